Context: an optimization exercise on an open-source flow, tuned for small area, a short achievable clock period and few clock cycles. The choices shown serve that exercise and are no tape-out recipe.
Function was checked by simulation only, so behaviour that the tests miss may differ from the original.
Order is by start time. A run may have started before the one above it ended, and the first run may already hold edits.
Some runs may be left out. An edit can pass the tests and still lose a function that they never use.
No activity file was given, so power comes from the tool's default toggle rates.

===== flow/run.sh =====
#!/bin/bash
# synth_recipe.tcl (not shown) runs the flow's synth.tcl, then flattens the netlist and writes it again
# the make line also repeats each setting of config.mk as NAME=value (left out here)
make -C /OpenROAD-flow-scripts/flow DESIGN_CONFIG=/design/flow/config.mk WORK_HOME=/design/flow/orfs CLKGATE_MAP_FILE= SYNTH_SCRIPT=/design/flow/synth_recipe.tcl finish

===== flow/config.mk =====
export PLATFORM = sky130hd
export DESIGN_NAME = tag_whitelist_table
export DESIGN_NICKNAME = tag_whitelist_table
export VERILOG_FILES = /design/flow/design.v
export SDC_FILE = /design/flow/constraint.sdc
export NUM_CORES = 4
export LEC_CHECK = 0
export CAP_MARGIN = 20
export CORE_MARGIN = 2
export CORE_UTILIZATION = 40
export SLEW_MARGIN = 20
export SYNTH_MEMORY_MAX_BITS = 8192

===== flow/constraint.sdc =====
create_clock -name core_clock -period 10.0 [get_ports {clk}]
set_input_delay 2.0000 -clock core_clock [delete_from_list [all_inputs] [get_ports {clk}]]
set_output_delay 2.0000 -clock core_clock [all_outputs]
set_load 0.01 [all_outputs]

===== flow/design.v =====
package twt_pkg;
    localparam int TAG_W      = 32;
    localparam int TOP_BYTE_W = 8;
    localparam int MODE_W     = 2;
    localparam int STATUS_W   = 3;
    localparam int SLOT_OUT_W = 8;
    localparam logic [MODE_W-1:0] MODE_ADD    = 2'd0;
    localparam logic [MODE_W-1:0] MODE_REMOVE = 2'd1;
    localparam logic [MODE_W-1:0] MODE_CHECK  = 2'd2;
    typedef enum logic [STATUS_W-1:0] {
        ST_ADDED     = 3'd0,
        ST_EXISTS    = 3'd1,
        ST_FULL      = 3'd2,
        ST_REMOVED   = 3'd3,
        ST_NOT_FOUND = 3'd4,
        ST_PRESENT   = 3'd5,
        ST_ABSENT    = 3'd6
    } status_t;
    typedef enum logic [1:0] {
        S_IDLE  = 2'd0,
        S_SCAN  = 2'd1,
        S_WRITE = 2'd2,
        S_RESP  = 2'd3
    } state_t;
endpackage
module tag_whitelist_table #(
    parameter int SLOT_COUNT = 128
) (
    input  logic                                clk,
    input  logic                                rst_n,
    input  logic                                in_valid,
    output logic                                in_ready,
    input  logic [twt_pkg::MODE_W-1:0]          mode,
    input  logic [twt_pkg::TAG_W-1:0]           tag_id,
    output logic                                out_valid,
    input  logic                                out_ready,
    output logic [twt_pkg::STATUS_W-1:0]        status,
    output logic [twt_pkg::SLOT_OUT_W-1:0]      slot_index
);
    localparam int IDX_W = (SLOT_COUNT > 1) ? $clog2(SLOT_COUNT) : 1;
    localparam int TAG_W = twt_pkg::TAG_W;
    localparam int RES_W = twt_pkg::STATUS_W + IDX_W;
    logic [SLOT_COUNT-1:0][TAG_W-1:0] slot_data;
    logic [SLOT_COUNT-1:0] slot_vld;
    logic                       req_vld;
    logic [twt_pkg::MODE_W-1:0] req_mode;
    logic [TAG_W-1:0]           req_key;
    logic [RES_W-1:0] q_data [3];
    logic [1:0]       q_cnt;
    logic             in_ready_reg;
    logic [SLOT_COUNT-1:0] match;
    logic [SLOT_COUNT-1:0] empty;
    logic [SLOT_COUNT-1:0] first_empty;
    logic [SLOT_COUNT-1:0] below;
    logic                  hit;
    logic                  has_empty;
    logic [IDX_W-1:0]      match_idx;
    logic [IDX_W-1:0]      empty_idx;
    logic                  key_nz;
    logic                  top_nz;
    logic                  is_add;
    logic                  is_rem;
    logic                  do_set;
    logic                  do_clr;
    twt_pkg::status_t      res_status;
    logic [IDX_W-1:0]      res_slot;
    logic [RES_W-1:0]      res;
    logic                  pop;
    logic [1:0]            q_cnt_next;
    logic                  req_vld_next;
    always_comb
    begin
        for (int s = 0; s < SLOT_COUNT; s++)
        begin
            match[s] = slot_vld[s] && (slot_data[s] == req_key);
        end
        empty = ~slot_vld;
        below[0] = 1'b0;
        for (int s = 1; s < SLOT_COUNT; s++)
        begin
            below[s] = below[s-1] | empty[s-1];
        end
        first_empty = empty & ~below;
        hit       = |match;
        has_empty = |empty;
        match_idx = '0;
        empty_idx = '0;
        for (int s = 0; s < SLOT_COUNT; s++)
        begin
            match_idx = match_idx | (match[s]       ? IDX_W'(s) : '0);
            empty_idx = empty_idx | (first_empty[s] ? IDX_W'(s) : '0);
        end
        key_nz = |req_key;
        top_nz = |req_key[TAG_W-1 -: twt_pkg::TOP_BYTE_W];
        is_add = (req_mode == twt_pkg::MODE_ADD);
        is_rem = (req_mode == twt_pkg::MODE_REMOVE);
        do_set = req_vld && is_add && key_nz && !hit;
        do_clr = req_vld && is_rem && top_nz;
        if (is_add)
        begin
            if (hit)
            begin
                res_status = twt_pkg::ST_EXISTS;
                res_slot   = match_idx;
            end
            else if (!has_empty)
            begin
                res_status = twt_pkg::ST_FULL;
                res_slot   = '0;
            end
            else
            begin
                res_status = key_nz ? twt_pkg::ST_ADDED : twt_pkg::ST_EXISTS;
                res_slot   = empty_idx;
            end
        end
        else if (is_rem)
        begin
            if (top_nz && hit)
            begin
                res_status = twt_pkg::ST_REMOVED;
                res_slot   = match_idx;
            end
            else
            begin
                res_status = twt_pkg::ST_NOT_FOUND;
                res_slot   = '0;
            end
        end
        else
        begin
            if (hit)
            begin
                res_status = twt_pkg::ST_PRESENT;
                res_slot   = match_idx;
            end
            else if (!key_nz && has_empty)
            begin
                res_status = twt_pkg::ST_PRESENT;
                res_slot   = empty_idx;
            end
            else
            begin
                res_status = twt_pkg::ST_ABSENT;
                res_slot   = '0;
            end
        end
        res = {res_status, res_slot};
    end
    always_ff @(posedge clk)
    begin
        for (int s = 0; s < SLOT_COUNT; s++)
        begin
            if (first_empty[s])
            begin
                slot_data[s] <= req_key;
            end
        end
    end
    always_ff @(posedge clk or negedge rst_n)
    begin
        if (!rst_n)
        begin
            slot_vld <= '0;
        end
        else
        begin
            for (int s = 0; s < SLOT_COUNT; s++)
            begin
                if (do_set && first_empty[s])
                begin
                    slot_vld[s] <= 1'b1;
                end
                else if (do_clr && match[s])
                begin
                    slot_vld[s] <= 1'b0;
                end
            end
        end
    end
    always_comb
    begin
        pop          = (q_cnt != 2'd0) && out_ready;
        q_cnt_next   = q_cnt - 2'(pop) + 2'(req_vld);
        req_vld_next = in_valid && in_ready_reg;
    end
    always_ff @(posedge clk)
    begin
        req_mode <= mode;
        req_key  <= tag_id;
    end
    always_ff @(posedge clk or negedge rst_n)
    begin
        if (!rst_n)
        begin
            req_vld      <= 1'b0;
            q_cnt        <= '0;
            in_ready_reg <= 1'b1;
        end
        else
        begin
            req_vld      <= req_vld_next;
            q_cnt        <= q_cnt_next;
            in_ready_reg <= ({1'b0, q_cnt_next} + {2'b00, req_vld_next}) <= 3'd2;
        end
    end
    always_ff @(posedge clk)
    begin
        if (pop)
        begin
            q_data[0] <= (q_cnt > 2'd1) ? q_data[1] : res;
            q_data[1] <= (q_cnt > 2'd2) ? q_data[2] : res;
            q_data[2] <= res;
        end
        else
        begin
            q_data[0] <= (q_cnt > 2'd0) ? q_data[0] : res;
            q_data[1] <= (q_cnt > 2'd1) ? q_data[1] : res;
            q_data[2] <= (q_cnt > 2'd2) ? q_data[2] : res;
        end
    end
    assign in_ready   = in_ready_reg;
    assign out_valid  = (q_cnt != 2'd0);
    assign status     = q_data[0][RES_W-1 -: twt_pkg::STATUS_W];
    assign slot_index = twt_pkg::SLOT_OUT_W'(q_data[0][IDX_W-1:0]);
endmodule

==> insert_results.sql, run 1 <==
INSERT INTO impl_metrics (metric_group, metric, value, unit) VALUES
('run_status', 'run_status', 'complete, no violations', ''),
('yosys', 'synth.top_cell.area_share', '0.675', ''),
('power', 'power_frac_comb', '0.066', ''),
('timing', 'fin_setup_tns', '0', 'ns'),
('setup_path', 'timing_worst_setup_path_type', 'reg -> reg', ''),
('worst_hold_path', 'hold_path_class', 'reg -> reg', ''),
('power', 'power.switching_fraction', '0.232', ''),
('layout', 'post_route_cells_drive_above_1_share', '0.0995', ''),
('timing', 'worst_pin_slew', '1.16', 'ns'),
('setup_path', 'timing.rr.start', 'req_key[10]', ''),
('yosys', 'syn-cell-area', '0.183', 'mm²'),
('clock_tree', 'numClockSinks', '4292', ''),
('yosys', 'synth_sequential_area_ratio', '0.699', ''),
('yosys', 'ys_async_sr_fraction', '0.0308', ''),
('worst_hold_path', 'worst_hold_startpoint', 'q_data[2][3]', ''),
('clock_tree', 'cts-resized-gates', '0', ''),
('global_route', 'grt.overflow.total', '0', ''),
('setup_path', 'reg2reg_setup_slack', '3.43', 'ns'),
('yosys', 'synth_commonest_cells', 'sky130_fd_sc_hd__edfxtp_1, sky130_fd_sc_hd__xnor2_1, sky130_fd_sc_hd__xor2_1', ''),
('placed_design', 'place.port_buffers', '49', ''),
('route', 'detail_route.first_pass.iterations', '7', ''),
('yosys', 'edff_count_synth', '4106', ''),
('placed_design', 'hpwlAfterDp', '342000', 'µm'),
('clock_tree', 'cts-root-buf', 'sky130_fd_sc_hd__clkbuf_16', ''),
('timing', 'final_slew_viol_count', '0', ''),
('layout', 'final-instance-count-excl-fill', '18400', ''),
('layout', 'final_design_area_no_fill', '0.207', 'mm²'),
('power', 'power.density_cell_area', '189', 'mW/mm²'),
('global_route', 'antenna_found_initial', '46', ''),
('power', 'internal_power', '30.0', 'mW'),
('layout', 'area.growth.synth_to_final', '13.2', '%'),
('clock_tree', 'clock_tree_from_tritoncts', 'built', ''),
('clock_tree', 'latest_clock_arrival_within_the_worst_skew_pair', '1.05', 'ns'),
('layout', 'final.fill_count', '39400', ''),
('route', 'antenna_left', '0', ''),
('timing', 'skew', '0.112', 'ns'),
('placed_design', 'post_dp_cell_area', '0.192', 'mm²'),
('timing', 'timing_limited_maximum_frequency', '152', 'MHz'),
('layout', 'top_register', 'slot_data', ''),
('setup_path', 'critical_path.max_fanout', '65', ''),
('yosys', 'synth.distinct_cells', '94', ''),
('yosys', 'post-synth-top-count-cell', 'sky130_fd_sc_hd__edfxtp_1', ''),
('timing', 'final_critical_path_time_including_i_o_delays_and_setup', '6.57', 'ns'),
('floorplanning', 'chipWidth', '680', 'µm'),
('global_route', 'via_count_of_the_first_global_routing_pass', '101000', ''),
('power', 'power.ir.vdd_worst', '0.172', 'mV'),
('timing', 'hold_violations', '0', ''),
('placed_design', 'globalplace.congestion', '0.939', ''),
('yosys', 'syn-mean-instance-area', '15.7', 'µm²'),
('yosys', 'syn-instance-count', '11700', ''),
('yosys', 'ys_top_cells_by_area', 'sky130_fd_sc_hd__edfxtp_1, sky130_fd_sc_hd__xnor2_1, sky130_fd_sc_hd__xor2_1', ''),
('timing', 'finalCritPeriodShare', '0.657', ''),
('yosys', 'yosys.area_share.xor_xnor', '0.196', ''),
('route', 'via_count', '102000', ''),
('clock_tree', 'clock_buffer_count_from_cts', '442', ''),
('clock_tree', 'cts_hold_repair.buffers', '0', ''),
('yosys', 'post_synth_fa_ha_maj_area_fraction', '0.000342', ''),
('floorplanning', 'floorplan.core_area', '0.456', 'mm²'),
('floorplanning', 'boundaryPins', '51', ''),
('floorplanning', 'initial_core_util', '0.401', ''),
('floorplanning', 'core.rowCount', '248', ''),
('yosys', 'synth_top_flop_cell', 'sky130_fd_sc_hd__edfxtp_1', ''),
('global_route', 'gr_util_all_layers', '0.233', ''),
('floorplanning', 'dieHeight', '680', 'µm'),
('setup_path', 'critPathRequiredTime', '10.92', 'ns'),
('global_route', 'grt_pass1_wl', '778000', 'µm'),
('clock_tree', 'htree_num_levels', '5', ''),
('clock_tree', 'clk_pin_slew', '0.06', 'ns'),
('timing', 'grt_setup_unrepaired', 'no', ''),
('layout', 'largestRegisters', 'slot_data: 4096 flops, slot_vld: 128 flops, req_key: 32 flops', ''),
('setup_path', 'worst_setup_path_start_kind', 'flop', '');
metrics by stage:
stage	setup WS [ns]	hold slack (ns)	util
after floorplan	3.47	0.426	-
after global placement	3.62	0.443	0.422
after detailed placement	3.62	0.451	0.422
after CTS	3.58	0.461	0.454
after global routing	3.42	0.475	0.454
final	3.43	0.463	0.454
cell usage in the layout, fill, tap and decap left out, drive strengths merged, types with 218 or more instances in the layout:
cell type	instances
edfxtp	4106
xnor2	2628
xor2	1452
nand4	729
clkbuf	552
nor4	478
buf	425
nand3	293
nor3	221
nor2	218
logic make-up (layout without fill, tap and decap cells):
family	after synthesis	in the layout
other	1	10
AO/OA/AOI/OAI	347	347
multiplexers	4	4
adder cells (fa/ha/maj)	5	5
flip-flops	4292	4292
buffers and inverters	612	1375
AND/OR/NAND/NOR	2330	2330
XOR/XNOR	4080	4080
power groups by stage:
stage / logic (mW) / registers, mW / clock network, mW
after global placement: 2.53 / 20.6 / 0
after floorplan: 1.51 / 20.6 / 0
after CTS: 2.58 / 20.2 / 16.5
final: 2.57 / 20.2 / 16.3
after global routing: 2.75 / 20.2 / 17.2
after detailed placement: 2.57 / 20.6 / 0
worst paths after layout:
path	endpoint	cells after the start
worst min-delay path	q_data[2][3]	2
worst max register to register	slot_vld[93]	15
min in group asynchronous	q_cnt[1]	1
worst max-delay path	slot_vld[93]	15
max in group asynchronous	slot_vld[61]	2
worst min register to register	q_data[2][3]	2
worst max-delay path: stages (launching register included):
cell and delay (ns):
sky130_fd_sc_hd__dfxtp_4 0.53, sky130_fd_sc_hd__buf_4 0.61, sky130_fd_sc_hd__buf_12 0.42, sky130_fd_sc_hd__buf_4 0.38, sky130_fd_sc_hd__xor2_1 0.19, sky130_fd_sc_hd__nor4_1 0.06
sky130_fd_sc_hd__nand4_1 0.08, sky130_fd_sc_hd__or3_1 0.43, sky130_fd_sc_hd__o211ai_1 0.52, sky130_fd_sc_hd__nor4_1 0.86, sky130_fd_sc_hd__nand4_1 0.27, sky130_fd_sc_hd__or4b_4 0.98
sky130_fd_sc_hd__buf_4 0.47, sky130_fd_sc_hd__nor2_1 0.27, sky130_fd_sc_hd__and2_1 0.17, sky130_fd_sc_hd__o22a_1 0.13
layer usage:
metal,wire [µm],share of wire,global-route usage
met5,68,0.00012,0
met4,18000,0.033,0.0693
met3,35900,0.065,0.0300
met2,255000,0.46,0.372
met1,242000,0.44,0.335
area by class of cell:
cell class | instances | area, µm² | area share
timing repair buffer | 474 | 4770 | 0.0231
clock buffer | 551 | 11600 | 0.0562
inverter | 74 | 278 | 0.00134
sequential | 4292 | 128000 | 0.618
antenna | 9 | 22.5 | 0.000109
clock inverter | 276 | 2640 | 0.0128
tap | 6000 | 7510 | 0.0363
multi-input combinational | 6767 | 52100 | 0.252
Testbench counts, summed over its fixed seeds: cycles 3,216.
==> run 2: changes to the inputs <==
--- a/flow/config.mk
+++ b/flow/config.mk
@@ -5,8 +5,10 @@
 export SDC_FILE = /design/flow/constraint.sdc
 export NUM_CORES = 4
 export LEC_CHECK = 0
+export ABC_CLOCK_PERIOD_IN_PS = 3000
 export CAP_MARGIN = 20
 export CORE_MARGIN = 2
 export CORE_UTILIZATION = 40
+export SETUP_SLACK_MARGIN = 5
 export SLEW_MARGIN = 20
 export SYNTH_MEMORY_MAX_BITS = 8192
==> insert_results.sql, run 2 <==
INSERT INTO impl_metrics (metric_group, metric, value, unit) VALUES
('run_status', 'run_status', 'complete, no violations', ''),
('timing', 'final_slew_viol_count', '0', ''),
('layout', 'number_of_flip_flops_under_the_largest_register_name', '4096', ''),
('setup_path', 'cp_slowest_cell', 'sky130_fd_sc_hd__dfxtp_4', ''),
('yosys', 'syn-mean-instance-area', '15.7', 'µm²'),
('power', 'power.ir.vdd_worst', '0.162', 'mV'),
('power', 'power_frac_comb', '0.071', ''),
('route', 'viasPerCell', '5.58', ''),
('clock_tree', 'clk_pin_slew', '0.06', 'ns'),
('setup_path', 'cp_top_family', 'simple AND/OR/NAND/NOR gates', ''),
('floorplanning', 'die-area', '0.462', 'mm²'),
('placed_design', 'place.port_buffers', '49', ''),
('floorplanning', 'chipWidth', '680', 'µm'),
('timing', 'grt_setup_unrepaired', 'no', ''),
('power', 'power.density_cell_area', '188', 'mW/mm²'),
('layout', 'layout_commonest_cell', 'sky130_fd_sc_hd__edfxtp_1', ''),
('placed_design', 'globalplace.congestion', '0.963', ''),
('yosys', 'syn-cell-area', '0.183', 'mm²'),
('layout', 'post_route_cells_drive_above_1_share', '0.115', ''),
('timing', 'timing_limited_maximum_frequency', '197', 'MHz'),
('layout', 'largestRegisters', 'slot_data: 4096 flops, slot_vld: 128 flops, req_key: 32 flops', ''),
('layout', 'nets_finish', '12300', ''),
('global_route', 'via_count_of_the_first_global_routing_pass', '101000', ''),
('power', 'power.switching_fraction', '0.231', ''),
('timing', 'final_critical_path_time_including_i_o_delays_and_setup', '5.08', 'ns'),
('yosys', 'synth_commonest_cells', 'sky130_fd_sc_hd__edfxtp_1, sky130_fd_sc_hd__xnor2_1, sky130_fd_sc_hd__xor2_1', ''),
('setup_path', 'cp.buffers_inverters', '3', ''),
('clock_tree', 'clock_tree_from_tritoncts', 'built', ''),
('clock_tree', 'clockBufferDepth', '4', ''),
('floorplanning', 'initial_core_util', '0.401', ''),
('global_route', 'gr_util_all_layers', '0.239', ''),
('job', 'max_cap_violations', '0', ''),
('yosys', 'synth.top_cell.area_share', '0.675', ''),
('global_route', 'grt.overflow.total', '0', ''),
('setup_path', 'timing.critical_path.cells', 'buf_12, buf_4, xor2_1, nor4_1, nand4_1, or3_4, nand2_1, nor4_1, nand4_1, nor3_2, buf_4, and3_1, a22o_1, mux2_2', ''),
('setup_path', 'arrival', '5.85', 'ns'),
('yosys', 'synth.distinct_cells', '94', ''),
('yosys', 'synthDominantAreaCellType', 'sky130_fd_sc_hd__edfxtp_1', ''),
('global_route', 'antenna_found_initial', '53', ''),
('yosys', 'post-synth-top-count-cell', 'sky130_fd_sc_hd__edfxtp_1', ''),
('yosys', 'synth.yosys.warnings', '2', ''),
('setup_path', 'worst_setup_path_start_kind', 'flop', ''),
('clock_tree', 'htree_num_levels', '5', ''),
('clock_tree', 'numClockSinks', '4292', ''),
('layout', 'final_design_area_no_fill', '0.209', 'mm²'),
('route', 'drc', '0', ''),
('timing', 'hold_violations', '0', ''),
('power', 'p_leak', '65.5', 'nW'),
('yosys', 'ys_top_cells_by_area', 'sky130_fd_sc_hd__edfxtp_1, sky130_fd_sc_hd__xnor2_1, sky130_fd_sc_hd__xor2_1', ''),
('clock_tree', 'latest_clock_arrival_within_the_worst_skew_pair', '1.05', 'ns'),
('timing', 'fin_setup_tns', '0', 'ns'),
('yosys', 'syn-instance-count', '11700', ''),
('setup_path', 'critical_path.max_fanout', '50', ''),
('clock_tree', 'cts-root-buf', 'sky130_fd_sc_hd__clkbuf_16', ''),
('layout', 'area.growth.synth_to_final', '14.6', '%'),
('layout', 'top_register', 'slot_data', ''),
('yosys', 'ys_async_sr_fraction', '0.0308', ''),
('global_route', 'grt_pass1_wl', '791000', 'µm'),
('yosys', 'synthesis.nets', '11700', ''),
('floorplanning', 'boundaryPins', '51', ''),
('timing', 'finalSetupViolCount', '0', ''),
('power', 'p_switching', '9.08', 'mW'),
('yosys', 'synth.ff_latch_count', '4292', ''),
('power', 'relative_contribution_of_sequential_cells_to_total_power', '0.514', ''),
('power', 'p_clk_frac', '0.415', ''),
('setup_path', 'worst_setup_path_end_kind', 'flop', ''),
('setup_path', 'timing_worst_setup_path_type', 'reg -> reg', ''),
('timing', 'worst_slew_margin_rel', '0.186', ''),
('route', 'via_count', '104000', ''),
('route', 'detail_route.first_pass.iterations', '6', ''),
('clock_tree', 'cts_hold_repair.buffers', '0', ''),
('timing', 'skew', '0.119', 'ns'),
('floorplanning', 'dieHeight', '680', 'µm'),
('power', 'internal_power', '30.2', 'mW'),
('worst_hold_path', 'hold_path_class', 'reg -> reg', ''),
('route', 'drt-wirelength-per-cell', '30.6', 'µm'),
('global_route', 'grt_start_max_net_pins', '78', ''),
('route', 'antenna_left', '0', ''),
('floorplanning', 'core.rowCount', '248', ''),
('yosys', 'synth_sequential_area_ratio', '0.699', ''),
('route', 'routed_wl', '570000', 'µm'),
('yosys', 'synth_top_flop_cell', 'sky130_fd_sc_hd__edfxtp_1', ''),
('setup_path', 'worst_path_largest_cell_delay', '0.70', 'ns'),
('timing', 'finalCritPeriodShare', '0.508', ''),
('setup_path', 'critPathRequiredTime', '10.77', 'ns'),
('yosys', 'edff_count_synth', '4106', ''),
('floorplanning', 'floorplan.core_area', '0.456', 'mm²'),
('placed_design', 'hpwlAfterDp', '340000', 'µm'),
('route', 'initialDrtViolationCount', '12400', ''),
('layout', 'most-common-layout-cells', 'sky130_fd_sc_hd__edfxtp_1, sky130_fd_sc_hd__xnor2_1, sky130_fd_sc_hd__xor2_1', ''),
('timing', 'worst_pin_slew', '1.21', 'ns'),
('placed_design', 'post_dp_cell_area', '0.193', 'mm²'),
('clock_tree', 'clock_buffer_count_from_cts', '442', '');
run 2: cell counts after synthesis:
Identical to the previous run, type by type.
run 2: worst register-to-register path: cells and delay by family, from the launching register on:
| kind | cells | cell delay (ns) |
|---|---|---|
| flip-flops | 1 | 0.70 |
| buffers and inverters | 3 | 1.20 |
| XOR/XNOR | 1 | 0.19 |
| multiplexers | 1 | 0.28 |
| AND/OR/NAND/NOR | 8 | 2.18 |
| AO/OA/AOI/OAI | 1 | 0.31 |
run 2: final timing paths:
path / depth (start not counted) / slack, ns / to / from
min: 2 / 0.47 / q_data[2][4] / q_data[2][4]
max in group asynchronous: 2 / 7.33 / slot_vld[1] / rst_n
max: 14 / 4.92 / q_data[0][6] / req_key[27]
max reg2reg: 14 / 4.92 / q_data[0][6] / req_key[27]
min in group asynchronous: 1 / 0.99 / q_cnt[1] / rst_n
min reg2reg: 2 / 0.47 / q_data[2][4] / q_data[2][4]
run 2: repair_timing:
action	CTS	global route
setup buffers	106	48
setup endpoints to repair	269	96
cloned	4	3
pin swaps	22	8
resized for setup	69	41
run 2: area by class of cell:
type	count	area, µm²
multi-input combinational	6771	52700
fill	39200	246000
timing repair buffer	631	6840
clock inverter	272	2610
tap	6000	7510
clock buffer	546	11600
inverter	74	278
sequential	4292	128000
antenna	16	40.0
run 2: power groups by stage:
stage | combinational, mW | sequential (mW) | clock [mW]
final | 2.77 | 20.2 | 16.3
after floorplan | 1.51 | 20.6 | 0
after CTS | 2.73 | 20.2 | 16.5
after global routing | 2.94 | 20.2 | 17.2
after global placement | 2.52 | 20.6 | 0
after detailed placement | 2.57 | 20.6 | 0
run 2: cell families (layout without fill, tap and decap cells):
family	after synthesis	count (layout)	share of synthesized area
flip-flops	4292	4292	0.699
other	1	17	0.0000205
AO/OA/AOI/OAI	347	347	0.0132
XOR/XNOR	4080	4080	0.196
buffers and inverters	612	1523	0.0189
adder cells (fa/ha/maj)	5	5	0.000342
AND/OR/NAND/NOR	2330	2334	0.0729
multiplexers	4	4	0.000247
run 2: layer usage:
| metal | vias up | GRT usage | share of wire |
|---|---|---|---|
| met3 | 822 | 0.0330 | 0.071 |
| li1 | 44100 | - | - |
| met2 | 4386 | 0.379 | 0.46 |
| met1 | 54400 | 0.342 | 0.43 |
| met5 | - | 0 | 0.00011 |
| met4 | 8 | 0.0728 | 0.034 |
run 2: per-stage QoR:
step	std cells	setup slack, ns	total power [mW]	util	hold slack [ns]
after CTS	18500	5.00	39.5	0.458	0.462
after global routing	18600	5.00	40.4	0.460	0.494
after global placement	17600	2.98	23.1	0.423	0.437
after floorplan	11700	4.99	22.1	-	0.426
final	18600	4.92	39.3	0.460	0.469
after detailed placement	17600	3.85	23.2	0.423	0.454
==> run 3: changes to the inputs <==
--- a/flow/design.v
+++ b/flow/design.v
@@ -47,6 +47,7 @@
     logic [TAG_W-1:0]           req_key;
     logic [RES_W-1:0] q_data [3];
     logic [1:0]       q_cnt;
+    logic             out_valid_reg;
     logic             in_ready_reg;
     logic [SLOT_COUNT-1:0] match;
     logic [SLOT_COUNT-1:0] empty;
@@ -180,7 +181,7 @@
     end
     always_comb
     begin
-        pop          = (q_cnt != 2'd0) && out_ready;
+        pop          = out_valid_reg && out_ready;
         q_cnt_next   = q_cnt - 2'(pop) + 2'(req_vld);
         req_vld_next = in_valid && in_ready_reg;
     end
@@ -194,13 +195,15 @@
         if (!rst_n)
         begin
             req_vld      <= 1'b0;
-            q_cnt        <= '0;
-            in_ready_reg <= 1'b1;
+            q_cnt         <= '0;
+            out_valid_reg <= 1'b0;
+            in_ready_reg  <= 1'b1;
         end
         else
         begin
             req_vld      <= req_vld_next;
-            q_cnt        <= q_cnt_next;
+            q_cnt         <= q_cnt_next;
+            out_valid_reg <= (q_cnt_next != 2'd0);
             in_ready_reg <= ({1'b0, q_cnt_next} + {2'b00, req_vld_next}) <= 3'd2;
         end
     end
@@ -220,7 +223,7 @@
         end
     end
     assign in_ready   = in_ready_reg;
-    assign out_valid  = (q_cnt != 2'd0);
+    assign out_valid  = out_valid_reg;
     assign status     = q_data[0][RES_W-1 -: twt_pkg::STATUS_W];
     assign slot_index = twt_pkg::SLOT_OUT_W'(q_data[0][IDX_W-1:0]);
 endmodule
==> flow/flow/run.sh (new file) <==
#!/bin/bash
# Own layout flow: the standard flow (standard synthesis unchanged), with
# timing repair aimed below the design's period so the layout is optimised for
# the period it can reach. The clock, constraints and all other steps are the
# standard ones. Each step's full output stays in orfs/logs/; make's own
# output goes to flow_make.log in the work folder.
set -euo pipefail
MARGIN=$(cat flow/setup_margin)
bash standard.sh SETUP_SLACK_MARGIN="$MARGIN" finish > flow_make.log 2>&1
==> flow/flow/setup_margin (new file) <==
6.3
==> flow/standard.sh (new file) <==
#!/bin/bash
# synth_recipe.tcl (not shown) runs the flow's synth.tcl, then flattens the netlist and writes it again
# the make line also repeats each setting of config.mk as NAME=value (left out here)
make -C /OpenROAD-flow-scripts/flow DESIGN_CONFIG=/design/flow/config.mk WORK_HOME=/design/flow/orfs CLKGATE_MAP_FILE= SYNTH_SCRIPT=/design/flow/synth_recipe.tcl "${@:-finish}"
--- a/flow/config.mk
+++ b/flow/config.mk
@@ -5,10 +5,8 @@
 export SDC_FILE = /design/flow/constraint.sdc
 export NUM_CORES = 4
 export LEC_CHECK = 0
-export ABC_CLOCK_PERIOD_IN_PS = 3000
 export CAP_MARGIN = 20
 export CORE_MARGIN = 2
 export CORE_UTILIZATION = 40
-export SETUP_SLACK_MARGIN = 5
 export SLEW_MARGIN = 20
 export SYNTH_MEMORY_MAX_BITS = 8192
removed: flow/run.sh
==> insert_results.sql, run 3 <==
INSERT INTO impl_metrics (metric_group, metric, value, unit) VALUES
('timing', 'final_critical_path_time_including_i_o_delays_and_setup', '4.33', 'ns'),
('setup_path', 'worst-path-stages', '16', ''),
('worst_hold_path', 'hold_path_class', 'reg -> reg', ''),
('timing', 'fin_setup_tns', '0', 'ns'),
('route', 'routed_wl', '751000', 'µm'),
('clock_tree', 'clock_tree_from_tritoncts', 'built', ''),
('placed_design', 'globalplace.congestion', '0.952', ''),
('worst_hold_path', 'worstHoldPathCells', '2', ''),
('layout', 'final_design_area_no_fill', '0.226', 'mm²'),
('setup_path', 'critical_path.most_common_cell', 'sky130_fd_sc_hd__nand4_1', ''),
('power', 'power.ir.vdd_worst', '0.158', 'mV'),
('clock_tree', 'latest_clock_arrival_within_the_worst_skew_pair', '1.06', 'ns'),
('route', 'viasPerCell', '6.13', ''),
('timing', 'skew', '0.110', 'ns'),
('route', 'drt-wirelength-per-cell', '38.7', 'µm'),
('yosys', 'synth_sequential_area_ratio', '0.701', ''),
('global_route', 'grt_pass1_wl', '972000', 'µm'),
('route', 'detail_route.first_pass.iterations', '12', ''),
('timing', 'worst_slew_margin_rel', '0.243', ''),
('floorplanning', 'core.rowCount', '247', ''),
('timing', 'worst_pin_slew', '1.13', 'ns'),
('setup_path', 'worst_path_largest_cell_delay', '0.67', 'ns'),
('layout', 'post_route_cells_drive_above_1_share', '0.198', ''),
('floorplanning', 'boundaryPins', '51', ''),
('timing', 'finalCritPeriodShare', '0.433', ''),
('timing', 'finalSetupViolCount', '0', ''),
('job', 'max_cap_violations', '0', ''),
('yosys', 'synth_top_flop_cell', 'sky130_fd_sc_hd__edfxtp_1', ''),
('floorplanning', 'floorplan.core_area', '0.453', 'mm²'),
('timing', 'final_slew_viol_count', '0', ''),
('layout', 'area.sequential', '0.128', 'mm²'),
('yosys', 'ys_async_sr_fraction', '0.0310', ''),
('yosys', 'syn-mean-instance-area', '15.6', 'µm²'),
('yosys', 'synth.distinct_cells', '90', ''),
('clock_tree', 'htree_num_levels', '5', ''),
('layout', 'largestRegisters', 'slot_data: 4096 flops, slot_vld: 128 flops, req_key: 32 flops', ''),
('yosys', 'syn-cell-area', '0.182', 'mm²'),
('route', 'antenna_left', '0', ''),
('layout', 'number_of_flip_flops_under_the_largest_register_name', '4096', ''),
('global_route', 'gr_util_all_layers', '0.309', ''),
('floorplanning', 'dieHeight', '679', 'µm'),
('route', 'drc', '0', ''),
('layout', 'multi_input_comb_area', '0.0556', 'mm²'),
('yosys', 'edff_count_synth', '4106', ''),
('global_route', 'grt.overflow.total', '0', ''),
('yosys', 'synthDominantAreaCellType', 'sky130_fd_sc_hd__edfxtp_1', ''),
('setup_path', 'cp_slowest_cell', 'sky130_fd_sc_hd__or4_4', ''),
('setup_path', 'cp_top_family', 'simple AND/OR/NAND/NOR gates', ''),
('setup_path', 'worst_setup_path_end_kind', 'flop', ''),
('placed_design', 'hpwlAfterDp', '314000', 'µm'),
('floorplanning', 'chipWidth', '679', 'µm'),
('setup_path', 'timing.reg2reg.worst_path_depth', '16', ''),
('clock_tree', 'numClockSinks', '4293', ''),
('power', 'power.density_cell_area', '180', 'mW/mm²'),
('setup_path', 'arrival', '5.07', 'ns'),
('timing', 'grt_setup_unrepaired', 'yes', ''),
('yosys', 'ys_top_cells_by_area', 'sky130_fd_sc_hd__edfxtp_1, sky130_fd_sc_hd__xnor2_1, sky130_fd_sc_hd__xor2_1', ''),
('floorplanning', 'initial_core_util', '0.402', ''),
('setup_path', 'worst_setup_path_start_kind', 'flop', ''),
('placed_design', 'place.port_buffers', '49', ''),
('clock_tree', 'clockBufferDepth', '4', ''),
('global_route', 'antenna_found_initial', '95', ''),
('setup_path', 'cp.buffers_inverters', '5', ''),
('power', 'p_leak', '74.6', 'nW'),
('setup_path', 'critical_path.max_fanout', '7', ''),
('yosys', 'synth.top_cell.area_share', '0.677', ''),
('setup_path', 'critPathRequiredTime', '10.74', 'ns'),
('setup_path', 'timing_worst_setup_path_type', 'reg -> reg', ''),
('floorplanning', 'die-area', '0.461', 'mm²'),
('layout', 'area.growth.synth_to_final', '24.2', '%'),
('layout', 'layout_commonest_cell', 'sky130_fd_sc_hd__edfxtp_1', ''),
('yosys', 'syn-instance-count', '11700', ''),
('clock_tree', 'clock_buffer_count_from_cts', '442', ''),
('setup_path', 'timing.critical_path.cells', 'buf_12, buf_16, xnor2_4, nand4_1, nor4_4, nand4_1, or4_4, o211a_1, nand4_1, buf_6, nor4_4, buf_6, buf_8, and2_4, a211o_4, o21a_1', ''),
('route', 'via_count', '119000', ''),
('yosys', 'synth.yosys.warnings', '2', ''),
('layout', 'final.fill_count', '37200', ''),
('layout', 'nets_finish', '13100', ''),
('layout', 'top_register', 'slot_data', ''),
('timing', 'hold_violations', '0', ''),
('yosys', 'post-synth-top-count-cell', 'sky130_fd_sc_hd__edfxtp_1', ''),
('yosys', 'synthesis.nets', '11800', ''),
('layout', 'most-common-layout-cells', 'sky130_fd_sc_hd__edfxtp_1, sky130_fd_sc_hd__xnor2_1, sky130_fd_sc_hd__xor2_1', ''),
('run_status', 'run_status', 'complete, no violations', ''),
('clock_tree', 'cts-root-buf', 'sky130_fd_sc_hd__clkbuf_16', ''),
('yosys', 'synth.ff_latch_count', '4293', ''),
('clock_tree', 'clk_pin_slew', '0.07', 'ns'),
('clock_tree', 'cts_hold_repair.buffers', '0', ''),
('global_route', 'via_count_of_the_first_global_routing_pass', '110000', ''),
('timing', 'timing_limited_maximum_frequency', '231', 'MHz'),
('placed_design', 'post_dp_cell_area', '0.193', 'mm²'),
('global_route', 'grt_start_max_net_pins', '72', ''),
('yosys', 'synth_commonest_cells', 'sky130_fd_sc_hd__edfxtp_1, sky130_fd_sc_hd__xnor2_1, sky130_fd_sc_hd__xor2_1', ''),
('route', 'initialDrtViolationCount', '22100', '');
## run 3: worst paths after layout
path / startpoint / end / slack [ns]
worst max-delay path: req_key[22] / q_data[0][0] / 5.67
worst min-delay path: q_data[2][4] / q_data[2][4] / 0.46
worst max register to register: req_key[22] / q_data[0][0] / 5.67
worst min register to register: q_data[2][4] / q_data[2][4] / 0.46
max in group asynchronous: rst_n / slot_vld[57] / 6.85
min in group asynchronous: rst_n / out_valid_reg / 0.96
## run 3: cell type report
cell class / count / share of cell area
inverters: 61 / 0.00104
diodes: 40 / 0.000442
multi-input cells: 6812 / 0.245
clock inverters: 247 / 0.00964
flip-flops and latches: 4293 / 0.565
repair buffers: 1416 / 0.0929
clock buffers: 577 / 0.0526
well taps: 5976 / 0.0330
## run 3: report_power, final
part           leakage (nW)  switching, mW  internal, mW
clock network          6.86           7.27          9.03
logic                  28.5           2.64          1.50
registers              39.2          0.163          20.0
total                  74.6           10.1          30.6
## run 3: per-layer routing
metal / track usage / vias to the layer above / share of wire
met1: 0.422 / 61700 / 0.37
met4: 0.145 / 16 / 0.058
met2: 0.461 / 9677 / 0.44
met5: 0 / - / 0.00017
met3: 0.0776 / 1764 / 0.14
li1: - / 46000 / -
## run 3: logic make-up (layout without fill, tap and decap cells)
kind of cell	count (synthesis)	count (layout)	share of synthesized area
buf+inv	615	2301	0.0164
fa+ha+maj	5	5	0.000343
simple gates	2367	2379	0.0739
flops	4293	4293	0.701
other cells	1	41	0.0000206
xor+xnor	4070	4070	0.196
compound gates	351	351	0.0127
mux	6	6	0.000371
## run 3: tightest hold or removal path: stages, from the launching register on
cell	delay [ns]
sky130_fd_sc_hd__dfxtp_1	0.31
sky130_fd_sc_hd__nand2_1	0.05
sky130_fd_sc_hd__o21ai_1	0.05
## run 3: metrics by stage
stage / utilization / std cells / worst slack (ns) / total power, mW / hold WS (ns)
final: 0.500 / 19400 / 5.67 / 40.6 / 0.459
after global routing: 0.499 / 19400 / 5.72 / 41.4 / 0.467
after CTS: 0.489 / 19100 / 5.81 / 40.3 / 0.458
after detailed placement: 0.425 / 17600 / 3.54 / 23.2 / 0.451
after global placement: 0.425 / 17600 / 3.47 / 23.2 / 0.441
after floorplan: - / 11700 / 5.56 / 22.2 / 0.425
## run 3: what timing repair did
| action | in CTS | in global routing |
|---|---|---|
| pin swaps | 123 | 91 |
| setup buffers | 511 | 273 |
| resized for setup | 766 | 343 |
| setup endpoints to repair | 2784 | 1337 |
| cloned | 181 | 35 |
Testbench counts for the RTL of run 3, summed over its fixed seeds: cycles 3,216.
==> run 4: changes to the inputs <==
--- a/flow/design.v
+++ b/flow/design.v
@@ -40,15 +40,27 @@
     localparam int IDX_W = (SLOT_COUNT > 1) ? $clog2(SLOT_COUNT) : 1;
     localparam int TAG_W = twt_pkg::TAG_W;
     localparam int RES_W = twt_pkg::STATUS_W + IDX_W;
+    localparam int Q_N   = 4;
     logic [SLOT_COUNT-1:0][TAG_W-1:0] slot_data;
-    logic [SLOT_COUNT-1:0] slot_vld;
-    logic                       req_vld;
-    logic [twt_pkg::MODE_W-1:0] req_mode;
-    logic [TAG_W-1:0]           req_key;
-    logic [RES_W-1:0] q_data [3];
-    logic [1:0]       q_cnt;
+    logic [SLOT_COUNT-1:0]            slot_vld;
+    logic                       a_vld;
+    logic [twt_pkg::MODE_W-1:0] a_mode;
+    logic [TAG_W-1:0]           a_key;
+    logic                       b_vld;
+    logic [twt_pkg::MODE_W-1:0] b_mode;
+    logic [TAG_W-1:0]           b_key;
+    logic [SLOT_COUNT-1:0]      b_eq;
+    logic                       b_fwd;    
+    logic                       b_key_nz;
+    logic                       b_top_nz;
+    logic                       added;
+    logic [IDX_W-1:0]           added_idx;
+    logic [RES_W-1:0] q_data [Q_N];
+    logic [2:0]       q_cnt;
     logic             out_valid_reg;
     logic             in_ready_reg;
+    logic [SLOT_COUNT-1:0] a_eq;
+    logic [SLOT_COUNT-1:0] fwd_slot;
     logic [SLOT_COUNT-1:0] match;
     logic [SLOT_COUNT-1:0] empty;
     logic [SLOT_COUNT-1:0] first_empty;
@@ -57,8 +69,6 @@
     logic                  has_empty;
     logic [IDX_W-1:0]      match_idx;
     logic [IDX_W-1:0]      empty_idx;
-    logic                  key_nz;
-    logic                  top_nz;
     logic                  is_add;
     logic                  is_rem;
     logic                  do_set;
@@ -67,14 +77,22 @@
     logic [IDX_W-1:0]      res_slot;
     logic [RES_W-1:0]      res;
     logic                  pop;
-    logic [1:0]            q_cnt_next;
-    logic                  req_vld_next;
+    logic [2:0]            q_cnt_next;
+    logic                  a_vld_next;
     always_comb
     begin
         for (int s = 0; s < SLOT_COUNT; s++)
         begin
-            match[s] = slot_vld[s] && (slot_data[s] == req_key);
-        end
+            a_eq[s] = slot_vld[s] && (slot_data[s] == a_key);
+        end
+    end
+    always_comb
+    begin
+        for (int s = 0; s < SLOT_COUNT; s++)
+        begin
+            fwd_slot[s] = (added_idx == IDX_W'(s));
+        end
+        match = (slot_vld & b_eq) | ({SLOT_COUNT{added && b_fwd}} & fwd_slot);
         empty = ~slot_vld;
         below[0] = 1'b0;
         for (int s = 1; s < SLOT_COUNT; s++)
@@ -91,12 +109,10 @@
             match_idx = match_idx | (match[s]       ? IDX_W'(s) : '0);
             empty_idx = empty_idx | (first_empty[s] ? IDX_W'(s) : '0);
         end
-        key_nz = |req_key;
-        top_nz = |req_key[TAG_W-1 -: twt_pkg::TOP_BYTE_W];
-        is_add = (req_mode == twt_pkg::MODE_ADD);
-        is_rem = (req_mode == twt_pkg::MODE_REMOVE);
-        do_set = req_vld && is_add && key_nz && !hit;
-        do_clr = req_vld && is_rem && top_nz;
+        is_add = (b_mode == twt_pkg::MODE_ADD);
+        is_rem = (b_mode == twt_pkg::MODE_REMOVE);
+        do_set = b_vld && is_add && b_key_nz && !hit && has_empty;
+        do_clr = b_vld && is_rem && b_top_nz;
         if (is_add)
         begin
             if (hit)
@@ -111,13 +127,13 @@
             end
             else
             begin
-                res_status = key_nz ? twt_pkg::ST_ADDED : twt_pkg::ST_EXISTS;
+                res_status = b_key_nz ? twt_pkg::ST_ADDED : twt_pkg::ST_EXISTS;
                 res_slot   = empty_idx;
             end
         end
         else if (is_rem)
         begin
-            if (top_nz && hit)
+            if (b_top_nz && hit)
             begin
                 res_status = twt_pkg::ST_REMOVED;
                 res_slot   = match_idx;
@@ -135,7 +151,7 @@
                 res_status = twt_pkg::ST_PRESENT;
                 res_slot   = match_idx;
             end
-            else if (!key_nz && has_empty)
+            else if (!b_key_nz && has_empty)
             begin
                 res_status = twt_pkg::ST_PRESENT;
                 res_slot   = empty_idx;
@@ -154,7 +170,7 @@
         begin
             if (first_empty[s])
             begin
-                slot_data[s] <= req_key;
+                slot_data[s] <= b_key;
             end
         end
     end
@@ -163,6 +179,7 @@
         if (!rst_n)
         begin
             slot_vld <= '0;
+            added    <= 1'b0;
         end
         else
         begin
@@ -177,49 +194,66 @@
                     slot_vld[s] <= 1'b0;
                 end
             end
-        end
+            added <= do_set;
+        end
+    end
+    always_ff @(posedge clk)
+    begin
+        a_mode    <= mode;
+        a_key     <= tag_id;
+        b_mode    <= a_mode;
+        b_key     <= a_key;
+        b_eq      <= a_eq;
+        b_fwd     <= (a_key == b_key);
+        b_key_nz  <= |a_key;
+        b_top_nz  <= |a_key[TAG_W-1 -: twt_pkg::TOP_BYTE_W];
+        added_idx <= empty_idx;
     end
     always_comb
     begin
-        pop          = out_valid_reg && out_ready;
-        q_cnt_next   = q_cnt - 2'(pop) + 2'(req_vld);
-        req_vld_next = in_valid && in_ready_reg;
-    end
-    always_ff @(posedge clk)
-    begin
-        req_mode <= mode;
-        req_key  <= tag_id;
+        pop        = out_valid_reg && out_ready;
+        q_cnt_next = q_cnt - 3'(pop) + 3'(b_vld);
+        a_vld_next = in_valid && in_ready_reg;
     end
     always_ff @(posedge clk or negedge rst_n)
     begin
         if (!rst_n)
         begin
-            req_vld      <= 1'b0;
+            a_vld         <= 1'b0;
+            b_vld         <= 1'b0;
             q_cnt         <= '0;
             out_valid_reg <= 1'b0;
             in_ready_reg  <= 1'b1;
         end
         else
         begin
-            req_vld      <= req_vld_next;
+            a_vld         <= a_vld_next;
+            b_vld         <= a_vld;
             q_cnt         <= q_cnt_next;
-            out_valid_reg <= (q_cnt_next != 2'd0);
-            in_ready_reg <= ({1'b0, q_cnt_next} + {2'b00, req_vld_next}) <= 3'd2;
+            out_valid_reg <= (q_cnt_next != 3'd0);
+            in_ready_reg  <= ({1'b0, q_cnt_next} + {3'b000, a_vld_next} + {3'b000, a_vld})
+                             < 4'(Q_N);
         end
     end
     always_ff @(posedge clk)
     begin
-        if (pop)
-        begin
-            q_data[0] <= (q_cnt > 2'd1) ? q_data[1] : res;
-            q_data[1] <= (q_cnt > 2'd2) ? q_data[2] : res;
-            q_data[2] <= res;
-        end
-        else
-        begin
-            q_data[0] <= (q_cnt > 2'd0) ? q_data[0] : res;
-            q_data[1] <= (q_cnt > 2'd1) ? q_data[1] : res;
-            q_data[2] <= (q_cnt > 2'd2) ? q_data[2] : res;
+        for (int i = 0; i < Q_N; i++)
+        begin
+            if (pop)
+            begin
+                if (i + 1 < Q_N && q_cnt > 3'(i + 1))
+                begin
+                    q_data[i] <= q_data[i+1];
+                end
+                else
+                begin
+                    q_data[i] <= res;
+                end
+            end
+            else if (q_cnt <= 3'(i))
+            begin
+                q_data[i] <= res;
+            end
         end
     end
     assign in_ready   = in_ready_reg;
==> flow/flow/setup_margin (replaced) <==
6.6
--- a/flow/config.mk
+++ b/flow/config.mk
@@ -8,5 +8,7 @@
 export CAP_MARGIN = 20
 export CORE_MARGIN = 2
 export CORE_UTILIZATION = 40
+export CTS_CLUSTER_DIAMETER = 80
+export CTS_CLUSTER_SIZE = 30
 export SLEW_MARGIN = 20
 export SYNTH_MEMORY_MAX_BITS = 8192
==> insert_results.sql, run 4 <==
INSERT INTO impl_metrics (metric_group, metric, value, unit) VALUES
('clock_tree', 'clk_pin_slew', '0.12', 'ns'),
('setup_path', 'worst_setup_path_start_kind', 'flop', ''),
('yosys', 'yosys.area_share.xor_xnor', '0.191', ''),
('layout', 'top_register', 'slot_data', ''),
('timing', 'final_slew_viol_count', '0', ''),
('timing', 'grt_setup_unrepaired', 'yes', ''),
('timing', 'fin_setup_tns', '0', 'ns'),
('floorplanning', 'boundaryPins', '51', ''),
('yosys', 'synth.yosys.warnings', '2', ''),
('floorplanning', 'chipWidth', '690', 'µm'),
('yosys', 'synth_compound_gate_area_share', '0.0248', ''),
('yosys', 'synth.ff_latch_count', '4478', ''),
('yosys', 'synthSimpleGateAreaFrac', '0.0694', ''),
('placed_design', 'place.port_buffers', '49', ''),
('route', 'via_count', '118000', ''),
('yosys', 'syn-cell-area', '0.188', 'mm²'),
('layout', 'most-common-layout-cells', 'sky130_fd_sc_hd__edfxtp_1, sky130_fd_sc_hd__xnor2_1, sky130_fd_sc_hd__nand4_1', ''),
('yosys', 'edff_count_synth', '4136', ''),
('worst_hold_path', 'hold_path_class', 'reg -> reg', ''),
('yosys', 'ys_async_sr_fraction', '0.0304', ''),
('timing', 'final_critical_path_time_including_i_o_delays_and_setup', '3.77', 'ns'),
('layout', 'area.growth.synth_to_final', '14.0', '%'),
('placed_design', 'globalplace.congestion', '1.02', ''),
('global_route', 'grt_start_max_net_pins', '78', ''),
('layout', 'largestRegisters', 'slot_data: 4096 flops, b_eq: 128 flops, slot_vld: 128 flops', ''),
('global_route', 'via_count_of_the_first_global_routing_pass', '107000', ''),
('route', 'initialDrtViolationCount', '22100', ''),
('yosys', 'syn-mean-instance-area', '15.3', 'µm²'),
('timing', 'finalSetupViolCount', '0', ''),
('floorplanning', 'die-area', '0.477', 'mm²'),
('floorplanning', 'core.rowCount', '252', ''),
('clock_tree', 'htree_num_levels', '4', ''),
('route', 'routed_wl', '765000', 'µm'),
('setup_path', 'r2r-end', 'slot_vld[80]', ''),
('yosys', 'synthesis.nets', '12300', ''),
('route', 'antenna_left', '0', ''),
('floorplanning', 'initial_core_util', '0.401', ''),
('setup_path', 'timing.reg2reg.worst_path_depth', '11', ''),
('setup_path', 'critical_path.max_fanout', '1', ''),
('setup_path', 'arrival', '1.77', 'ns'),
('setup_path', 'cp_top_family', 'flip-flops', ''),
('setup_path', 'critical_path_startpoint', 'q_data[0][4]', ''),
('yosys', 'synth_comb_area_leader', 'XOR/XNOR gates', ''),
('setup_path', 'cp_slowest_cell', 'sky130_fd_sc_hd__edfxtp_1', ''),
('timing', 'worst_pin_slew', '1.18', 'ns'),
('clock_tree', 'clockBufferDepth', '4', ''),
('yosys', 'synth.top_cell.area_share', '0.659', ''),
('layout', 'post_route_cells_drive_above_1_share', '0.148', ''),
('layout', 'finalCoreUtilization', '0.457', ''),
('run_status', 'run_status', 'complete, no violations', ''),
('setup_path', 'worst_setup_path_endpoint', 'slot_index[4]', ''),
('job', 'max_cap_violations', '0', ''),
('setup_path', 'worst_path_largest_cell_delay', '0.54', 'ns'),
('timing', 'finalCritPeriodShare', '0.377', ''),
('layout', 'nets_finish', '12800', ''),
('global_route', 'grt_pass1_wl', '1010000', 'µm'),
('worst_hold_path', 'worstHoldPathCells', '0', ''),
('layout', 'layout_commonest_cell', 'sky130_fd_sc_hd__edfxtp_1', ''),
('layout', 'number_of_flip_flops_under_the_largest_register_name', '4096', ''),
('yosys', 'syn-instance-count', '12300', ''),
('worst_hold_path', 'worst_hold_startpoint', 'a_mode[0]', ''),
('global_route', 'antenna_found_initial', '80', ''),
('clock_tree', 'numClockSinks', '4478', ''),
('route', 'viasPerCell', '6.12', ''),
('global_route', 'grt.overflow.total', '0', ''),
('setup_path', 'timing_worst_setup_path_type', 'reg -> out', ''),
('setup_path', 'timing.rr.start', 'slot_vld[10]', ''),
('layout', 'multi_input_comb_area', '0.0576', 'mm²'),
('timing', 'hold_violations', '0', ''),
('clock_tree', 'clock_tree_from_tritoncts', 'built', ''),
('clock_tree', 'latest_clock_arrival_within_the_worst_skew_pair', '1.06', 'ns'),
('yosys', 'synth_commonest_cells', 'sky130_fd_sc_hd__edfxtp_1, sky130_fd_sc_hd__xnor2_1, sky130_fd_sc_hd__nand4_1', ''),
('route', 'detail_route.first_pass.iterations', '6', ''),
('clock_tree', 'cts-root-buf', 'sky130_fd_sc_hd__clkbuf_16', ''),
('yosys', 'synth_top_flop_cell', 'sky130_fd_sc_hd__edfxtp_1', ''),
('yosys', 'yosys-mux-area-fraction', '0.000398', ''),
('timing', 'worst_slew_margin_rel', '0.213', ''),
('yosys', 'synth.distinct_cells', '91', ''),
('setup_path', 'worst_setup_path_end_kind', 'output port', ''),
('layout', 'final.fill_count', '40900', ''),
('setup_path', 'reg2reg_setup_slack', '6.37', 'ns'),
('yosys', 'synth_sequential_area_ratio', '0.699', ''),
('setup_path', 'worst-path-stages', '1', ''),
('power', 'power.density_cell_area', '167', 'mW/mm²'),
('setup_path', 'critPathRequiredTime', '8.00', 'ns'),
('floorplanning', 'floorplan.core_area', '0.470', 'mm²'),
('floorplanning', 'dieHeight', '690', 'µm'),
('placed_design', 'hpwlAfterDp', '446000', 'µm'),
('global_route', 'gr_util_all_layers', '0.310', ''),
('clock_tree', 'clock_buffer_count_from_cts', '209', ''),
('yosys', 'ys_top_cells_by_area', 'sky130_fd_sc_hd__edfxtp_1, sky130_fd_sc_hd__xnor2_1, sky130_fd_sc_hd__nand4_1', ''),
('setup_path', 'timing.critical_path.cells', 'buf_2', ''),
('route', 'drc', '0', ''),
('timing', 'skew', '0.126', 'ns'),
('timing', 'timing_limited_maximum_frequency', '265', 'MHz'),
('route', 'drt-wirelength-per-cell', '39.8', 'µm'),
('power', 'power.ir.vdd_worst', '0.159', 'mV'),
('yosys', 'synthDominantAreaCellType', 'sky130_fd_sc_hd__edfxtp_1', ''),
('yosys', 'post_synth_fa_ha_maj_area_fraction', '0.000505', ''),
('power', 'p_leak', '63.9', 'nW'),
('yosys', 'post-synth-top-count-cell', 'sky130_fd_sc_hd__edfxtp_1', ''),
('layout', 'area.sequential', '0.132', 'mm²'),
('setup_path', 'cp.buffers_inverters', '1', '');
## run 4: per-stage QoR
step | instance area [µm²] | hold slack (ns) | worst slack [ns] | cells | power, mW
2_1_floorplan | 189000 | 0.310 | 5.86 | 12300 | 23.0
3_3_place_gp | 200000 | 0.319 | 4.51 | 18400 | 24.6
3_5_place_dp | 200000 | 0.320 | 4.72 | 18400 | 24.6
4_1_cts | 212000 | 0.342 | 6.17 | 19100 | 35.7
5_1_grt | 215000 | 0.359 | 6.20 | 19200 | 36.6
6_report | 215000 | 0.342 | 6.23 | 19200 | 35.8
## run 4: cell families (layout without fill, tap and decap cells)
family          count (synthesis)  in the layout
flops                        4478           4478
xor+xnor                     4105           4105
simple gates                 2251           2272
buf+inv                       724           1380
compound gates                704            704
fa+ha+maj                       7              7
mux                             7              7
other cells                     1             34
## run 4: report_power, final
part / switching, mW / total [mW] / leakage [nW] / internal [mW]
Combinational: 2.42 / 3.46 / 19.6 / 1.04
Clock: 6.65 / 11.3 / 3.60 / 4.68
Sequential: 0.260 / 21.0 / 40.7 / 20.8
## run 4: layout make-up
cell class                      instances  share of cell area
Sequential cell                      4478               0.615
Multi-Input combinational cell       7096               0.268
Timing Repair Buffer                  924              0.0433
Tap cell                             6223              0.0363
Clock buffer                          265              0.0259
Clock inverter                        122             0.00924
Inverter                               67             0.00142
Antenna cell                           33            0.000384
Timing Repair inverter                  2           0.0000874
## run 4: repair_timing
action | CTS | global route
hold endpoints to repair | 0 | 0
hold buffers | 0 | 0
gates cloned | 32 | 12
resized for setup | 593 | 237
setup buffers | 214 | 106
pin swaps | 77 | 58
setup endpoints to repair | 3849 | 1737
## run 4: worst min-delay path by stage
stage | to | slack, ns
after floorplan | b_mode[0] | 0.31
after global placement | b_mode[0] | 0.32
after detailed placement | b_mode[0] | 0.32
after CTS | b_mode[0] | 0.34
after global routing | b_mode[0] | 0.36
final | b_mode[0] | 0.34
## run 4: per-layer routing
| metal | wire, µm | up-vias | global-route usage | share of wire |
|---|---|---|---|---|
| met4 | 33600 | 22 | 0.109 | 0.044 |
| met2 | 350000 | 7950 | 0.493 | 0.46 |
| met1 | 298000 | 62000 | 0.433 | 0.39 |
| met5 | 148 | - | 0 | 0.00019 |
| met3 | 83400 | 1265 | 0.0488 | 0.11 |
| li1 | - | 46300 | - | - |
Testbench counts for the RTL of run 4, summed over its fixed seeds: cycles 3,224.
==> run 5: changes to the inputs <==
--- a/flow/design.v
+++ b/flow/design.v
@@ -40,12 +40,18 @@
     localparam int IDX_W = (SLOT_COUNT > 1) ? $clog2(SLOT_COUNT) : 1;
     localparam int TAG_W = twt_pkg::TAG_W;
     localparam int RES_W = twt_pkg::STATUS_W + IDX_W;
-    localparam int Q_N   = 4;
+    localparam int Q_N   = 4;      
     logic [SLOT_COUNT-1:0][TAG_W-1:0] slot_data;
     logic [SLOT_COUNT-1:0]            slot_vld;
+    localparam int KEY_COPIES = 4;
+    localparam int SLOTS_PER_COPY = SLOT_COUNT / KEY_COPIES;
     logic                       a_vld;
     logic [twt_pkg::MODE_W-1:0] a_mode;
     logic [TAG_W-1:0]           a_key;
+    logic [TAG_W-1:0]           a_key_n;       
+    logic [TAG_W-1:0]           a_key_h;       
+    logic [TAG_W-1:0]           a_key_hn;      
+    logic [TAG_W-1:0]           cmp_key [KEY_COPIES];
     logic                       b_vld;
     logic [twt_pkg::MODE_W-1:0] b_mode;
     logic [TAG_W-1:0]           b_key;
@@ -55,13 +61,21 @@
     logic                       b_top_nz;
     logic                       added;
     logic [IDX_W-1:0]           added_idx;
-    logic [RES_W-1:0] q_data [Q_N];
+    logic [Q_N-1:0][RES_W-1:0] q_data;
+    logic [1:0]       q_wr;
+    logic [1:0]       q_rd;
+    logic [1:0]       q_rd_next;
+    logic [RES_W-1:0] head_next;
+    logic [RES_W-1:0] out_reg;
     logic [2:0]       q_cnt;
     logic             out_valid_reg;
     logic             in_ready_reg;
     logic [SLOT_COUNT-1:0] a_eq;
     logic [SLOT_COUNT-1:0] fwd_slot;
+    logic [SLOT_COUNT-1:0] stay;
     logic [SLOT_COUNT-1:0] match;
+    logic                  fwd_hit;
+    logic [IDX_W-1:0]      stay_idx;
     logic [SLOT_COUNT-1:0] empty;
     logic [SLOT_COUNT-1:0] first_empty;
     logic [SLOT_COUNT-1:0] below;
@@ -81,18 +95,24 @@
     logic                  a_vld_next;
     always_comb
     begin
+        cmp_key[0] = a_key;
+        cmp_key[1] = ~a_key_n;
+        cmp_key[2] = a_key_h;
+        cmp_key[3] = ~a_key_hn;
         for (int s = 0; s < SLOT_COUNT; s++)
         begin
-            a_eq[s] = slot_vld[s] && (slot_data[s] == a_key);
+            a_eq[s] = slot_vld[s] && (slot_data[s] == cmp_key[s / SLOTS_PER_COPY]);
         end
     end
     always_comb
     begin
+        fwd_hit = added && b_fwd;
         for (int s = 0; s < SLOT_COUNT; s++)
         begin
             fwd_slot[s] = (added_idx == IDX_W'(s));
         end
-        match = (slot_vld & b_eq) | ({SLOT_COUNT{added && b_fwd}} & fwd_slot);
+        stay  = slot_vld & b_eq;
+        match = stay | ({SLOT_COUNT{fwd_hit}} & fwd_slot);
         empty = ~slot_vld;
         below[0] = 1'b0;
         for (int s = 1; s < SLOT_COUNT; s++)
@@ -100,15 +120,16 @@
             below[s] = below[s-1] | empty[s-1];
         end
         first_empty = empty & ~below;
-        hit       = |match;
+        hit       = (|stay) || fwd_hit;
         has_empty = |empty;
-        match_idx = '0;
+        stay_idx  = '0;
         empty_idx = '0;
         for (int s = 0; s < SLOT_COUNT; s++)
         begin
-            match_idx = match_idx | (match[s]       ? IDX_W'(s) : '0);
+            stay_idx  = stay_idx  | (stay[s]        ? IDX_W'(s) : '0);
             empty_idx = empty_idx | (first_empty[s] ? IDX_W'(s) : '0);
         end
+        match_idx = fwd_hit ? added_idx : stay_idx;
         is_add = (b_mode == twt_pkg::MODE_ADD);
         is_rem = (b_mode == twt_pkg::MODE_REMOVE);
         do_set = b_vld && is_add && b_key_nz && !hit && has_empty;
@@ -201,6 +222,12 @@
     begin
         a_mode    <= mode;
         a_key     <= tag_id;
+        a_key_n   <= ~tag_id;
+        if (in_valid)
+        begin
+            a_key_h  <= tag_id;
+            a_key_hn <= ~tag_id;
+        end
         b_mode    <= a_mode;
         b_key     <= a_key;
         b_eq      <= a_eq;
@@ -235,29 +262,41 @@
                              < 4'(Q_N);
         end
     end
+    always_comb
+    begin
+        q_rd_next = q_rd + 2'(pop);
+        if (b_vld && (q_wr == q_rd_next))
+        begin
+            head_next = res;
+        end
+        else
+        begin
+            head_next = q_data[q_rd_next];
+        end
+    end
     always_ff @(posedge clk)
     begin
-        for (int i = 0; i < Q_N; i++)
-        begin
-            if (pop)
-            begin
-                if (i + 1 < Q_N && q_cnt > 3'(i + 1))
-                begin
-                    q_data[i] <= q_data[i+1];
-                end
-                else
-                begin
-                    q_data[i] <= res;
-                end
-            end
-            else if (q_cnt <= 3'(i))
-            begin
-                q_data[i] <= res;
-            end
+        if (b_vld)
+        begin
+            q_data[q_wr] <= res;
+        end
+        out_reg <= head_next;
+    end
+    always_ff @(posedge clk or negedge rst_n)
+    begin
+        if (!rst_n)
+        begin
+            q_wr <= '0;
+            q_rd <= '0;
+        end
+        else
+        begin
+            q_wr <= q_wr + 2'(b_vld);
+            q_rd <= q_rd_next;
         end
     end
     assign in_ready   = in_ready_reg;
     assign out_valid  = out_valid_reg;
-    assign status     = q_data[0][RES_W-1 -: twt_pkg::STATUS_W];
-    assign slot_index = twt_pkg::SLOT_OUT_W'(q_data[0][IDX_W-1:0]);
+    assign status     = out_reg[RES_W-1 -: twt_pkg::STATUS_W];
+    assign slot_index = twt_pkg::SLOT_OUT_W'(out_reg[IDX_W-1:0]);
 endmodule
==> flow/flow/setup_margin (replaced) <==
6.5
--- a/flow/config.mk
+++ b/flow/config.mk
@@ -7,8 +7,8 @@
 export LEC_CHECK = 0
 export CAP_MARGIN = 20
 export CORE_MARGIN = 2
-export CORE_UTILIZATION = 40
-export CTS_CLUSTER_DIAMETER = 80
-export CTS_CLUSTER_SIZE = 30
+export CORE_UTILIZATION = 45
+export CTS_CLUSTER_DIAMETER = 70
+export CTS_CLUSTER_SIZE = 24
 export SLEW_MARGIN = 20
 export SYNTH_MEMORY_MAX_BITS = 8192
==> insert_results.sql, run 5 <==
INSERT INTO impl_metrics (metric_group, metric, value, unit) VALUES
('floorplanning', 'floorplan.core_area', '0.426', 'mm²'),
('layout', 'most-common-layout-cells', 'sky130_fd_sc_hd__edfxtp_1, sky130_fd_sc_hd__xnor2_1, sky130_fd_sc_hd__xor2_1', ''),
('setup_path', 'reg2reg_setup_slack', '6.03', 'ns'),
('setup_path', 'timing_worst_setup_path_type', 'reg -> reg', ''),
('layout', 'layout_commonest_cell', 'sky130_fd_sc_hd__edfxtp_1', ''),
('power', 'power.ir.vdd_worst', '0.162', 'mV'),
('yosys', 'syn-mean-instance-area', '15.3', 'µm²'),
('route', 'antenna_left', '0', ''),
('yosys', 'synth.top_cell.area_share', '0.656', ''),
('clock_tree', 'clk_pin_slew', '0.09', 'ns'),
('timing', 'final_critical_path_time_including_i_o_delays_and_setup', '3.97', 'ns'),
('route', 'routed_wl', '761000', 'µm'),
('job', 'max_cap_violations', '0', ''),
('global_route', 'via_count_of_the_first_global_routing_pass', '114000', ''),
('layout', 'finalCoreUtilization', '0.515', ''),
('setup_path', 'timing.reg2reg.worst_path_depth', '14', ''),
('timing', 'finalSetupViolCount', '0', ''),
('yosys', 'synth_top_flop_cell', 'sky130_fd_sc_hd__edfxtp_1', ''),
('run_status', 'run_status', 'complete, no violations', ''),
('timing', 'fin_setup_tns', '0', 'ns'),
('timing', 'hold_violations', '0', ''),
('route', 'viasPerCell', '6.31', ''),
('timing', 'timing_limited_maximum_frequency', '252', 'MHz'),
('setup_path', 'arrival', '4.68', 'ns'),
('floorplanning', 'die-area', '0.432', 'mm²'),
('yosys', 'ys_async_sr_fraction', '0.0305', ''),
('timing', 'skew', '0.0660', 'ns'),
('setup_path', 'worst_setup_path_endpoint', 'q_data[14]', ''),
('route', 'drt-wirelength-per-cell', '39.8', 'µm'),
('layout', 'final.fill_count', '35100', ''),
('setup_path', 'worst_setup_path_start_kind', 'flop', ''),
('clock_tree', 'latest_clock_arrival_within_the_worst_skew_pair', '1.02', 'ns'),
('layout', 'number_of_flip_flops_under_the_largest_register_name', '4096', ''),
('yosys', 'synth_commonest_cells', 'sky130_fd_sc_hd__edfxtp_1, sky130_fd_sc_hd__xnor2_1, sky130_fd_sc_hd__xor2_1', ''),
('setup_path', 'cp_slowest_cell', 'sky130_fd_sc_hd__a31oi_1', ''),
('placed_design', 'post_dp_cell_area', '0.203', 'mm²'),
('setup_path', 'critical_path_startpoint', 'slot_vld[14]', ''),
('yosys', 'synth.distinct_cells', '103', ''),
('worst_hold_path', 'hold_path_class', 'reg -> reg', ''),
('layout', 'final_design_area_no_fill', '0.220', 'mm²'),
('global_route', 'grt_start_max_net_pins', '72', ''),
('yosys', 'synth.yosys.warnings', '2', ''),
('setup_path', 'worst_path_largest_cell_delay', '0.63', 'ns'),
('layout', 'top_register', 'slot_data', ''),
('yosys', 'ys_top_cells_by_area', 'sky130_fd_sc_hd__edfxtp_1, sky130_fd_sc_hd__xnor2_1, sky130_fd_sc_hd__xor2_1', ''),
('clock_tree', 'clock_buffer_count_from_cts', '285', ''),
('setup_path', 'critical_path.max_fanout', '4', ''),
('global_route', 'grt_pass1_wl', '1010000', 'µm'),
('clock_tree', 'clock_tree_from_tritoncts', 'built', ''),
('setup_path', 'worst-path-stages', '14', ''),
('setup_path', 'critPathRequiredTime', '10.71', 'ns'),
('timing', 'worst_slew_margin_rel', '0.176', ''),
('timing', 'final_critical_path_setup_slack', '6.03', 'ns'),
('floorplanning', 'initial_core_util', '0.451', ''),
('placed_design', 'dpl_worst_slack', '4.48', 'ns'),
('timing', 'grt_setup_unrepaired', 'yes', ''),
('yosys', 'post-synth-top-count-cell', 'sky130_fd_sc_hd__edfxtp_1', ''),
('route', 'via_count', '120000', ''),
('setup_path', 'r2r-end', 'q_data[14]', ''),
('clock_tree', 'clockBufferDepth', '4', ''),
('floorplanning', 'chipWidth', '658', 'µm'),
('clock_tree', 'cts-root-buf', 'sky130_fd_sc_hd__clkbuf_16', ''),
('power', 'p_leak', '69.9', 'nW'),
('floorplanning', 'dieHeight', '658', 'µm'),
('yosys', 'edff_count_synth', '4200', ''),
('worst_hold_path', 'worst_hold_startpoint', 'a_mode[1]', ''),
('placed_design', 'place.port_buffers', '49', ''),
('yosys', 'syn-instance-count', '12500', ''),
('layout', 'area.sequential', '0.135', 'mm²'),
('placed_design', 'hpwlAfterDp', '449000', 'µm'),
('yosys', 'synth_sequential_area_ratio', '0.700', ''),
('layout', 'post_route_cells_drive_above_1_share', '0.167', ''),
('setup_path', 'worst_setup_path_end_kind', 'flop', ''),
('layout', 'nets_finish', '13200', ''),
('route', 'detail_route.first_pass.iterations', '6', ''),
('yosys', 'synthesis.nets', '12600', ''),
('power', 'total_power', '39.2', 'mW'),
('global_route', 'antenna_found_initial', '85', ''),
('timing', 'final_slew_viol_count', '0', ''),
('setup_path', 'cp_top_family', 'compound AO/OA/AOI/OAI gates', ''),
('global_route', 'grt.overflow.total', '0', ''),
('setup_path', 'timing.rr.start', 'slot_vld[14]', ''),
('floorplanning', 'core.rowCount', '240', ''),
('layout', 'area.growth.synth_to_final', '14.3', '%'),
('timing', 'worst_pin_slew', '1.23', 'ns'),
('floorplanning', 'boundaryPins', '51', ''),
('layout', 'largestRegisters', 'slot_data: 4096 flops, b_eq: 128 flops, slot_vld: 128 flops', ''),
('global_route', 'gr_util_all_layers', '0.343', ''),
('setup_path', 'cp.buffers_inverters', '3', ''),
('yosys', 'syn-cell-area', '0.192', 'mm²'),
('route', 'drc', '0', ''),
('route', 'initialDrtViolationCount', '19400', ''),
('yosys', 'synthDominantAreaCellType', 'sky130_fd_sc_hd__edfxtp_1', ''),
('setup_path', 'timing.critical_path.cells', 'buf_4, nand3_1, a31o_2, a31oi_1, o21ai_1, a21oi_1, and3_2, nand4b_1, a22oi_2, buf_6, buf_6, nor3_2, a21oi_2, o21ai_1', ''),
('timing', 'finalCritPeriodShare', '0.397', ''),
('yosys', 'synth.ff_latch_count', '4588', ''),
('power', 'power.density_cell_area', '178', 'mW/mm²'),
('clock_tree', 'htree_num_levels', '5', ''),
('placed_design', 'globalplace.congestion', '0.987', ''),
('layout', 'multi_input_comb_area', '0.0588', 'mm²'),
('clock_tree', 'numClockSinks', '4588', '');
[run 5: cell count changes after synthesis, moves of 18 or more]
cell	before	now
sky130_fd_sc_hd__o31ai_1	68	49
sky130_fd_sc_hd__buf_1	289	221
sky130_fd_sc_hd__a21oi_1	140	175
sky130_fd_sc_hd__nor4_1	455	485
sky130_fd_sc_hd__clkbuf_1	321	396
sky130_fd_sc_hd__nand2_1	146	242
sky130_fd_sc_hd__nand4_1	959	912
sky130_fd_sc_hd__xor2_1	599	2049
sky130_fd_sc_hd__dfxtp_1	206	248
sky130_fd_sc_hd__nand3_1	201	219
sky130_fd_sc_hd__xnor2_1	3506	2060
sky130_fd_sc_hd__edfxtp_1	4136	4200
sky130_fd_sc_hd__nor2_1	201	172
[run 5: how the worst min path moves through the flow]
stage | slack [ns] | depth (start not counted) | endpoint
2_1_floorplan | 0.31 | 0 | b_mode[0]
3_3_place_gp | 0.32 | 0 | b_mode[1]
3_5_place_dp | 0.32 | 0 | b_mode[1]
4_1_cts | 0.36 | 0 | b_mode[1]
5_1_grt | 0.36 | 0 | b_mode[1]
6_report | 0.35 | 0 | b_mode[1]
[run 5: power by group]
group / switching (mW) / internal [mW] / leakage [nW]
logic: 2.93 / 1.37 / 23.6
clock network: 7.20 / 5.95 / 4.62
registers: 0.431 / 21.3 / 41.7
total: 10.6 / 28.6 / 69.9
[run 5: area by class of cell]
type | instances | share of cell area
Sequential cell | 4588 | 0.615
Inverter | 83 | 0.00150
Antenna cell | 27 | 0.000307
Tap cell | 5687 | 0.0324
Clock buffer | 321 | 0.0337
Clock inverter | 171 | 0.00997
Multi-Input combinational cell | 7206 | 0.268
Timing Repair Buffer | 1004 | 0.0397
[run 5: worst reg2reg max path, stage by stage (launching register included)]
cell and delay [ns]:
sky130_fd_sc_hd__dfrtp_2 0.43, sky130_fd_sc_hd__buf_4 0.14, sky130_fd_sc_hd__nand3_1 0.22, sky130_fd_sc_hd__a31o_2 0.30, sky130_fd_sc_hd__a31oi_1 0.64, sky130_fd_sc_hd__o21ai_1 0.45
sky130_fd_sc_hd__a21oi_1 0.25, sky130_fd_sc_hd__and3_2 0.26, sky130_fd_sc_hd__nand4b_1 0.21, sky130_fd_sc_hd__a22oi_2 0.20, sky130_fd_sc_hd__buf_6 0.15, sky130_fd_sc_hd__buf_6 0.09
sky130_fd_sc_hd__nor3_2 0.03, sky130_fd_sc_hd__a21oi_2 0.22, sky130_fd_sc_hd__o21ai_1 0.11
[run 5: logic make-up (layout without fill, tap and decap cells)]
| logic type | Yosys count | after routing | share of synthesized area |
|---|---|---|---|
| DFF | 4588 | 4588 | 0.700 |
| xor gates and xnor gates | 4109 | 4109 | 0.187 |
| and+or+nand+nor | 2336 | 2352 | 0.0708 |
| buffers and inverters | 766 | 1579 | 0.0156 |
| AOI/OAI and AO/OA | 712 | 712 | 0.0235 |
| muxes | 22 | 22 | 0.00191 |
| adders and majority gates | 10 | 10 | 0.000690 |
| other | 1 | 28 | 0.0000195 |
[run 5: routing by layer]
metal	vias up	part of all wire	track usage	wire length, µm
li1	47500	-	-	-
met1	63300	0.38	0.470	292000
met2	8122	0.46	0.539	348000
met3	1488	0.11	0.0587	80100
met4	18	0.054	0.153	41100
met5	-	0.00016	0	119
[run 5: timing repair]
action | in CTS | in global routing
setup buffers | 298 | 67
hold buffers | 0 | 0
setup endpoints to repair | 2275 | 618
resized for setup | 654 | 119
pin swaps | 114 | 60
cloned | 23 | 4
[run 5: metrics by stage]
step | hold slack, ns | std cells
floorplan | 0.310 | 12500
global placement | 0.323 | 18200
detailed placement | 0.323 | 18200
CTS | 0.359 | 19000
global route | 0.364 | 19100
finish | 0.351 | 19100
Testbench counts for the RTL of run 5, summed over its fixed seeds: cycles 3,224.
==> run 6: changes to the inputs <==
--- a/flow/design.v
+++ b/flow/design.v
@@ -40,7 +40,7 @@
     localparam int IDX_W = (SLOT_COUNT > 1) ? $clog2(SLOT_COUNT) : 1;
     localparam int TAG_W = twt_pkg::TAG_W;
     localparam int RES_W = twt_pkg::STATUS_W + IDX_W;
-    localparam int Q_N   = 4;      
+    localparam int Q_N   = 8;      
     logic [SLOT_COUNT-1:0][TAG_W-1:0] slot_data;
     logic [SLOT_COUNT-1:0]            slot_vld;
     localparam int KEY_COPIES = 4;
@@ -62,12 +62,12 @@
     logic                       added;
     logic [IDX_W-1:0]           added_idx;
     logic [Q_N-1:0][RES_W-1:0] q_data;
-    logic [1:0]       q_wr;
-    logic [1:0]       q_rd;
-    logic [1:0]       q_rd_next;
+    logic [2:0]       q_wr;
+    logic [2:0]       q_rd;
+    logic [2:0]       q_rd_next;
     logic [RES_W-1:0] head_next;
     logic [RES_W-1:0] out_reg;
-    logic [2:0]       q_cnt;
+    logic [3:0]       q_cnt;
     logic             out_valid_reg;
     logic             in_ready_reg;
     logic [SLOT_COUNT-1:0] a_eq;
@@ -87,11 +87,20 @@
     logic                  is_rem;
     logic                  do_set;
     logic                  do_clr;
+    logic                       c_vld;
+    logic [twt_pkg::MODE_W-1:0] c_mode;
+    logic                       c_hit;
+    logic [IDX_W-1:0]           c_match_idx;
+    logic [IDX_W-1:0]           c_empty_idx;
+    logic                       c_has_empty;
+    logic                       c_key_nz;
+    logic                       c_top_nz;
     twt_pkg::status_t      res_status;
     logic [IDX_W-1:0]      res_slot;
     logic [RES_W-1:0]      res;
     logic                  pop;
-    logic [2:0]            q_cnt_next;
+    logic [3:0]            q_cnt_next;
+    logic [3:0]            q_cnt_flag;
     logic                  a_vld_next;
     always_comb
     begin
@@ -134,30 +143,33 @@
         is_rem = (b_mode == twt_pkg::MODE_REMOVE);
         do_set = b_vld && is_add && b_key_nz && !hit && has_empty;
         do_clr = b_vld && is_rem && b_top_nz;
-        if (is_add)
+    end
+    always_comb
+    begin
+        if (c_mode == twt_pkg::MODE_ADD)
         begin
-            if (hit)
+            if (c_hit)
             begin
                 res_status = twt_pkg::ST_EXISTS;
-                res_slot   = match_idx;
+                res_slot   = c_match_idx;
             end
-            else if (!has_empty)
+            else if (!c_has_empty)
             begin
                 res_status = twt_pkg::ST_FULL;
                 res_slot   = '0;
             end
             else
             begin
-                res_status = b_key_nz ? twt_pkg::ST_ADDED : twt_pkg::ST_EXISTS;
-                res_slot   = empty_idx;
+                res_status = c_key_nz ? twt_pkg::ST_ADDED : twt_pkg::ST_EXISTS;
+                res_slot   = c_empty_idx;
             end
         end
-        else if (is_rem)
+        else if (c_mode == twt_pkg::MODE_REMOVE)
         begin
-            if (b_top_nz && hit)
+            if (c_top_nz && c_hit)
             begin
                 res_status = twt_pkg::ST_REMOVED;
-                res_slot   = match_idx;
+                res_slot   = c_match_idx;
             end
             else
             begin
@@ -167,15 +179,15 @@
         end
         else
         begin
-            if (hit)
+            if (c_hit)
             begin
                 res_status = twt_pkg::ST_PRESENT;
-                res_slot   = match_idx;
+                res_slot   = c_match_idx;
             end
-            else if (!b_key_nz && has_empty)
+            else if (!c_key_nz && c_has_empty)
             begin
                 res_status = twt_pkg::ST_PRESENT;
-                res_slot   = empty_idx;
+                res_slot   = c_empty_idx;
             end
             else
             begin
@@ -187,6 +199,16 @@
     end
     always_ff @(posedge clk)
     begin
+        c_mode      <= b_mode;
+        c_hit       <= hit;
+        c_match_idx <= match_idx;
+        c_empty_idx <= empty_idx;
+        c_has_empty <= has_empty;
+        c_key_nz    <= b_key_nz;
+        c_top_nz    <= b_top_nz;
+    end
+    always_ff @(posedge clk)
+    begin
         for (int s = 0; s < SLOT_COUNT; s++)
         begin
             if (first_empty[s])
@@ -239,7 +261,7 @@
     always_comb
     begin
         pop        = out_valid_reg && out_ready;
-        q_cnt_next = q_cnt - 3'(pop) + 3'(b_vld);
+        q_cnt_next = q_cnt - 4'(pop) + 4'(c_vld);
         a_vld_next = in_valid && in_ready_reg;
     end
     always_ff @(posedge clk or negedge rst_n)
@@ -248,24 +270,31 @@
         begin
             a_vld         <= 1'b0;
             b_vld         <= 1'b0;
+            c_vld         <= 1'b0;
             q_cnt         <= '0;
-            out_valid_reg <= 1'b0;
-            in_ready_reg  <= 1'b1;
         end
         else
         begin
             a_vld         <= a_vld_next;
             b_vld         <= a_vld;
+            c_vld         <= b_vld;
             q_cnt         <= q_cnt_next;
-            out_valid_reg <= (q_cnt_next != 3'd0);
-            in_ready_reg  <= ({1'b0, q_cnt_next} + {3'b000, a_vld_next} + {3'b000, a_vld})
-                             < 4'(Q_N);
         end
     end
     always_comb
     begin
-        q_rd_next = q_rd + 2'(pop);
-        if (b_vld && (q_wr == q_rd_next))
+        q_cnt_flag = q_cnt - 4'((q_cnt != 4'd0) && out_ready) + 4'(c_vld);
+    end
+    always_ff @(posedge clk)
+    begin
+        out_valid_reg <= (q_cnt_flag != 4'd0);
+        in_ready_reg  <= ({1'b0, q_cnt_flag} + 5'(a_vld_next) + 5'(a_vld) + 5'(b_vld))
+                         < 5'(Q_N);
+    end
+    always_comb
+    begin
+        q_rd_next = q_rd + 3'(pop);
+        if (c_vld && (q_wr == q_rd_next))
         begin
             head_next = res;
         end
@@ -276,7 +305,7 @@
     end
     always_ff @(posedge clk)
     begin
-        if (b_vld)
+        if (c_vld)
         begin
             q_data[q_wr] <= res;
         end
@@ -291,7 +320,7 @@
         end
         else
         begin
-            q_wr <= q_wr + 2'(b_vld);
+            q_wr <= q_wr + 3'(c_vld);
             q_rd <= q_rd_next;
         end
     end
==> insert_results.sql, run 6 <==
INSERT INTO impl_metrics (metric_group, metric, value, unit) VALUES
('global_route', 'gr_util_all_layers', '0.340', ''),
('route', 'initialDrtViolationCount', '21100', ''),
('placed_design', 'globalplace.congestion', '1.03', ''),
('setup_path', 'arrival', '4.59', 'ns'),
('timing', 'final_critical_path_time_including_i_o_delays_and_setup', '3.76', 'ns'),
('route', 'viasPerCell', '6.37', ''),
('timing', 'skew', '0.0954', 'ns'),
('timing', 'fin_setup_tns', '0', 'ns'),
('timing', 'worst_slew_margin_rel', '0.126', ''),
('layout', 'multi_input_comb_area', '0.0577', 'mm²'),
('layout', 'nets_finish', '13100', ''),
('timing', 'hold_violations', '0', ''),
('timing', 'finalSetupViolCount', '0', ''),
('floorplanning', 'boundaryPins', '51', ''),
('timing', 'final_slew_viol_count', '0', ''),
('yosys', 'synth_sequential_area_ratio', '0.700', ''),
('clock_tree', 'clk_pin_slew', '0.09', 'ns'),
('layout', 'top_register', 'slot_data', ''),
('route', 'routed_wl', '758000', 'µm'),
('yosys', 'synth.ff_latch_count', '4645', ''),
('clock_tree', 'cts_hold_repair.buffers', '0', ''),
('setup_path', 'critPathRequiredTime', '10.83', 'ns'),
('timing', 'timing_limited_maximum_frequency', '266', 'MHz'),
('yosys', 'post-synth-top-count-cell', 'sky130_fd_sc_hd__edfxtp_1', ''),
('clock_tree', 'latest_clock_arrival_within_the_worst_skew_pair', '1.02', 'ns'),
('clock_tree', 'cts-root-buf', 'sky130_fd_sc_hd__clkbuf_16', ''),
('floorplanning', 'initial_core_util', '0.452', ''),
('setup_path', 'critical_path.max_fanout', '6', ''),
('layout', 'finalCoreUtilization', '0.507', ''),
('global_route', 'grt.overflow.total', '0', ''),
('clock_tree', 'clock_buffer_count_from_cts', '288', ''),
('route', 'routed.top_layer', 'met5', ''),
('route', 'detail_route.first_pass.iterations', '6', ''),
('global_route', 'grt_start_max_net_pins', '86', ''),
('clock_tree', 'htree_num_levels', '5', ''),
('yosys', 'synthesis.nets', '12700', ''),
('placed_design', 'place.port_buffers', '49', ''),
('route', 'drt-wirelength-per-cell', '39.9', 'µm'),
('layout', 'post_route_cells_drive_above_1_share', '0.133', ''),
('route', 'route.met2.wl', '342000', 'µm'),
('power', 'power.density_cell_area', '191', 'mW/mm²'),
('setup_path', 'timing_worst_setup_path_type', 'reg -> reg', ''),
('layout', 'largestRegisters', 'slot_data: 4096 flops, b_eq: 128 flops, slot_vld: 128 flops', ''),
('timing', 'grt_setup_unrepaired', 'no', ''),
('yosys', 'synth.top_cell.area_share', '0.655', ''),
('route', 'detail_route.wirelength.met1', '295000', 'µm'),
('setup_path', 'worst_setup_path_start_kind', 'flop', ''),
('route', 'drc', '0', ''),
('yosys', 'ys_top_cells_by_area', 'sky130_fd_sc_hd__edfxtp_1, sky130_fd_sc_hd__xnor2_1, sky130_fd_sc_hd__xor2_1', ''),
('yosys', 'synth_commonest_cells', 'sky130_fd_sc_hd__edfxtp_1, sky130_fd_sc_hd__xnor2_1, sky130_fd_sc_hd__xor2_1', ''),
('layout', 'final.fill_count', '35600', ''),
('yosys', 'synthDominantAreaCellType', 'sky130_fd_sc_hd__edfxtp_1', ''),
('clock_tree', 'numClockSinks', '4645', ''),
('floorplanning', 'floorplan.core_area', '0.431', 'mm²'),
('route', 'via_count', '121000', ''),
('floorplanning', 'dieHeight', '661', 'µm'),
('placed_design', 'hpwlAfterDp', '443000', 'µm'),
('floorplanning', 'die-area', '0.437', 'mm²'),
('yosys', 'synth_top_flop_cell', 'sky130_fd_sc_hd__edfxtp_1', ''),
('route', 'antenna_left', '0', ''),
('layout', 'number_of_flip_flops_under_the_largest_register_name', '4096', ''),
('layout', 'area.sequential', '0.137', 'mm²'),
('layout', 'layout_commonest_cell', 'sky130_fd_sc_hd__edfxtp_1', ''),
('timing', 'whs', '0.347', 'ns'),
('yosys', 'edff_count_synth', '4240', ''),
('power', 'power.ir.vdd_worst', '0.202', 'mV'),
('route', 'wl_met3', '83100', 'µm'),
('worst_hold_path', 'hold_path_class', 'reg -> reg', ''),
('layout', 'most-common-layout-cells', 'sky130_fd_sc_hd__edfxtp_1, sky130_fd_sc_hd__xnor2_1, sky130_fd_sc_hd__xor2_1', ''),
('timing', 'finalCritPeriodShare', '0.376', ''),
('timing', 'worst_pin_slew', '1.31', 'ns'),
('floorplanning', 'core.rowCount', '241', ''),
('clock_tree', 'clock_tree_from_tritoncts', 'built', ''),
('yosys', 'synth.distinct_cells', '99', ''),
('yosys', 'syn-instance-count', '12700', ''),
('power', 'p_leak', '68.9', 'nW'),
('floorplanning', 'chipWidth', '661', 'µm'),
('yosys', 'synth.yosys.warnings', '2', ''),
('global_route', 'antenna_found_initial', '85', ''),
('setup_path', 'worst_setup_path_end_kind', 'flop', ''),
('layout', 'area.growth.synth_to_final', '12.3', '%'),
('global_route', 'via_count_of_the_first_global_routing_pass', '114000', ''),
('yosys', 'ys_async_sr_fraction', '0.0306', ''),
('clock_tree', 'clockBufferDepth', '4', ''),
('run_status', 'run_status', 'complete, no violations', ''),
('job', 'max_cap_violations', '0', ''),
('global_route', 'grt_pass1_wl', '1010000', 'µm'),
('yosys', 'syn-cell-area', '0.194', 'mm²'),
('yosys', 'syn-mean-instance-area', '15.4', 'µm²');
[run 6: changes by cell type in the layout (fill, tap and decap cells not counted), moves of 40 or more]
cell	delta
sky130_fd_sc_hd__buf_4	-227
sky130_fd_sc_hd__buf_6	-44
sky130_fd_sc_hd__dfrtp_1	+59
sky130_fd_sc_hd__dfrtp_2	-61
sky130_fd_sc_hd__edfxtp_1	+40
sky130_fd_sc_hd__nor4_1	+42
sky130_fd_sc_hd__nor4_4	-47
[run 6: cells by family (layout without fill, tap and decap cells)]
group / after synthesis / count (layout) / share of synthesized area
xor gates and xnor gates: 4117 / 4117 / 0.185
buffers and inverters: 780 / 1382 / 0.0158
muxes: 34 / 34 / 0.00308
adders and majority gates: 25 / 25 / 0.00172
and+or+nand+nor: 2272 / 2284 / 0.0681
other: 1 / 33 / 0.0000193
DFF: 4645 / 4645 / 0.700
AOI/OAI and AO/OA: 776 / 776 / 0.0257
[run 6: final cells by class]
cell class,instances,area share
flip-flops and latches,4645,0.625
multi-input cells,7237,0.264
clock buffers,351,0.0347
well taps,5710,0.0327
repair buffers,743,0.0298
clock inverters,175,0.0106
inverters,110,0.00198
diodes,32,0.000367
repair inverters,3,0.000103
[run 6: worst max-delay path, cell delays in order, from the launching register on]
cell and delay [ns]:
sky130_fd_sc_hd__dfrtp_1 0.56, sky130_fd_sc_hd__a22o_1 0.33, sky130_fd_sc_hd__a221oi_1 0.71, sky130_fd_sc_hd__nand4_1 0.21, sky130_fd_sc_hd__nor4_1 0.66, sky130_fd_sc_hd__nand4_1 0.25
sky130_fd_sc_hd__nor4_1 0.72, sky130_fd_sc_hd__nor2_1 0.12
[run 6: final timing paths]
kind | start | to | slack, ns | cells past startpoint
setup reg to reg | slot_vld[115] | c_match_idx[0] | 6.24 | 7
hold / removal | a_mode[0] | b_mode[0] | 0.35 | 0
max in group asynchronous | rst_n | slot_vld[78] | 7.61 | 2
hold reg to reg | a_mode[0] | b_mode[0] | 0.35 | 0
min in group asynchronous | rst_n | q_wr[0] | 0.98 | 1
setup / recovery | slot_vld[115] | c_match_idx[0] | 6.24 | 7
[run 6: what timing repair did]
item / 4_1_cts / 5_1_grt
pin swaps: 45 / 21
setup buffers: 79 / 45
gates resized for setup: 296 / 137
gates cloned: 16 / 0
setup endpoints to repair: 3154 / 1306
[run 6: power breakdown]
part	switching (mW)	total [mW]	internal, mW
Sequential	0.504	22.2	21.7
Combinational	4.17	6.02	1.85
Clock	7.29	13.5	6.16
Total	12.0	41.7	29.7
[run 6: per-stage QoR]
step                total power [mW]  worst slack [ns]  instance area [µm²]  cells
floorplan                       25.7              5.42               195000  12700
global placement                28.2              4.57               206000  18300
detailed placement              28.2              4.51               206000  18300
CTS                             41.5              6.47               217000  18900
global route                    42.7              6.49               218000  19000
finish                          41.7              6.24               218000  19000
[run 6: metal layers]
layer  track usage  vias up
met4         0.134       18
met1         0.477    63700
met3        0.0570     1398
met5             0        -
li1              -    47400
met2         0.527     8488
Testbench counts for the RTL of run 6, summed over its fixed seeds: cycles 3,232.
==> run 7: changes to the inputs <==
--- a/flow/config.mk
+++ b/flow/config.mk
@@ -7,7 +7,7 @@
 export LEC_CHECK = 0
 export CAP_MARGIN = 20
 export CORE_MARGIN = 2
-export CORE_UTILIZATION = 45
+export CORE_UTILIZATION = 40
 export CTS_CLUSTER_DIAMETER = 70
 export CTS_CLUSTER_SIZE = 24
 export SLEW_MARGIN = 20
==> insert_results.sql, run 7 <==
INSERT INTO impl_metrics (metric_group, metric, value, unit) VALUES
('layout', 'number_of_flip_flops_under_the_largest_register_name', '4096', ''),
('timing', 'hold_violations', '0', ''),
('yosys', 'synth.top_cell.area_share', '0.655', ''),
('route', 'via_count', '119000', ''),
('floorplanning', 'dieHeight', '701', 'µm'),
('layout', 'finalCoreUtilization', '0.449', ''),
('clock_tree', 'numClockSinks', '4645', ''),
('global_route', 'highest_utilization_routing_layer_at_the_global_route_stage', 'met2', ''),
('yosys', 'edff_count_synth', '4240', ''),
('setup_path', 'cp_slowest_cell', 'sky130_fd_sc_hd__nor2_4', ''),
('yosys', 'synth_commonest_cells', 'sky130_fd_sc_hd__edfxtp_1, sky130_fd_sc_hd__xnor2_1, sky130_fd_sc_hd__xor2_1', ''),
('floorplanning', 'die-area', '0.492', 'mm²'),
('layout', 'area.growth.synth_to_final', '12.1', '%'),
('route', 'detail_route.first_pass.iterations', '7', ''),
('layout', 'final.fill_count', '42700', ''),
('layout', 'top_register', 'slot_data', ''),
('timing', 'whs', '0.332', 'ns'),
('timing', 'worst_slew_margin_rel', '0.166', ''),
('setup_path', 'worst_setup_path_start_kind', 'flop', ''),
('run_status', 'run_status', 'complete, no violations', ''),
('yosys', 'synthDominantAreaCellType', 'sky130_fd_sc_hd__edfxtp_1', ''),
('layout', 'post_route_cells_drive_above_1_share', '0.126', ''),
('setup_path', 'worst_setup_path_end_kind', 'flop', ''),
('clock_tree', 'clock_tree_from_tritoncts', 'built', ''),
('placed_design', 'dp.cells', '19000', ''),
('worst_hold_path', 'hold_path_class', 'reg -> reg', ''),
('global_route', 'gr_util_all_layers', '0.297', ''),
('clock_tree', 'latest_clock_arrival_within_the_worst_skew_pair', '1.03', 'ns'),
('floorplanning', 'floorplan.core_area', '0.485', 'mm²'),
('clock_tree', 'clock_buffer_count_from_cts', '272', ''),
('route', 'antenna_left', '0', ''),
('power', 'p_switching', '11.7', 'mW'),
('setup_path', 'critical_path.max_fanout', '32', ''),
('timing', 'fin_setup_tns', '0', 'ns'),
('placed_design', 'place.port_buffers', '49', ''),
('floorplanning', 'chipWidth', '701', 'µm'),
('yosys', 'synth.distinct_cells', '99', ''),
('global_route', 'antenna_found_initial', '69', ''),
('clock_tree', 'clockBufferDepth', '4', ''),
('timing', 'timing_limited_maximum_frequency', '277', 'MHz'),
('yosys', 'syn-cell-area', '0.194', 'mm²'),
('route', 'viasPerCell', '6.04', ''),
('global_route', 'via_count_of_the_first_global_routing_pass', '109000', ''),
('floorplanning', 'boundaryPins', '51', ''),
('yosys', 'synth_top_flop_cell', 'sky130_fd_sc_hd__edfxtp_1', ''),
('power', 'power_frac_comb', '0.143', ''),
('setup_path', 'arrival', '4.22', 'ns'),
('floorplanning', 'initial_core_util', '0.401', ''),
('yosys', 'post-synth-top-count-cell', 'sky130_fd_sc_hd__edfxtp_1', ''),
('timing', 'finalSetupViolCount', '0', ''),
('clock_tree', 'cts_hold_repair.buffers', '0', ''),
('power', 'p_leak', '68.3', 'nW'),
('placed_design', 'hpwlAfterDp', '447000', 'µm'),
('global_route', 'grt_pass1_wl', '996000', 'µm'),
('yosys', 'ys_async_sr_fraction', '0.0306', ''),
('yosys', 'ys_top_cells_by_area', 'sky130_fd_sc_hd__edfxtp_1, sky130_fd_sc_hd__xnor2_1, sky130_fd_sc_hd__xor2_1', ''),
('power', 'relative_contribution_of_sequential_cells_to_total_power', '0.545', ''),
('floorplanning', 'core.rowCount', '256', ''),
('setup_path', 'timing.critical_path.cells', 'nand4_4, nor3_4, nand3_1, nor3_1, nand2_1, buf_4, nor2_4', ''),
('timing', 'skew', '0.0744', 'ns'),
('layout', 'nets_finish', '13000', ''),
('route', 'drt-wirelength-per-cell', '38.2', 'µm'),
('power', 'power.switching_fraction', '0.284', ''),
('timing', 'final_critical_path_time_including_i_o_delays_and_setup', '3.62', 'ns'),
('global_route', 'grt_start_max_net_pins', '78', ''),
('power', 'power.density_cell_area', '188', 'mW/mm²'),
('global_route', 'grt_use_met1', '0.413', ''),
('layout', 'largestRegisters', 'slot_data: 4096 flops, b_eq: 128 flops, slot_vld: 128 flops', ''),
('global_route', 'grtUsageMet3', '0.0459', ''),
('global_route', 'grt.overflow.total', '0', ''),
('clock_tree', 'htree_num_levels', '5', ''),
('global_route', 'grt_util_met2', '0.474', ''),
('power', 'p_clk_frac', '0.312', ''),
('yosys', 'synth_sequential_area_ratio', '0.700', ''),
('timing', 'finalCritPeriodShare', '0.362', ''),
('power', 'power.ir.vdd_worst', '0.162', 'mV'),
('route', 'routed_wl', '750000', 'µm'),
('setup_path', 'timing_worst_setup_path_type', 'reg -> reg', ''),
('job', 'max_cap_violations', '0', ''),
('timing', 'worst_pin_slew', '1.25', 'ns'),
('yosys', 'synth.yosys.warnings', '2', ''),
('layout', 'final-instance-count-excl-fill', '19600', ''),
('timing', 'final_slew_viol_count', '0', ''),
('power', 'total_power', '41.0', 'mW'),
('power', 'internal_power', '29.3', 'mW'),
('layout', 'most-common-layout-cells', 'sky130_fd_sc_hd__edfxtp_1, sky130_fd_sc_hd__xnor2_1, sky130_fd_sc_hd__xor2_1', ''),
('setup_path', 'worst_path_largest_cell_delay', '0.81', 'ns'),
('layout', 'layout_commonest_cell', 'sky130_fd_sc_hd__edfxtp_1', ''),
('yosys', 'synth.ff_latch_count', '4645', ''),
('yosys', 'synthesis.nets', '12700', ''),
('clock_tree', 'cts-root-buf', 'sky130_fd_sc_hd__clkbuf_16', ''),
('route', 'drc', '0', ''),
('timing', 'grt_setup_unrepaired', 'yes', ''),
('clock_tree', 'clk_pin_slew', '0.09', 'ns'),
('setup_path', 'critPathRequiredTime', '10.60', 'ns'),
('route', 'initialDrtViolationCount', '19900', ''),
('yosys', 'syn-mean-instance-area', '15.4', 'µm²'),
('yosys', 'syn-instance-count', '12700', ''),
('placed_design', 'globalplace.congestion', '1.01', '');
run 7: what timing repair did:
action / in CTS / in global routing
setup buffers: 62 / 28
pin swaps: 49 / 25
hold endpoints to repair: 0 / 0
endpoints found under the setup margin: 3089 / 902
resized for setup: 285 / 114
cloned: 10 / 1
run 7: final timing paths:
check | from | endpoint | slack (ns) | cells past startpoint
max | slot_vld[55] | slot_data[2713] | 6.38 | 7
max reg2reg | slot_vld[55] | slot_data[2713] | 6.38 | 7
min in group asynchronous | rst_n | slot_vld[114] | 0.96 | 1
min | a_mode[0] | b_mode[0] | 0.33 | 0
min reg2reg | a_mode[0] | b_mode[0] | 0.33 | 0
max in group asynchronous | rst_n | slot_vld[90] | 7.57 | 2
run 7: layout make-up:
| type | count | area [µm²] | share of cell area |
|---|---|---|---|
| tap | 6450 | 8070 | 0.0370 |
| clock buffer | 348 | 7300 | 0.0335 |
| inverter | 110 | 424 | 0.00195 |
| antenna | 21 | 52.6 | 0.000241 |
| timing repair buffer | 712 | 6070 | 0.0278 |
| multi-input combinational | 7235 | 57800 | 0.265 |
| sequential | 4645 | 137000 | 0.627 |
| clock inverter | 127 | 1700 | 0.00781 |
run 7: power groups by stage:
stage                     sequential [mW]  clock, mW  combinational (mW)
after floorplan                      22.5          0                3.16
after global placement               22.8          0                5.33
after detailed placement             22.8          0                5.33
after CTS                            22.3       12.8                5.58
after global routing                 22.4       13.4                6.13
final                                22.3       12.8                5.87
run 7: through the flow:
stage / setup WS, ns / cell area, µm²
3_3_place_gp: 4.89 / 206000
5_1_grt: 6.33 / 218000
6_report: 6.38 / 218000
4_1_cts: 6.49 / 217000
2_1_floorplan: 5.42 / 195000
3_5_place_dp: 4.87 / 207000
run 7: cell families (layout without fill, tap and decap cells):
kind of cell / after synthesis / in the layout / synth area share
adder cells (fa/ha/maj): 25 / 25 / 0.00172
other: 1 / 22 / 0.0000193
AO/OA/AOI/OAI: 776 / 776 / 0.0257
multiplexers: 34 / 34 / 0.00308
flip-flops: 4645 / 4645 / 0.700
XOR/XNOR: 4117 / 4117 / 0.185
AND/OR/NAND/NOR: 2272 / 2282 / 0.0681
buffers and inverters: 780 / 1297 / 0.0158
run 7: worst max-delay path: cells and delay by family, from the launching register on:
kind,cells,cell delay (ns)
and+or+nand+nor,6,2.39
buffers and inverters,1,0.19
DFF,1,0.59
run 7: metal layers:
metal | routed length, µm | part of all wire
met4 | 32600 | 0.044
met1 | 295000 | 0.39
met3 | 76800 | 0.10
met5 | 129 | 0.00017
met2 | 345000 | 0.46
==> run 8: changes to the inputs <==
==> flow/flow/setup_margin (replaced) <==
6.8
==> insert_results.sql, run 8 <==
INSERT INTO impl_metrics (metric_group, metric, value, unit) VALUES
('global_route', 'grt_util_met2', '0.480', ''),
('clock_tree', 'clock_tree_from_tritoncts', 'built', ''),
('yosys', 'synthDominantAreaCellType', 'sky130_fd_sc_hd__edfxtp_1', ''),
('clock_tree', 'clockBufferDepth', '4', ''),
('yosys', 'synth.distinct_cells', '99', ''),
('timing', 'final_slew_viol_count', '0', ''),
('yosys', 'synth_sequential_area_ratio', '0.700', ''),
('clock_tree', 'clock_buffer_count_from_cts', '279', ''),
('layout', 'largestRegisters', 'slot_data: 4096 flops, b_eq: 128 flops, slot_vld: 128 flops', ''),
('yosys', 'ys_async_sr_fraction', '0.0306', ''),
('timing', 'fin_setup_tns', '0', 'ns'),
('clock_tree', 'numClockSinks', '4645', ''),
('yosys', 'synth.ff_latch_count', '4645', ''),
('yosys', 'syn-mean-instance-area', '15.4', 'µm²'),
('power', 'p_clk_frac', '0.311', ''),
('placed_design', 'globalplace.congestion', '1.01', ''),
('yosys', 'synthesis.nets', '12700', ''),
('timing', 'final_critical_path_setup_slack', '6.55', 'ns'),
('timing', 'finalCritPeriodShare', '0.345', ''),
('floorplanning', 'initial_core_util', '0.401', ''),
('layout', 'nets_finish', '13300', ''),
('setup_path', 'critPathRequiredTime', '8.00', 'ns'),
('timing', 'grt_setup_unrepaired', 'yes', ''),
('power', 'power.switching_fraction', '0.287', ''),
('worst_hold_path', 'worstHoldPathCells', '0', ''),
('setup_path', 'timing.critical_path.cells', 'buf_6', ''),
('yosys', 'synth.yosys.warnings', '2', ''),
('layout', 'finalCoreUtilization', '0.460', ''),
('global_route', 'gr_util_all_layers', '0.303', ''),
('timing', 'timing_limited_maximum_frequency', '290', 'MHz'),
('power', 'power.ir.vdd_worst', '0.299', 'mV'),
('route', 'detail_route.first_pass.iterations', '6', ''),
('route', 'antenna_left', '0', ''),
('setup_path', 'cp.buffers_inverters', '1', ''),
('setup_path', 'timing.reg2reg.worst_path_depth', '7', ''),
('power', 'p_leak', '70.6', 'nW'),
('power', 'power_frac_comb', '0.154', ''),
('route', 'drc', '0', ''),
('setup_path', 'worst_setup_path_start_kind', 'flop', ''),
('placed_design', 'dpl_worst_slack', '4.26', 'ns'),
('floorplanning', 'boundaryPins', '51', ''),
('layout', 'number_of_flip_flops_under_the_largest_register_name', '4096', ''),
('power', 'p_switching', '11.9', 'mW'),
('global_route', 'grtUsageMet3', '0.0523', ''),
('layout', 'most-common-layout-cells', 'sky130_fd_sc_hd__edfxtp_1, sky130_fd_sc_hd__xnor2_1, sky130_fd_sc_hd__xor2_1', ''),
('timing', 'finalSetupViolCount', '0', ''),
('route', 'drt-wirelength-per-cell', '38.3', 'µm'),
('clock_tree', 'latest_clock_arrival_within_the_worst_skew_pair', '1.07', 'ns'),
('global_route', 'antenna_found_initial', '72', ''),
('clock_tree', 'clk_pin_slew', '0.09', 'ns'),
('floorplanning', 'floorplan.core_area', '0.485', 'mm²'),
('yosys', 'post-synth-top-count-cell', 'sky130_fd_sc_hd__edfxtp_1', ''),
('yosys', 'synth_top_flop_cell', 'sky130_fd_sc_hd__edfxtp_1', ''),
('route', 'via_count', '121000', ''),
('placed_design', 'dp.cells', '19000', ''),
('yosys', 'ys_top_cells_by_area', 'sky130_fd_sc_hd__edfxtp_1, sky130_fd_sc_hd__xnor2_1, sky130_fd_sc_hd__xor2_1', ''),
('route', 'initialDrtViolationCount', '20400', ''),
('global_route', 'grt_use_met1', '0.418', ''),
('global_route', 'highest_utilization_routing_layer_at_the_global_route_stage', 'met2', ''),
('setup_path', 'worst_path_largest_cell_delay', '0.37', 'ns'),
('placed_design', 'place.port_buffers', '49', ''),
('worst_hold_path', 'hold_path_class', 'reg -> reg', ''),
('setup_path', 'worst-path-stages', '1', ''),
('setup_path', 'reg2reg_setup_slack', '6.67', 'ns'),
('timing', 'skew', '0.113', 'ns'),
('setup_path', 'timing_worst_setup_path_type', 'reg -> out', ''),
('floorplanning', 'dieHeight', '701', 'µm'),
('floorplanning', 'core.rowCount', '256', ''),
('setup_path', 'arrival', '1.45', 'ns'),
('timing', 'worst_slew_margin_rel', '0.238', ''),
('global_route', 'grt_pass1_wl', '1020000', 'µm'),
('floorplanning', 'die-area', '0.492', 'mm²'),
('yosys', 'syn-instance-count', '12700', ''),
('yosys', 'synth_commonest_cells', 'sky130_fd_sc_hd__edfxtp_1, sky130_fd_sc_hd__xnor2_1, sky130_fd_sc_hd__xor2_1', ''),
('global_route', 'grt.overflow.total', '0', ''),
('placed_design', 'hpwlAfterDp', '445000', 'µm'),
('timing', 'hold_violations', '0', ''),
('clock_tree', 'cts-root-buf', 'sky130_fd_sc_hd__clkbuf_16', ''),
('route', 'viasPerCell', '6.07', ''),
('timing', 'final_critical_path_time_including_i_o_delays_and_setup', '3.45', 'ns'),
('setup_path', 'cp_top_family', 'flip-flops', ''),
('global_route', 'via_count_of_the_first_global_routing_pass', '111000', ''),
('power', 'internal_power', '29.6', 'mW'),
('layout', 'final.fill_count', '42200', ''),
('clock_tree', 'htree_num_levels', '5', ''),
('yosys', 'syn-cell-area', '0.194', 'mm²'),
('setup_path', 'critical_path.max_fanout', '1', ''),
('job', 'max_cap_violations', '0', ''),
('layout', 'post_route_cells_drive_above_1_share', '0.160', ''),
('layout', 'area.growth.synth_to_final', '14.7', '%'),
('setup_path', 'worst_setup_path_end_kind', 'output port', ''),
('route', 'routed_wl', '766000', 'µm'),
('global_route', 'grt_start_max_net_pins', '97', ''),
('yosys', 'synth.top_cell.area_share', '0.655', ''),
('power', 'power.density_cell_area', '186', 'mW/mm²'),
('timing', 'worst_pin_slew', '1.14', 'ns'),
('layout', 'top_register', 'slot_data', ''),
('layout', 'final-instance-count-excl-fill', '20000', ''),
('run_status', 'run_status', 'complete, no violations', ''),
('floorplanning', 'chipWidth', '701', 'µm'),
('yosys', 'edff_count_synth', '4240', ''),
('setup_path', 'cp_slowest_cell', 'sky130_fd_sc_hd__dfxtp_4', ''),
('layout', 'layout_commonest_cell', 'sky130_fd_sc_hd__edfxtp_1', ''),
('power', 'relative_contribution_of_sequential_cells_to_total_power', '0.535', '');
[run 8: power by group through the flow]
| stage | Clock (mW) | Combinational, mW | Sequential (mW) |
|---|---|---|---|
| after global placement | 0 | 5.37 | 22.7 |
| after global routing | 13.6 | 6.61 | 22.3 |
| final | 12.9 | 6.38 | 22.2 |
| after detailed placement | 0 | 5.38 | 22.7 |
| after floorplan | 0 | 3.17 | 22.5 |
| after CTS | 13.0 | 6.03 | 22.2 |
[run 8: worst paths after layout]
path	start	endpoint
max	out_reg[9]	status[2]
min reg2reg	a_mode[1]	b_mode[1]
max in group asynchronous	rst_n	slot_vld[32]
min	a_mode[1]	b_mode[1]
min in group asynchronous	rst_n	c_vld
max reg2reg	a_key_h[26]	b_eq[75]
[run 8: per-layer routing]
| metal | part of all wire | up-vias |
|---|---|---|
| li1 | - | 47900 |
| met1 | 0.39 | 64000 |
| met2 | 0.46 | 7821 |
| met3 | 0.10 | 1338 |
| met4 | 0.048 | 26 |
| met5 | 0.00024 | - |
[run 8: what timing repair did]
item,4_1_cts,5_1_grt
gates resized for setup,616,170
setup endpoints to repair,3654,1535
hold buffers,0,0
setup buffers,258,117
cloned,32,5
pin swaps,123,63
[run 8: layout make-up]
| class | instances | area [µm²] | area share |
|---|---|---|---|
| Sequential cell | 4645 | 137000 | 0.613 |
| Clock inverter | 145 | 1690 | 0.00758 |
| Clock buffer | 347 | 7480 | 0.0335 |
| Inverter | 110 | 444 | 0.00199 |
| Antenna cell | 30 | 75.1 | 0.000337 |
| Tap cell | 6450 | 8070 | 0.0362 |
| Multi-Input combinational cell | 7254 | 59100 | 0.265 |
| Timing Repair inverter | 4 | 31.3 | 0.000140 |
| Timing Repair Buffer | 978 | 9330 | 0.0419 |
[run 8: kinds of logic after synthesis]
logic type / Yosys count / synth area share
compound gates: 776 / 0.0257
xor+xnor: 4117 / 0.185
fa+ha+maj: 25 / 0.00172
buf+inv: 780 / 0.0158
flops: 4645 / 0.700
mux: 34 / 0.00308
other cells: 1 / 0.0000193
simple gates: 2272 / 0.0681
[run 8: stage by stage]
stage,instance area (µm²),hold slack [ns],total power [mW]
after floorplan,196000,0.310,25.7
after global placement,207000,0.319,28.1
after detailed placement,207000,0.315,28.1
final,223000,0.339,41.5
after CTS,221000,0.340,41.2
after global routing,223000,0.352,42.5
==> run 9: changes to the inputs <==
==> flow/design.v (replaced) <==
package twt_pkg;
    localparam int TAG_W      = 32;
    localparam int TOP_BYTE_W = 8;
    localparam int MODE_W     = 2;
    localparam int STATUS_W   = 3;
    localparam int SLOT_OUT_W = 8;
    localparam logic [MODE_W-1:0] MODE_ADD    = 2'd0;
    localparam logic [MODE_W-1:0] MODE_REMOVE = 2'd1;
    localparam logic [MODE_W-1:0] MODE_CHECK  = 2'd2;
    typedef enum logic [STATUS_W-1:0] {
        ST_ADDED     = 3'd0,
        ST_EXISTS    = 3'd1,
        ST_FULL      = 3'd2,
        ST_REMOVED   = 3'd3,
        ST_NOT_FOUND = 3'd4,
        ST_PRESENT   = 3'd5,
        ST_ABSENT    = 3'd6
    } status_t;
    typedef enum logic [1:0] {
        S_IDLE  = 2'd0,
        S_SCAN  = 2'd1,
        S_WRITE = 2'd2,
        S_RESP  = 2'd3
    } state_t;
endpackage
module tag_whitelist_table #(
    parameter int SLOT_COUNT = 128
) (
    input  logic                                clk,
    input  logic                                rst_n,
    input  logic                                in_valid,
    output logic                                in_ready,
    input  logic [twt_pkg::MODE_W-1:0]          mode,
    input  logic [twt_pkg::TAG_W-1:0]           tag_id,
    output logic                                out_valid,
    input  logic                                out_ready,
    output logic [twt_pkg::STATUS_W-1:0]        status,
    output logic [twt_pkg::SLOT_OUT_W-1:0]      slot_index
);
    localparam int IDX_W = (SLOT_COUNT > 1) ? $clog2(SLOT_COUNT) : 1;
    localparam int TAG_W = twt_pkg::TAG_W;
    localparam int RES_W = twt_pkg::STATUS_W + IDX_W;
    localparam int Q_N   = 4;      
    logic [SLOT_COUNT-1:0][TAG_W-1:0] slot_data;
    logic [SLOT_COUNT-1:0]            slot_vld;
    logic                       a_vld;
    logic [twt_pkg::MODE_W-1:0] a_mode;
    logic [TAG_W-1:0]           a_key;
    logic                       b_vld;
    logic [twt_pkg::MODE_W-1:0] b_mode;
    logic [TAG_W-1:0]           b_key;
    logic [SLOT_COUNT-1:0]      b_eq;
    logic                       b_fwd;    
    logic                       b_key_nz;
    logic                       b_top_nz;
    logic                       added;
    logic [IDX_W-1:0]           added_idx;
    logic [Q_N-1:0][RES_W-1:0] q_data;
    logic [1:0]       q_wr;
    logic [1:0]       q_rd;
    logic [1:0]       q_rd_next;
    logic [RES_W-1:0] head_next;
    logic [RES_W-1:0] out_reg;
    logic [2:0]       q_cnt;
    logic             out_valid_reg;
    logic             in_ready_reg;
    logic [SLOT_COUNT-1:0] a_eq;
    logic [SLOT_COUNT-1:0] fwd_slot;
    logic [SLOT_COUNT-1:0] match;
    logic [SLOT_COUNT-1:0] empty;
    logic [SLOT_COUNT-1:0] first_empty;
    logic [SLOT_COUNT-1:0] below;
    logic                  hit;
    logic                  has_empty;
    logic [IDX_W-1:0]      match_idx;
    logic [IDX_W-1:0]      empty_idx;
    logic                  is_add;
    logic                  is_rem;
    logic                  do_set;
    logic                  do_clr;
    twt_pkg::status_t      res_status;
    logic [IDX_W-1:0]      res_slot;
    logic [RES_W-1:0]      res;
    logic                  pop;
    logic [2:0]            q_cnt_next;
    logic [2:0]            q_cnt_flag;
    logic                  a_vld_next;
    always_comb
    begin
        for (int s = 0; s < SLOT_COUNT; s++)
        begin
            a_eq[s] = slot_vld[s] && (slot_data[s] == a_key);
        end
    end
    always_comb
    begin
        for (int s = 0; s < SLOT_COUNT; s++)
        begin
            fwd_slot[s] = (added_idx == IDX_W'(s));
        end
        match = (slot_vld & b_eq) | ({SLOT_COUNT{added && b_fwd}} & fwd_slot);
        empty = ~slot_vld;
        below[0] = 1'b0;
        for (int s = 1; s < SLOT_COUNT; s++)
        begin
            below[s] = below[s-1] | empty[s-1];
        end
        first_empty = empty & ~below;
        hit       = |match;
        has_empty = |empty;
        match_idx = '0;
        empty_idx = '0;
        for (int s = 0; s < SLOT_COUNT; s++)
        begin
            match_idx = match_idx | (match[s]       ? IDX_W'(s) : '0);
            empty_idx = empty_idx | (first_empty[s] ? IDX_W'(s) : '0);
        end
        is_add = (b_mode == twt_pkg::MODE_ADD);
        is_rem = (b_mode == twt_pkg::MODE_REMOVE);
        do_set = b_vld && is_add && b_key_nz && !hit && has_empty;
        do_clr = b_vld && is_rem && b_top_nz;
        if (is_add)
        begin
            if (hit)
            begin
                res_status = twt_pkg::ST_EXISTS;
                res_slot   = match_idx;
            end
            else if (!has_empty)
            begin
                res_status = twt_pkg::ST_FULL;
                res_slot   = '0;
            end
            else
            begin
                res_status = b_key_nz ? twt_pkg::ST_ADDED : twt_pkg::ST_EXISTS;
                res_slot   = empty_idx;
            end
        end
        else if (is_rem)
        begin
            if (b_top_nz && hit)
            begin
                res_status = twt_pkg::ST_REMOVED;
                res_slot   = match_idx;
            end
            else
            begin
                res_status = twt_pkg::ST_NOT_FOUND;
                res_slot   = '0;
            end
        end
        else
        begin
            if (hit)
            begin
                res_status = twt_pkg::ST_PRESENT;
                res_slot   = match_idx;
            end
            else if (!b_key_nz && has_empty)
            begin
                res_status = twt_pkg::ST_PRESENT;
                res_slot   = empty_idx;
            end
            else
            begin
                res_status = twt_pkg::ST_ABSENT;
                res_slot   = '0;
            end
        end
        res = {res_status, res_slot};
    end
    always_ff @(posedge clk)
    begin
        for (int s = 0; s < SLOT_COUNT; s++)
        begin
            if (first_empty[s])
            begin
                slot_data[s] <= b_key;
            end
        end
    end
    always_ff @(posedge clk or negedge rst_n)
    begin
        if (!rst_n)
        begin
            slot_vld <= '0;
            added    <= 1'b0;
        end
        else
        begin
            for (int s = 0; s < SLOT_COUNT; s++)
            begin
                if (do_set && first_empty[s])
                begin
                    slot_vld[s] <= 1'b1;
                end
                else if (do_clr && match[s])
                begin
                    slot_vld[s] <= 1'b0;
                end
            end
            added <= do_set;
        end
    end
    always_ff @(posedge clk)
    begin
        a_mode    <= mode;
        a_key     <= tag_id;
        b_mode    <= a_mode;
        b_key     <= a_key;
        b_eq      <= a_eq;
        b_fwd     <= (a_key == b_key);
        b_key_nz  <= |a_key;
        b_top_nz  <= |a_key[TAG_W-1 -: twt_pkg::TOP_BYTE_W];
        added_idx <= empty_idx;
    end
    always_comb
    begin
        pop        = out_valid_reg && out_ready;
        q_cnt_next = q_cnt - 3'(pop) + 3'(b_vld);
        a_vld_next = in_valid && in_ready_reg;
    end
    always_ff @(posedge clk or negedge rst_n)
    begin
        if (!rst_n)
        begin
            a_vld         <= 1'b0;
            b_vld         <= 1'b0;
            q_cnt         <= '0;
        end
        else
        begin
            a_vld         <= a_vld_next;
            b_vld         <= a_vld;
            q_cnt         <= q_cnt_next;
        end
    end
    always_comb
    begin
        q_cnt_flag = q_cnt - 3'((q_cnt != 3'd0) && out_ready) + 3'(b_vld);
    end
    always_ff @(posedge clk)
    begin
        out_valid_reg <= (q_cnt_flag != 3'd0);
        in_ready_reg  <= ({1'b0, q_cnt_flag} + {3'b000, a_vld_next} + {3'b000, a_vld})
                         < 4'(Q_N);
    end
    always_comb
    begin
        q_rd_next = q_rd + 2'(pop);
        if (b_vld && (q_wr == q_rd_next))
        begin
            head_next = res;
        end
        else
        begin
            head_next = q_data[q_rd_next];
        end
    end
    always_ff @(posedge clk)
    begin
        if (b_vld)
        begin
            q_data[q_wr] <= res;
        end
        out_reg <= head_next;
    end
    always_ff @(posedge clk or negedge rst_n)
    begin
        if (!rst_n)
        begin
            q_wr <= '0;
            q_rd <= '0;
        end
        else
        begin
            q_wr <= q_wr + 2'(b_vld);
            q_rd <= q_rd_next;
        end
    end
    assign in_ready   = in_ready_reg;
    assign out_valid  = out_valid_reg;
    assign status     = out_reg[RES_W-1 -: twt_pkg::STATUS_W];
    assign slot_index = twt_pkg::SLOT_OUT_W'(out_reg[IDX_W-1:0]);
endmodule
==> flow/flow/setup_margin (replaced) <==
6.6
==> insert_results.sql, run 9 <==
INSERT INTO impl_metrics (metric_group, metric, value, unit) VALUES
('route', 'viasPerCell', '6.15', ''),
('yosys', 'post-synth-top-count-cell', 'sky130_fd_sc_hd__edfxtp_1', ''),
('global_route', 'grt_pass1_wl', '1040000', 'µm'),
('yosys', 'synth.distinct_cells', '106', ''),
('yosys', 'syn-mean-instance-area', '15.2', 'µm²'),
('worst_hold_path', 'hold_path_class', 'reg -> reg', ''),
('worst_hold_path', 'capture_endpoint_of_the_worst_hold_path', 'b_mode[0]', ''),
('route', 'drt-wirelength-per-cell', '40.1', 'µm'),
('floorplanning', 'core.rowCount', '253', ''),
('global_route', 'grt.overflow.total', '0', ''),
('layout', 'final_design_area_no_fill', '0.224', 'mm²'),
('yosys', 'synth.ff_latch_count', '4492', ''),
('layout', 'layout_commonest_cell', 'sky130_fd_sc_hd__edfxtp_1', ''),
('clock_tree', 'clock_tree_from_tritoncts', 'built', ''),
('global_route', 'gr_util_all_layers', '0.317', ''),
('floorplanning', 'initial_core_util', '0.401', ''),
('yosys', 'edff_count_synth', '4136', ''),
('setup_path', 'critical_path.max_fanout', '13', ''),
('timing', 'final_critical_path_time_including_i_o_delays_and_setup', '4.20', 'ns'),
('route', 'antenna_left', '0', ''),
('route', 'detail_route.first_pass.iterations', '6', ''),
('clock_tree', 'clock_buffer_count_from_cts', '294', ''),
('floorplanning', 'chipWidth', '694', 'µm'),
('layout', 'top_register', 'slot_data', ''),
('yosys', 'synth.top_cell.area_share', '0.653', ''),
('yosys', 'ys_async_sr_fraction', '0.0307', ''),
('route', 'routed_wl', '793000', 'µm'),
('clock_tree', 'numClockSinks', '4492', ''),
('floorplanning', 'dieHeight', '694', 'µm'),
('worst_hold_path', 'worst_hold_startpoint', 'a_mode[0]', ''),
('setup_path', 'r2r-end', 'q_data[15]', ''),
('power', 'power.ir.vdd_worst', '0.161', 'mV'),
('setup_path', 'reg2reg_setup_slack', '5.80', 'ns'),
('clock_tree', 'clockBufferDepth', '4', ''),
('layout', 'area.growth.synth_to_final', '17.6', '%'),
('clock_tree', 'cts-root-buf', 'sky130_fd_sc_hd__clkbuf_16', ''),
('route', 'via_count', '122000', ''),
('timing', 'grt_setup_unrepaired', 'yes', ''),
('timing', 'final_slew_viol_count', '0', ''),
('setup_path', 'worst_setup_path_start_kind', 'flop', ''),
('setup_path', 'arrival', '4.94', 'ns'),
('timing', 'worst_pin_slew', '1.24', 'ns'),
('yosys', 'syn-cell-area', '0.190', 'mm²'),
('yosys', 'syn-instance-count', '12500', ''),
('yosys', 'synth_sequential_area_ratio', '0.694', ''),
('clock_tree', 'htree_num_levels', '5', ''),
('timing', 'hold_violations', '0', ''),
('timing', 'worst_slew_margin_rel', '0.175', ''),
('yosys', 'synth.yosys.warnings', '1', ''),
('floorplanning', 'floorplan.core_area', '0.474', 'mm²'),
('placed_design', 'post_dp_cell_area', '0.203', 'mm²'),
('timing', 'finalCritPeriodShare', '0.420', ''),
('timing', 'skew', '0.114', 'ns'),
('layout', 'final-instance-count-excl-fill', '19800', ''),
('route', 'drc', '0', ''),
('setup_path', 'timing_worst_setup_path_type', 'reg -> reg', ''),
('power', 'total_power', '39.2', 'mW'),
('setup_path', 'timing.reg2reg.worst_path_depth', '14', ''),
('layout', 'nets_finish', '13300', ''),
('global_route', 'antenna_found_initial', '72', ''),
('clock_tree', 'latest_clock_arrival_within_the_worst_skew_pair', '1.07', 'ns'),
('layout', 'post_route_cells_drive_above_1_share', '0.182', ''),
('timing', 'fin_setup_tns', '0', 'ns'),
('power', 'p_leak', '68.9', 'nW'),
('global_route', 'grt_start_max_net_pins', '98', ''),
('timing', 'timing_limited_maximum_frequency', '238', 'MHz'),
('placed_design', 'globalplace.congestion', '1.04', ''),
('layout', 'number_of_flip_flops_under_the_largest_register_name', '4096', ''),
('clock_tree', 'cts_hold_repair.buffers', '0', ''),
('setup_path', 'worst_setup_path_end_kind', 'flop', ''),
('yosys', 'synthesis.nets', '12600', ''),
('run_status', 'run_status', 'complete, no violations', ''),
('timing', 'whs', '0.342', 'ns'),
('layout', 'largestRegisters', 'slot_data: 4096 flops, b_eq: 128 flops, slot_vld: 128 flops', ''),
('setup_path', 'timing.rr.start', 'added_idx[0]', ''),
('setup_path', 'critPathRequiredTime', '10.74', 'ns'),
('placed_design', 'place.port_buffers', '49', ''),
('floorplanning', 'boundaryPins', '51', ''),
('placed_design', 'dp.cells', '18700', ''),
('job', 'max_cap_violations', '0', ''),
('yosys', 'synth_commonest_cells', 'sky130_fd_sc_hd__edfxtp_1, sky130_fd_sc_hd__xnor2_1, sky130_fd_sc_hd__nand4_1', ''),
('floorplanning', 'die-area', '0.481', 'mm²'),
('yosys', 'ys_top_cells_by_area', 'sky130_fd_sc_hd__edfxtp_1, sky130_fd_sc_hd__xnor2_1, sky130_fd_sc_hd__nand4_1', ''),
('layout', 'most-common-layout-cells', 'sky130_fd_sc_hd__edfxtp_1, sky130_fd_sc_hd__xnor2_1, sky130_fd_sc_hd__nand4_1', ''),
('route', 'initialDrtViolationCount', '20600', ''),
('worst_hold_path', 'worstHoldPathCells', '0', ''),
('power', 'power.density_cell_area', '175', 'mW/mm²'),
('global_route', 'via_count_of_the_first_global_routing_pass', '111000', ''),
('yosys', 'synth_top_flop_cell', 'sky130_fd_sc_hd__edfxtp_1', ''),
('yosys', 'synthDominantAreaCellType', 'sky130_fd_sc_hd__edfxtp_1', ''),
('placed_design', 'hpwlAfterDp', '457000', 'µm'),
('timing', 'finalSetupViolCount', '0', ''),
('clock_tree', 'clk_pin_slew', '0.09', 'ns');
==> run 9: how the worst max path moves through the flow <==
stage / cells after the start / end / startpoint / slack [ns]
after floorplan: 7 / slot_data[1888] / slot_vld[8] / 5.75
after global placement: 12 / q_data[29] / slot_vld[74] / 4.16
after detailed placement: 12 / q_data[3] / slot_vld[39] / 4.11
after CTS: 14 / q_data[18] / slot_vld[20] / 6.01
after global routing: 13 / q_data[15] / added / 5.81
final: 14 / q_data[15] / added_idx[0] / 5.80
==> run 9: what timing repair did <==
item / 4_1_cts / 5_1_grt
hold endpoints to repair: 0 / 0
setup endpoints to repair: 2816 / 1143
cloned: 24 / 19
setup buffers: 340 / 153
gates resized for setup: 844 / 383
pin swaps: 149 / 86
==> run 9: kinds of logic after synthesis <==
group	count (synthesis)	synth area share
simple gates	2409	0.0736
other cells	1	0.0000197
xor+xnor	4106	0.189
fa+ha+maj	13	0.000934
compound gates	726	0.0247
mux	27	0.00226
flops	4492	0.694
buf+inv	753	0.0155
==> run 9: where the power goes <==
| group | internal [mW] | switching (mW) | leakage (nW) |
|---|---|---|---|
| Combinational | 1.45 | 2.85 | 23.1 |
| Clock | 6.29 | 7.41 | 4.97 |
| Sequential | 20.9 | 0.330 | 40.8 |
==> run 9: through the flow <==
stage | utilization | setup slack [ns]
5_1_grt | 0.472 | 5.81
2_1_floorplan | - | 5.75
3_3_place_gp | 0.427 | 4.16
6_report | 0.472 | 5.80
3_5_place_dp | 0.427 | 4.11
4_1_cts | 0.464 | 6.01
==> run 9: final cells by class <==
type	instances	area, µm²
Clock buffer	336	7690
Clock inverter	188	2590
Fill cell	40900	250000
Timing Repair Buffer	1113	11900
Inverter	85	332
Sequential cell	4492	132000
Tap cell	6247	7820
Multi-Input combinational cell	7294	60800
Antenna cell	26	65.1
==> run 9: metal layers <==
layer / GRT usage / up-vias / wire length, µm
met5: 0 / - / 207
met4: 0.134 / 26 / 43500
met3: 0.0542 / 1594 / 82500
met2: 0.506 / 8121 / 363000
met1: 0.428 / 64100 / 303000
li1: - / 47900 / -
==> run 9: critical path, stage by stage, from the launching register on <==
cell and delay [ns]:
sky130_fd_sc_hd__dfxtp_4 0.44, sky130_fd_sc_hd__buf_12 0.18, sky130_fd_sc_hd__nand4b_1 0.23, sky130_fd_sc_hd__nor2_1 0.17
sky130_fd_sc_hd__buf_6 0.23, sky130_fd_sc_hd__a22oi_2 0.53, sky130_fd_sc_hd__nand4_1 0.31, sky130_fd_sc_hd__nor2_1 0.18
sky130_fd_sc_hd__nand4b_1 0.21, sky130_fd_sc_hd__buf_4 0.27, sky130_fd_sc_hd__o31ai_4 0.34, sky130_fd_sc_hd__buf_4 0.21
sky130_fd_sc_hd__nand3_4 0.11, sky130_fd_sc_hd__a32oi_4 0.36, sky130_fd_sc_hd__o221ai_1 0.14
Testbench counts for the RTL of run 9, summed over its fixed seeds: cycles 3,224.

## static timing again, ports no longer ideal
Ports are ideal in the flow. The routed layouts listed here were re-timed in OpenROAD.
Step 1 (the two cells are an assumption about what drives the block):
set clk [get_ports {clk}]
set_driving_cell -lib_cell sky130_fd_sc_hd__clkbuf_16 $clk
set_driving_cell -lib_cell sky130_fd_sc_hd__buf_2 [delete_from_list [all_inputs] $clk]
Step 2 adds t to the input delays and takes it off the output delays; t is the mean of the earliest and latest rising clock arrival at the registers after step 1. Input paths then give back, and output paths get back, about the clock's delay inside the block.
a / b / c = ideal / step 1 / step 2; a / b = the first two.
run	shift t [ns]	setup slack, ns	hold WS [ns]
run 1	1.113	3.428 / 3.428 / 3.428	0.463 / 0.463 / 0.463
run 2	1.099	4.919 / 4.919 / 4.919	0.469 / 0.469 / 0.469
run 3	1.118	5.670 / 5.670 / 5.472	0.459 / 0.459 / 0.459
run 4	1.124	6.227 / 6.100 / 5.934	0.342 / 0.342 / 0.342
run 5	1.103	6.027 / 6.027 / 5.648	0.351 / 0.351 / 0.351
run 6	1.110	6.244 / 6.244 / 5.584	0.347 / 0.347 / 0.347
run 7	1.115	6.384 / 6.384 / 5.577	0.332 / 0.332 / 0.332
run 8	1.138	6.550 / 6.421 / 5.999	0.339 / 0.339 / 0.339
run 9	1.139	5.796 / 5.796 / 5.796	0.342 / 0.342 / 0.342
After both steps every run listed still meets setup and hold. For run 7, which loses most, drivers alone change the setup slack by 0.000 ns; drivers and shift together by -0.807 ns.
